Source: an optimization exercise on an open RTL-to-GDS flow (aim: small area). Production flows keep margins and buffers that such runs may drop. In this exercise RTL edits were held to simulation tests only and were not proved equivalent to the original. The runs stand in the order in which they began. Some may have run side by side, so a run need not build on the results above it, and the first need not be the original design. Not every run is shown, and edits may drop behaviour that the tests do not exercise. Power is estimated from default activity; no workload was simulated.

==> flow/design.v <==
package core_pkg;
  typedef logic [31:0] xlen_t;
  typedef logic [4:0] reg_addr_t;
  typedef logic [3:0] uop_t;
  typedef logic [2:0] unit_sel_t;
  typedef logic [6:0] opcode_t;
  typedef logic [2:0] funct3_t;
  localparam opcode_t OPC_OP      = 7'b0110011;
  localparam opcode_t OPC_OP_IMM  = 7'b0010011;
  localparam opcode_t OPC_LUI     = 7'b0110111;
  localparam opcode_t OPC_AUIPC   = 7'b0010111;
  localparam opcode_t OPC_JAL     = 7'b1101111;
  localparam opcode_t OPC_JALR    = 7'b1100111;
  localparam opcode_t OPC_BRANCH  = 7'b1100011;
  localparam opcode_t OPC_LOAD    = 7'b0000011;
  localparam opcode_t OPC_STORE   = 7'b0100011;
  localparam opcode_t OPC_CUSTOM0 = 7'b0001011;
  localparam unit_sel_t UNIT_NONE = 3'b000;
  localparam unit_sel_t UNIT_INT  = 3'b001;
  localparam unit_sel_t UNIT_LSU  = 3'b010;
  localparam unit_sel_t UNIT_VEC  = 3'b100;
  typedef enum logic [1:0] {
    FETCH_RESET,
    FETCH_RUN,
    FETCH_HALTED
  } fetch_state_t;
endpackage
module fetch_unit #(
  parameter core_pkg::xlen_t RESET_PC = 32'hFFFF_FF00
) (
  input  logic            clock_in,
  input  logic            arst_n,
  input  logic            halt_in,
  input  core_pkg::xlen_t ins_data,
  output core_pkg::xlen_t ins_mem_addr,
  output logic            if_valid,
  output core_pkg::xlen_t if_instr,
  output core_pkg::xlen_t if_pc
);
  core_pkg::fetch_state_t state;
  core_pkg::fetch_state_t state_next;
  core_pkg::xlen_t        pc;
  logic                   fetch_en;
  always_comb begin
    state_next = state;
    case (state)
      core_pkg::FETCH_RESET: begin
        state_next = halt_in ? core_pkg::FETCH_HALTED : core_pkg::FETCH_RUN;
      end
      core_pkg::FETCH_RUN: begin
        if (halt_in) begin
          state_next = core_pkg::FETCH_HALTED;
        end
      end
      core_pkg::FETCH_HALTED: begin
        if (!halt_in) begin
          state_next = core_pkg::FETCH_RUN;
        end
      end
      default: state_next = core_pkg::FETCH_RESET;
    endcase
  end
  assign fetch_en = (state == core_pkg::FETCH_RUN) && !halt_in;
  always_ff @(posedge clock_in or negedge arst_n) begin
    if (!arst_n) begin
      state <= core_pkg::FETCH_RESET;
    end else begin
      state <= state_next;
    end
  end
  always_ff @(posedge clock_in or negedge arst_n) begin
    if (!arst_n) begin
      pc <= RESET_PC;
    end else if (fetch_en) begin
      pc <= pc + 32'd4;
    end
  end
  assign ins_mem_addr = pc;
  always_ff @(posedge clock_in or negedge arst_n) begin
    if (!arst_n) begin
      if_valid <= 1'b0;
      if_instr <= '0;
      if_pc    <= '0;
    end else begin
      if_valid <= fetch_en;
      if (fetch_en) begin
        if_instr <= ins_data;
        if_pc    <= pc;
      end
    end
  end
endmodule
module gpr_file (
  input  logic                clock_in,
  input  logic                arst_n,
  input  core_pkg::reg_addr_t rs1_addr,
  input  core_pkg::reg_addr_t rs2_addr,
  input  logic                wb_enable,
  input  core_pkg::reg_addr_t wb_addr,
  input  core_pkg::xlen_t     wb_data,
  output core_pkg::xlen_t     rs1_data,
  output core_pkg::xlen_t     rs2_data
);
  core_pkg::xlen_t regs [1:31];
  function automatic core_pkg::xlen_t read_port(input core_pkg::reg_addr_t addr);
    core_pkg::xlen_t value;
    if (addr == 5'd0) begin
      value = '0;
    end else if (wb_enable && (wb_addr == addr)) begin
      value = wb_data;
    end else begin
      value = regs[addr];
    end
    read_port = value;
  endfunction
  always_comb begin
    rs1_data = read_port(rs1_addr);
    rs2_data = read_port(rs2_addr);
  end
  always_ff @(posedge clock_in or negedge arst_n) begin
    if (!arst_n) begin
      for (int i = 1; i < 32; i++) begin
        regs[i] <= '0;
      end
    end else if (wb_enable && (wb_addr != 5'd0)) begin
      regs[wb_addr] <= wb_data;
    end
  end
endmodule
module decode_unit (
  input  logic                  clock_in,
  input  logic                  arst_n,
  input  logic                  if_valid,
  input  core_pkg::xlen_t       if_instr,
  input  core_pkg::xlen_t       if_pc,
  input  core_pkg::xlen_t       rs1_data,
  input  core_pkg::xlen_t       rs2_data,
  output logic                  issue_valid,
  output core_pkg::unit_sel_t   unit_sel,
  output core_pkg::uop_t        uop,
  output core_pkg::xlen_t       operand_a,
  output core_pkg::xlen_t       operand_b,
  output core_pkg::xlen_t       imm_value,
  output core_pkg::xlen_t       issue_pc,
  output core_pkg::reg_addr_t   rd_addr,
  output logic                  invalid_ins
);
  core_pkg::opcode_t   opcode;
  core_pkg::funct3_t   funct3;
  logic                alt_bit;
  core_pkg::xlen_t     imm_i;
  core_pkg::xlen_t     imm_s;
  core_pkg::xlen_t     imm_b;
  core_pkg::xlen_t     imm_u;
  core_pkg::xlen_t     imm_j;
  core_pkg::unit_sel_t unit_d;
  core_pkg::uop_t      uop_d;
  core_pkg::xlen_t     imm_d;
  logic                invalid_d;
  logic                a_from_pc;
  logic                a_zero;
  logic                b_from_rs2;
  logic                rd_none;
  core_pkg::xlen_t     op_a_d;
  core_pkg::xlen_t     op_b_d;
  core_pkg::reg_addr_t rd_d;
  assign opcode  = if_instr[6:0];
  assign funct3  = if_instr[14:12];
  assign alt_bit = if_instr[30];
  assign imm_i = {{20{if_instr[31]}}, if_instr[31:20]};
  assign imm_s = {{20{if_instr[31]}}, if_instr[31:25], if_instr[11:7]};
  assign imm_b = {{19{if_instr[31]}}, if_instr[31], if_instr[7], if_instr[30:25],
                  if_instr[11:8], 1'b0};
  assign imm_u = {if_instr[31:12], 12'h000};
  assign imm_j = {{11{if_instr[31]}}, if_instr[31], if_instr[19:12], if_instr[20],
                  if_instr[30:21], 1'b0};
  always_comb begin
    unit_d     = core_pkg::UNIT_INT;
    uop_d      = {1'b0, funct3};
    imm_d      = imm_i;
    invalid_d  = 1'b0;
    a_from_pc  = 1'b0;
    a_zero     = 1'b0;
    b_from_rs2 = 1'b0;
    rd_none    = 1'b0;
    case (opcode)
      core_pkg::OPC_OP: begin
        uop_d      = {alt_bit, funct3};
        imm_d      = '0;
        b_from_rs2 = 1'b1;
      end
      core_pkg::OPC_OP_IMM: begin
        if (funct3 == 3'd5) begin
          uop_d = {alt_bit, funct3};
        end
      end
      core_pkg::OPC_LUI: begin
        uop_d  = 4'd0;
        imm_d  = imm_u;
        a_zero = 1'b1;
      end
      core_pkg::OPC_AUIPC: begin
        uop_d     = 4'd1;
        imm_d     = imm_u;
        a_from_pc = 1'b1;
      end
      core_pkg::OPC_JAL: begin
        uop_d     = 4'd2;
        imm_d     = imm_j;
        a_from_pc = 1'b1;
      end
      core_pkg::OPC_JALR: begin
        uop_d = 4'd3;
      end
      core_pkg::OPC_BRANCH: begin
        imm_d      = imm_b;
        b_from_rs2 = 1'b1;
        rd_none    = 1'b1;
      end
      core_pkg::OPC_LOAD: begin
        unit_d = core_pkg::UNIT_LSU;
      end
      core_pkg::OPC_STORE: begin
        unit_d     = core_pkg::UNIT_LSU;
        uop_d      = {1'b1, funct3};
        imm_d      = imm_s;
        b_from_rs2 = 1'b1;
        rd_none    = 1'b1;
      end
      core_pkg::OPC_CUSTOM0: begin
        unit_d = core_pkg::UNIT_VEC;
      end
      default: begin
        unit_d    = core_pkg::UNIT_NONE;
        uop_d     = 4'd0;
        imm_d     = '0;
        invalid_d = 1'b1;
      end
    endcase
  end
  assign op_a_d = a_zero ? '0 : (a_from_pc ? if_pc : rs1_data);
  assign op_b_d = b_from_rs2 ? rs2_data : imm_d;
  assign rd_d   = rd_none ? 5'd0 : if_instr[11:7];
  always_ff @(posedge clock_in or negedge arst_n) begin
    if (!arst_n) begin
      issue_valid <= 1'b0;
      unit_sel    <= core_pkg::UNIT_NONE;
      invalid_ins <= 1'b0;
      uop         <= '0;
      operand_a   <= '0;
      operand_b   <= '0;
      imm_value   <= '0;
      issue_pc    <= '0;
      rd_addr     <= '0;
    end else begin
      issue_valid <= if_valid;
      unit_sel    <= if_valid ? unit_d : core_pkg::UNIT_NONE;
      invalid_ins <= if_valid & invalid_d;
      uop         <= uop_d;
      operand_a   <= op_a_d;
      operand_b   <= op_b_d;
      imm_value   <= imm_d;
      issue_pc    <= if_pc;
      rd_addr     <= rd_d;
    end
  end
endmodule
module core_frontend_top #(
  parameter core_pkg::xlen_t RESET_PC = 32'hFFFF_FF00
) (
  input  logic                clock_in,
  input  logic                arst_n,
  input  logic                halt_in,
  input  core_pkg::xlen_t     ins_data,
  input  logic                wb_enable,
  input  core_pkg::reg_addr_t wb_addr,
  input  core_pkg::xlen_t     wb_data,
  output core_pkg::xlen_t     ins_mem_addr,
  output logic                issue_valid,
  output core_pkg::unit_sel_t unit_sel,
  output core_pkg::uop_t      uop,
  output core_pkg::xlen_t     operand_a,
  output core_pkg::xlen_t     operand_b,
  output core_pkg::xlen_t     imm_value,
  output core_pkg::xlen_t     issue_pc,
  output core_pkg::reg_addr_t rd_addr,
  output logic                invalid_ins
);
  logic            if_valid;
  core_pkg::xlen_t if_instr;
  core_pkg::xlen_t if_pc;
  core_pkg::xlen_t rs1_data;
  core_pkg::xlen_t rs2_data;
  fetch_unit #(
    .RESET_PC (RESET_PC)
  ) u_fetch (
    .clock_in     (clock_in),
    .arst_n       (arst_n),
    .halt_in      (halt_in),
    .ins_data     (ins_data),
    .ins_mem_addr (ins_mem_addr),
    .if_valid     (if_valid),
    .if_instr     (if_instr),
    .if_pc        (if_pc)
  );
  gpr_file u_gpr (
    .clock_in  (clock_in),
    .arst_n    (arst_n),
    .rs1_addr  (if_instr[19:15]),
    .rs2_addr  (if_instr[24:20]),
    .wb_enable (wb_enable),
    .wb_addr   (wb_addr),
    .wb_data   (wb_data),
    .rs1_data  (rs1_data),
    .rs2_data  (rs2_data)
  );
  decode_unit u_decode (
    .clock_in    (clock_in),
    .arst_n      (arst_n),
    .if_valid    (if_valid),
    .if_instr    (if_instr),
    .if_pc       (if_pc),
    .rs1_data    (rs1_data),
    .rs2_data    (rs2_data),
    .issue_valid (issue_valid),
    .unit_sel    (unit_sel),
    .uop         (uop),
    .operand_a   (operand_a),
    .operand_b   (operand_b),
    .imm_value   (imm_value),
    .issue_pc    (issue_pc),
    .rd_addr     (rd_addr),
    .invalid_ins (invalid_ins)
  );
endmodule
==> flow/run.sh <==
#!/bin/bash
# synth_recipe.tcl (not shown) runs the flow's synth.tcl, then flattens the netlist and writes it again
# the make line also repeats each setting of config.mk as NAME=value (left out here)
make -C /OpenROAD-flow-scripts/flow DESIGN_CONFIG=/design/flow/config.mk WORK_HOME=/design/flow/orfs CLKGATE_MAP_FILE= SYNTH_SCRIPT=/design/flow/synth_recipe.tcl finish
==> flow/config.mk <==
export PLATFORM = sky130hd
export DESIGN_NAME = core_frontend_top
export DESIGN_NICKNAME = core_frontend_top
export VERILOG_FILES = /design/flow/design.v
export SDC_FILE = /design/flow/constraint.sdc
export NUM_CORES = 4
export LEC_CHECK = 0
export CAP_MARGIN = 20
export CORE_MARGIN = 2
export CORE_UTILIZATION = 30
export PLACE_DENSITY = 0.45
export SLEW_MARGIN = 20
==> flow/constraint.sdc <==
create_clock -name core_clock -period 5.0 [get_ports {clock_in}]
set_input_delay 1.0000 -clock core_clock [delete_from_list [all_inputs] [get_ports {clock_in}]]
set_output_delay 1.0000 -clock core_clock [all_outputs]
set_load 0.01 [all_outputs]
==> results of run 1 <==
worst min path at each step:
stage | startpoint | endpoint | slack [ns] | depth (start not counted)
6_report | arst_n | u_fetch.pc[6] | 0.13 | 1
3_3_place_gp | u_fetch.if_pc[28] | u_decode.issue_pc[28] | 0.41 | 0
2_1_floorplan | u_fetch.if_pc[10] | u_decode.issue_pc[10] | 0.37 | 0
3_5_place_dp | u_fetch.if_pc[3] | u_decode.issue_pc[3] | 0.41 | 0
4_1_cts | arst_n | u_gpr.regs[4][0] | 0.10 | 1
5_1_grt | arst_n | u_decode.issue_pc[2] | 0.15 | 1
layout by cell type, fill, tap and decap left out, types with 79 or more instances in the layout:
| cell | netlist | final |
|---|---|---|
| buf_4 | 21 | 310 |
| clkdlybuf4s50_1 | 0 | 230 |
| nand3_1 | 141 | 141 |
| o21ai_0 | 79 | 79 |
| dfrtp_1 | 1203 | 1193 |
| clkbuf_16 | 0 | 147 |
| nand2_1 | 139 | 128 |
| a22oi_1 | 606 | 606 |
| and3_1 | 410 | 410 |
| nand4_1 | 132 | 132 |
| a2111oi_0 | 119 | 119 |
| mux2_2 | 1049 | 1049 |
kinds of logic after synthesis:
logic type	after synthesis
DFF	1227
and+or+nand+nor	1160
AOI/OAI and AO/OA	1076
muxes	1059
buffers and inverters	512
xor gates and xnor gates	39
adders and majority gates	1
other	1
state kept, by name, summed over array words and instances, names as in the netlist, 5 cells and up:
name / cells
u_fetch.if_instr: 32
u_decode.operand_a: 32
u_decode.operand_b: 32
u_decode.imm_value: 32
u_fetch.pc: 30
u_decode.rd_addr: 5
u_fetch.if_pc: 30
u_gpr.regs: 992
u_decode.issue_pc: 30
per-stage QoR:
step / cell area [um2] / hold slack [ns] / setup WS (ns)
CTS: 72200 / 0.101 / 0.849
global placement: 67300 / 0.410 / 0.845
finish: 72300 / 0.126 / 0.615
global route: 72200 / 0.153 / 0.933
detailed placement: 67400 / 0.413 / 0.837
floorplan: 60100 / 0.371 / 2.36
per-layer routing:
layer | global-route usage, % | wire (um) | vias up
li1 | - | - | 19900
met1 | 43.6 | 138000 | 27800
met2 | 48.7 | 148000 | 4839
met3 | 13.0 | 47000 | 1469
met4 | 22.5 | 27800 | 18
met5 | 0 | 124 | -
power by group through the flow:
| stage | clock network [mW] | logic, mW | registers (mW) |
|---|---|---|---|
| after detailed placement | 0 | 7.86 | 14.0 |
| final | 10.8 | 8.33 | 13.9 |
| after CTS | 10.9 | 7.88 | 13.8 |
| after global routing | 11.3 | 8.34 | 14.1 |
| after floorplan | 0 | 3.72 | 13.0 |
| after global placement | 0 | 7.77 | 14.0 |
area by class of cell:
type | instances | area share (%)
flip-flops and latches | 1227 | 42.6
repair buffers | 597 | 7.82
diodes | 30 | 0.104
well taps | 2656 | 4.60
clock buffers | 219 | 5.89
multi-input cells | 3339 | 38.3
inverters | 11 | 0.0571
clock inverters | 39 | 0.663
==> results.py, run 1 <==
metrics = {
    "run_status": {
        "status": "timing/DRC/antenna clean",
    },
    "synth": {
        "synth_mux_area_share_pct": 19.8,
        "ys_seq_area_share_pct": 51.2,
        "synth_ff_type": "dfrtp_1",
        "synth_compound_area_share_pct": 13.2,
        "yosys.area.top_type": "dfrtp_1",
        "synth_cells": 5075,
        "syn-cell-area_um2": 60000,
        "synth_cell_types": 83,
        "synth_most_common_cell": "dfrtp_1",
        "synth_comb_area_leader": "multiplexers",
        "synth_edf_count": 0,
        "synth_area_leaders": "dfrtp_1 (50%), mux2_2 (20%), a22oi_1 (7.6%), and3_1 (4.3%), a2111oi_0 (1.7%)",
        "synth_fa_ha_area_share_pct": 0.0208,
        "synth_warnings": 4,
        "synth_xor_xnor_area_share_pct": 0.569,
        "synth_area_per_cell_um2": 11.8,
        "post_synth_and_or_nand_nor_area_fraction_pct": 11.3,
        "synthTopCellsByCount": "dfrtp_1 (1203), mux2_2 (1049), a22oi_1 (606)",
        "ys_ff_latch": 1227,
        "async_flop_share_pct": 100,
        "synth_top_area_share_pct": 50.1,
    },
    "clock_tree": {
        "postCtsHoldBufs": 0,
        "clk_latency_ns": 0.84,
        "cts_max_level": 4,
        "cts_root_buffer": "clkbuf_16",
        "clock_sinks": 1227,
        "ctsResizeCount": 0,
        "post_cts_buffers": 0,
        "path_clk_slew_ns": 0.06,
        "cts_max_path_buffers": 3,
        "cts_tree": "done",
        "cts_buffers": 144,
    },
    "drt": {
        "firstDrtPassIters": 10,
        "wl_per_cell_um": 44.4,
        "drtIter0Drc": 9714,
        "ant_nets": 0,
        "routed_wl_um": 361000,
        "drc_errors": 0,
        "avgViaCountPerCell": 6.66,
        "vias": 54100,
    },
    "grt": {
        "grt_usage_pct": 34.4,
        "grt_max_degree": 136,
        "grt_pass1_wl_um": 479000,
        "grt_overflow": 0,
        "grt_antenna_before_repair": 64,
        "grt_pass1_vias": 51900,
    },
    "setup_path": {
        "regToRegStartpoint": "u_fetch.if_instr[21]",
        "path_buf_inv": 3,
        "slowest_delay_ns": 0.92,
        "crit_start": "u_fetch.if_instr[21]",
        "worstSetupPathType": "reg -> reg",
        "crit_family": "simple AND/OR/NAND/NOR gates",
        "start_kind": "register",
        "cp-end-kind": "register",
        "worstPathCellList": "buf_12, and3_1, buf_4, and3_1, a2111oi_0, nand3_1, nor4_1, buf_4, o21ai_1",
        "cp_num_cells": 9,
        "critical_path_arrival_ns": 5.06,
        "critPathSlowestCell": "nor4_1",
        "ff2ff_path_depth": 9,
        "reg2reg_to": "u_decode.operand_b[5]",
        "cp.required_ns": 5.68,
        "cp_max_fo": 21,
        "cp-endpoint": "u_decode.operand_b[5]",
        "reg2reg_slack_ns": 0.62,
    },
    "placement": {
        "port_buffers": 242,
        "hpwl_um": 236000,
        "dp_cells": 7830,
        "gp_congestion": 0.975,
    },
    "cells_and_area": {
        "nFillCells": 19600,
        "drive_gt1_share_pct": 33.7,
        "final_util_pct": 36.3,
        "seq_area_um2": 30700,
        "area_delta_synth_final_pct": 20.3,
        "multi_input_area_um2": 27700,
        "final_nets": 5394,
        "fin_cells": 8118,
    },
    "power": {
        "p_switching_mw": 12.1,
        "p_leak_nw": 31.9,
        "pwr-share-clk_pct": 32.7,
        "p_int_mw": 21.0,
        "vdd_ir_drop_max_mv": 0.354,
        "sw_frac_of_total_pct": 36.5,
        "comb_power_share_pct": 25.2,
        "finalPower_mw": 33.1,
        "pwr-share-seq_pct": 42.2,
        "power_density_nw_per_um2": 458,
    },
    "timing": {
        "setup_tns_ns": 0,
        "slew_headroom_pct": 10.4,
        "hold_viol": 0,
        "setup_violations": 0,
        "finalClockSkew_ns": 0.0398,
        "period_share_pct": 87.7,
        "grt_setup_unrepaired": "false",
        "tightest_slew_ns": 1.34,
        "final.min_clock_period_ns": 4.38,
        "fmax_ghz": 0.228,
        "maxSlewViolCount": 0,
    },
    "floorplanning": {
        "die_y_um": 451,
        "ios": 247,
        "initial_core_util_pct": 30.1,
        "core_um2": 199000,
        "die_x_um": 451,
        "dieArea_um2": 204000,
        "fp-row-count": 164,
    },
    "run": {
        "cap_violations": 0,
    },
    "min_path": {
        "hold_class": "in -> async",
    },
}
==> run 2: changes to the inputs <==
==> flow/design.v (replaced) <==
package core_pkg;
  typedef logic [31:0] xlen_t;
  typedef logic [4:0] reg_addr_t;
  typedef logic [3:0] uop_t;
  typedef logic [2:0] unit_sel_t;
  typedef logic [6:0] opcode_t;
  typedef logic [2:0] funct3_t;
  localparam opcode_t OPC_OP      = 7'b0110011;
  localparam opcode_t OPC_OP_IMM  = 7'b0010011;
  localparam opcode_t OPC_LUI     = 7'b0110111;
  localparam opcode_t OPC_AUIPC   = 7'b0010111;
  localparam opcode_t OPC_JAL     = 7'b1101111;
  localparam opcode_t OPC_JALR    = 7'b1100111;
  localparam opcode_t OPC_BRANCH  = 7'b1100011;
  localparam opcode_t OPC_LOAD    = 7'b0000011;
  localparam opcode_t OPC_STORE   = 7'b0100011;
  localparam opcode_t OPC_CUSTOM0 = 7'b0001011;
  localparam unit_sel_t UNIT_NONE = 3'b000;
  localparam unit_sel_t UNIT_INT  = 3'b001;
  localparam unit_sel_t UNIT_LSU  = 3'b010;
  localparam unit_sel_t UNIT_VEC  = 3'b100;
  typedef enum logic [1:0] {
    FETCH_RESET,
    FETCH_RUN,
    FETCH_HALTED
  } fetch_state_t;
endpackage
module fetch_unit #(
  parameter core_pkg::xlen_t RESET_PC = 32'hFFFF_FF00
) (
  input  logic            clock_in,
  input  logic            arst_n,
  input  logic            halt_in,
  input  core_pkg::xlen_t ins_data,
  output core_pkg::xlen_t ins_mem_addr,
  output logic            if_valid,
  output core_pkg::xlen_t if_instr,
  output core_pkg::xlen_t pc_issue
);
  logic        run;
  logic        fetch_en;
  logic [29:0] pc;
  logic [29:0] pc_next;
  logic [30:0] carry;
  logic [29:1] low_set;
  logic [29:0] pc_back;
  assign fetch_en = run & ~halt_in;
  always_ff @(posedge clock_in or negedge arst_n) begin
    if (!arst_n) begin
      run      <= 1'b0;
      if_valid <= 1'b0;
      pc       <= RESET_PC[31:2];
    end else begin
      run      <= ~halt_in;
      if_valid <= fetch_en;
      pc       <= pc_next;
    end
  end
  always_ff @(posedge clock_in) begin
    if_instr <= ins_data;
  end
  assign ins_mem_addr = {pc, RESET_PC[1:0]};
  localparam int BLK = 5;
  localparam int NBLK = 6;
  logic [NBLK:0] blk_carry;
  assign blk_carry[0] = fetch_en;
  for (genvar j = 0; j < NBLK; j++) begin : g_inc_blk
    assign blk_carry[j+1] = blk_carry[j] & (&pc[BLK*j +: BLK]);
    assign carry[BLK*j] = blk_carry[j];
    for (genvar k = 0; k < BLK; k++) begin : g_bit
      assign pc_next[BLK*j+k] = pc[BLK*j+k] ^ carry[BLK*j+k];
      if (k < BLK - 1) begin : g_c
        assign carry[BLK*j+k+1] = carry[BLK*j+k] & pc[BLK*j+k];
      end
    end
  end
  assign carry[30] = blk_carry[NBLK];
  logic [NBLK:0] blk_set;
  logic [29:0]   pc_dec;
  assign blk_set[0] = 1'b0;
  for (genvar j = 0; j < NBLK; j++) begin : g_dec_blk
    assign blk_set[j+1] = blk_set[j] | (|pc[BLK*j +: BLK]);
  end
  for (genvar i = 1; i < 30; i++) begin : g_dec
    if (i % BLK == 0) begin : g_start
      assign low_set[i] = blk_set[i/BLK];
    end else begin : g_mid
      assign low_set[i] = blk_set[i/BLK] | (|pc[i-1:BLK*(i/BLK)]);
    end
    assign pc_dec[i] = ~(pc[i] ^ low_set[i]);
  end
  assign pc_dec[0] = ~pc[0];
  always_ff @(posedge clock_in) begin
    pc_back <= pc_dec;
  end
  assign pc_issue  = {pc_back, RESET_PC[1:0]};
endmodule
module gpr_file (
  input  logic                clock_in,
  input  logic                arst_n,
  input  core_pkg::reg_addr_t rs1_addr_d,
  input  logic                rs1_en_d,
  input  core_pkg::reg_addr_t rs2_addr_d,
  input  logic                rs2_en_d,
  input  logic                wb_enable,
  input  core_pkg::reg_addr_t wb_addr,
  input  core_pkg::xlen_t     wb_data,
  input  logic                ext1_sel,
  input  core_pkg::xlen_t     ext1_data,
  input  logic                ext2_sel,
  input  core_pkg::xlen_t     ext2_data,
  output core_pkg::xlen_t     rs1_data,
  output core_pkg::xlen_t     rs2_data
);
  core_pkg::xlen_t regs [1:31];
  logic [31:1]     written;
  logic [31:1]     we;
  logic [31:1]     sel1;
  logic [31:1]     sel2;
  logic [7:0]      rs1_hi;
  logic [3:0]      rs1_lo;
  logic [7:0]      rs2_hi;
  logic [3:0]      rs2_lo;
  always_ff @(posedge clock_in) begin
    for (int k = 0; k < 8; k++) begin
      rs1_hi[k] <= rs1_en_d && (rs1_addr_d[4:2] == k[2:0]);
      rs2_hi[k] <= rs2_en_d && (rs2_addr_d[4:2] == k[2:0]);
    end
    for (int k = 0; k < 4; k++) begin
      rs1_lo[k] <= (rs1_addr_d[1:0] == k[1:0]);
      rs2_lo[k] <= (rs2_addr_d[1:0] == k[1:0]);
    end
  end
  always_comb begin
    for (int r = 1; r < 32; r++) begin
      we[r]   = wb_enable && (wb_addr == r[4:0]);
      sel1[r] = rs1_hi[r/4] && rs1_lo[r%4] && written[r];
      sel2[r] = rs2_hi[r/4] && rs2_lo[r%4] && written[r];
    end
  end
  always_ff @(posedge clock_in or negedge arst_n) begin
    if (!arst_n) begin
      written <= '0;
    end else begin
      written <= written | we;
    end
  end
  always_ff @(posedge clock_in) begin
    for (int r = 1; r < 32; r++) begin
      if (we[r]) begin
        regs[r] <= wb_data;
      end
    end
  end
  for (genvar b = 0; b < 32; b++) begin : g_bit
    logic [31:1] col;
    for (genvar r = 1; r < 32; r++) begin : g_col
      assign col[r] = regs[r][b];
    end
    logic [2:0] part1;
    logic [2:0] part2;
    gpr_read_bit u_rd1 (.data(col), .sel(sel1), .xdata(ext1_data[b]), .xsel(ext1_sel), .part(part1));
    gpr_read_bit u_rd2 (.data(col), .sel(sel2), .xdata(ext2_data[b]), .xsel(ext2_sel), .part(part2));
    assign rs1_data[b] = |part1;
    assign rs2_data[b] = |part2;
  end
endmodule
module gpr_read_bit (
  input  logic [31:1] data,
  input  logic [31:1] sel,
  input  logic        xdata,
  input  logic        xsel,
  output logic [2:0]  part
);
  logic [10:0] grp_n;
  for (genvar g = 0; g < 10; g++) begin : g_grp
    gpr_aoi222 u_aoi (
      .a1 (sel[3*g+1]), .b1 (data[3*g+1]),
      .a2 (sel[3*g+2]), .b2 (data[3*g+2]),
      .a3 (sel[3*g+3]), .b3 (data[3*g+3]),
      .y  (grp_n[g])
    );
  end
  assign grp_n[10] = ~((sel[31] & data[31]) | (xsel & xdata));
  assign part[0] = ~(&grp_n[3:0]);
  assign part[1] = ~(&grp_n[7:4]);
  assign part[2] = ~(&grp_n[10:8]);
endmodule
module gpr_aoi222 (
  input  logic a1,
  input  logic b1,
  input  logic a2,
  input  logic b2,
  input  logic a3,
  input  logic b3,
  output logic y
);
  assign y = ~((a1 & b1) | (a2 & b2) | (a3 & b3));
endmodule
module decode_unit (
  input  logic                  clock_in,
  input  logic                  arst_n,
  input  logic                  if_valid,
  input  core_pkg::xlen_t       if_instr,
  input  core_pkg::xlen_t       pc_issue,
  output core_pkg::xlen_t       is_instr,
  output logic                  rs1_en_d,
  output logic                  rs2_en_d,
  output logic                  rs2_en,
  output logic                  issue_valid,
  output core_pkg::unit_sel_t   unit_sel,
  output core_pkg::uop_t        uop,
  output logic                  a_from_pc,
  output core_pkg::xlen_t       imm_value,
  output core_pkg::xlen_t       issue_pc,
  output core_pkg::reg_addr_t   rd_addr,
  output logic                  invalid_ins
);
  core_pkg::opcode_t   opcode;
  core_pkg::funct3_t   funct3;
  logic                alt_bit;
  core_pkg::xlen_t     imm_i;
  core_pkg::xlen_t     imm_s;
  core_pkg::xlen_t     imm_b;
  core_pkg::xlen_t     imm_u;
  core_pkg::xlen_t     imm_j;
  core_pkg::unit_sel_t unit_d;
  logic                invalid_d;
  logic                rd_none;
  always_ff @(posedge clock_in or negedge arst_n) begin
    if (!arst_n) begin
      issue_valid <= 1'b0;
    end else begin
      issue_valid <= if_valid;
    end
  end
  assign rs1_en_d = (if_instr[6:0] != core_pkg::OPC_LUI) && (if_instr[6:0] != core_pkg::OPC_AUIPC) &&
                    (if_instr[6:0] != core_pkg::OPC_JAL);
  assign rs2_en_d = (if_instr[6:0] == core_pkg::OPC_OP) || (if_instr[6:0] == core_pkg::OPC_BRANCH) ||
                    (if_instr[6:0] == core_pkg::OPC_STORE);
  always_ff @(posedge clock_in) begin
    is_instr <= if_instr;
    rs2_en   <= rs2_en_d;
  end
  assign opcode  = is_instr[6:0];
  assign funct3  = is_instr[14:12];
  assign alt_bit = is_instr[30];
  assign imm_i = {{20{is_instr[31]}}, is_instr[31:20]};
  assign imm_s = {{20{is_instr[31]}}, is_instr[31:25], is_instr[11:7]};
  assign imm_b = {{19{is_instr[31]}}, is_instr[31], is_instr[7], is_instr[30:25],
                  is_instr[11:8], 1'b0};
  assign imm_u = {is_instr[31:12], 12'h000};
  assign imm_j = {{11{is_instr[31]}}, is_instr[31], is_instr[19:12], is_instr[20],
                  is_instr[30:21], 1'b0};
  always_comb begin
    unit_d    = core_pkg::UNIT_INT;
    uop       = {1'b0, funct3};
    imm_value = imm_i;
    invalid_d = 1'b0;
    a_from_pc = 1'b0;
    rd_none   = 1'b0;
    case (opcode)
      core_pkg::OPC_OP: begin
        uop       = {alt_bit, funct3};
        imm_value = '0;
      end
      core_pkg::OPC_OP_IMM: begin
        if (funct3 == 3'd5) begin
          uop = {alt_bit, funct3};
        end
      end
      core_pkg::OPC_LUI: begin
        uop       = 4'd0;
        imm_value = imm_u;
      end
      core_pkg::OPC_AUIPC: begin
        uop       = 4'd1;
        imm_value = imm_u;
        a_from_pc = 1'b1;
      end
      core_pkg::OPC_JAL: begin
        uop       = 4'd2;
        imm_value = imm_j;
        a_from_pc = 1'b1;
      end
      core_pkg::OPC_JALR: begin
        uop = 4'd3;
      end
      core_pkg::OPC_BRANCH: begin
        imm_value = imm_b;
        rd_none   = 1'b1;
      end
      core_pkg::OPC_LOAD: begin
        unit_d = core_pkg::UNIT_LSU;
      end
      core_pkg::OPC_STORE: begin
        unit_d    = core_pkg::UNIT_LSU;
        uop       = {1'b1, funct3};
        imm_value = imm_s;
        rd_none   = 1'b1;
      end
      core_pkg::OPC_CUSTOM0: begin
        unit_d = core_pkg::UNIT_VEC;
      end
      default: begin
        unit_d    = core_pkg::UNIT_NONE;
        uop       = 4'd0;
        imm_value = '0;
        invalid_d = 1'b1;
      end
    endcase
  end
  assign rd_addr     = rd_none ? 5'd0 : is_instr[11:7];
  assign issue_pc    = pc_issue;
  assign unit_sel    = issue_valid ? unit_d : core_pkg::UNIT_NONE;
  assign invalid_ins = issue_valid & invalid_d;
endmodule
module core_frontend_top #(
  parameter core_pkg::xlen_t RESET_PC = 32'hFFFF_FF00
) (
  input  logic                clock_in,
  input  logic                arst_n,
  input  logic                halt_in,
  input  core_pkg::xlen_t     ins_data,
  input  logic                wb_enable,
  input  core_pkg::reg_addr_t wb_addr,
  input  core_pkg::xlen_t     wb_data,
  output core_pkg::xlen_t     ins_mem_addr,
  output logic                issue_valid,
  output core_pkg::unit_sel_t unit_sel,
  output core_pkg::uop_t      uop,
  output core_pkg::xlen_t     operand_a,
  output core_pkg::xlen_t     operand_b,
  output core_pkg::xlen_t     imm_value,
  output core_pkg::xlen_t     issue_pc,
  output core_pkg::reg_addr_t rd_addr,
  output logic                invalid_ins
);
  logic            if_valid;
  core_pkg::xlen_t if_instr;
  core_pkg::xlen_t is_instr;
  core_pkg::xlen_t pc_issue;
  logic            rs1_en_d;
  logic            rs2_en_d;
  logic            rs2_en;
  logic            a_from_pc;
  fetch_unit #(
    .RESET_PC (RESET_PC)
  ) u_fetch (
    .clock_in     (clock_in),
    .arst_n       (arst_n),
    .halt_in      (halt_in),
    .ins_data     (ins_data),
    .ins_mem_addr (ins_mem_addr),
    .if_valid     (if_valid),
    .if_instr     (if_instr),
    .pc_issue     (pc_issue)
  );
  gpr_file u_gpr (
    .clock_in  (clock_in),
    .arst_n    (arst_n),
    .rs1_addr_d  (if_instr[19:15]),
    .rs1_en_d    (rs1_en_d),
    .rs2_addr_d  (if_instr[24:20]),
    .rs2_en_d    (rs2_en_d),
    .wb_enable (wb_enable),
    .wb_addr   (wb_addr),
    .wb_data   (wb_data),
    .ext1_sel  (a_from_pc),
    .ext1_data (pc_issue),
    .ext2_sel  (~rs2_en),
    .ext2_data (imm_value),
    .rs1_data  (operand_a),
    .rs2_data  (operand_b)
  );
  decode_unit u_decode (
    .clock_in    (clock_in),
    .arst_n      (arst_n),
    .if_valid    (if_valid),
    .if_instr    (if_instr),
    .pc_issue    (pc_issue),
    .is_instr    (is_instr),
    .rs1_en_d    (rs1_en_d),
    .rs2_en_d    (rs2_en_d),
    .rs2_en      (rs2_en),
    .issue_valid (issue_valid),
    .unit_sel    (unit_sel),
    .uop         (uop),
    .a_from_pc   (a_from_pc),
    .imm_value   (imm_value),
    .issue_pc    (issue_pc),
    .rd_addr     (rd_addr),
    .invalid_ins (invalid_ins)
  );
endmodule
==> flow/flow/run.sh (new file) <==
#!/bin/bash
# Standard layout, with plain buf_1 cells as the port buffers (the standard flow picks a delay
# cell); every step's output goes to standard_flow.log and ORFS's own logs.
set -o pipefail
export BUFFER_PORTS_ARGS="-buffer_cell sky130_fd_sc_hd__buf_1"
bash standard.sh > standard_flow.log 2>&1
==> flow/standard.sh (new file) <==
#!/bin/bash
# synth_recipe.tcl (not shown) runs the flow's synth.tcl, then flattens the netlist and writes it again
# the make line also repeats each setting of config.mk as NAME=value (left out here)
make -C /OpenROAD-flow-scripts/flow DESIGN_CONFIG=/design/flow/config.mk WORK_HOME=/design/flow/orfs CLKGATE_MAP_FILE= SYNTH_SCRIPT=/design/flow/synth_recipe.tcl "${@:-finish}"
--- a/flow/config.mk
+++ b/flow/config.mk
@@ -8,5 +8,11 @@
 export CAP_MARGIN = 20
 export CORE_MARGIN = 2
-export CORE_UTILIZATION = 30
-export PLACE_DENSITY = 0.45
+export CORE_UTILIZATION = 45
+export CTS_BUF_LIST = sky130_fd_sc_hd__clkbuf_8
+export CTS_CLUSTER_DIAMETER = 60
+export CTS_CLUSTER_SIZE = 15
+export PLACE_DENSITY = 0.55
+export SETUP_SLACK_MARGIN = 0.15
 export SLEW_MARGIN = 20
+export SYNTH_HIERARCHICAL = 1
+export SYNTH_MINIMUM_KEEP_SIZE = 0
removed: flow/run.sh
==> run 2 against run 1 <==
Global-route usage increased by 1.7 points. Non-clock buffer count decreased by 226. Sequential share of layout area increased by 24 points. First-iteration DRC count decreased by 1.4%. Critical path depth decreased by 3. Via count decreased by 37%. Final cell count decreased by 46%. Clock power decreased by 48%. Utilization increased by 15 points. Critical endpoint is now operand_a[24]. Largest power group unchanged.
==> results.py, run 2 <==
metrics = {
    "drt": {
        "wl_per_cell_um": 43.6,
        "avgViaCountPerCell": 7.82,
        "drc_errors": 0,
        "firstDrtPassIters": 14,
        "ant_nets": 0,
        "routed_wl_um": 191000,
        "drtIter0Drc": 9578,
        "vias": 34200,
    },
    "cells_and_area": {
        "fin_cells": 4380,
        "final_util_pct": 51.1,
        "mostFrequentLayoutCells": "edfxtp_1 (992), a222oi_1 (640), buf_1 (218)",
        "top_register": "u_gpr.regs",
        "top_regs": "u_gpr.regs (992), u_decode.is_instr (32), u_fetch.if_instr (32)",
        "drive_gt1_share_pct": 12.8,
        "layout_commonest_cell": "edfxtp_1",
        "nFillCells": 8235,
        "final_nets": 3119,
        "area_delta_synth_final_pct": 12.6,
        "final_area_um2": 51100,
        "largest_reg_flops": 992,
    },
    "clock_tree": {
        "clk_latency_ns": 0.78,
        "cts_tree": "done",
        "path_clk_slew_ns": 0.09,
        "postCtsHoldBufs": 0,
        "cts_root_buffer": "clkbuf_8",
        "cts_buffers": 97,
        "cts_max_level": 3,
        "post_cts_buffers": 0,
        "cts_max_path_buffers": 3,
        "clock_sinks": 1175,
    },
    "synth": {
        "synth_cells": 2599,
        "synth_warnings": 10,
        "synth_area_per_cell_um2": 17.5,
        "syn-cell-area_um2": 45400,
    },
    "timing": {
        "hold_viol": 0,
        "setup_ws_ns": 0.296,
        "period_share_pct": 94.1,
        "maxSlewViolCount": 0,
        "slew_headroom_pct": 9.84,
        "tightest_slew_ns": 1.35,
        "holdWs_ns": 0.297,
        "setup_violations": 0,
        "grt_setup_unrepaired": "false",
        "finalClockSkew_ns": 0.0159,
        "final.min_clock_period_ns": 4.70,
        "fmax_ghz": 0.213,
        "setup_tns_ns": 0,
    },
    "floorplanning": {
        "ios": 247,
        "initial_core_util_pct": 45.4,
        "die_y_um": 322,
        "dieArea_um2": 103000,
        "core_um2": 100000,
        "fp-row-count": 116,
        "die_x_um": 322,
    },
    "setup_path": {
        "path_buf_inv": 2,
        "slowest_delay_ns": 0.57,
        "crit_family": "simple AND/OR/NAND/NOR gates",
        "cp-end-kind": "primary output",
        "start_kind": "register",
        "critPathSlowestCell": "and3_1",
        "cp_num_cells": 6,
        "critical_path_arrival_ns": 3.70,
        "worstPathCellList": "and3_1, buf_4, a222oi_1, nand4_1, or3_1, buf_1",
        "cp_max_fo": 17,
        "ff2ff_path_depth": 10,
        "cp.required_ns": 4.00,
        "worstSetupPathType": "reg -> out",
    },
    "placement": {
        "dp_cells": 4209,
        "place_worst_setup_slack_ns": 1.09,
        "dpl_cell_area_um2": 49100,
        "hpwl_um": 121000,
        "port_buffers": 242,
        "gp_congestion": 0.933,
    },
    "power": {
        "finalPower_mw": 18.1,
        "power_density_nw_per_um2": 353,
        "p_leak_nw": 17.0,
        "vdd_ir_drop_max_mv": 0.269,
    },
    "grt": {
        "grt_usage_pct": 36.1,
        "grt_pass1_wl_um": 258000,
        "grt_overflow": 0,
        "grt_max_degree": 46,
        "grt_pass1_vias": 33000,
        "grt_antenna_before_repair": 20,
    },
    "min_path": {
        "hold-path-cell-count": 1,
        "hold_class": "in -> reg",
    },
    "run_status": {
        "status": "timing/DRC/antenna clean",
    },
    "run": {
        "cap_violations": 0,
    },
}
run 2: repair_timing:
item | CTS | global route
resized for setup | 0 | 2
setup endpoints to repair | 0 | 10
endpoints found under the hold margin | 0 | 0
run 2: path summary, 6_finish.rpt:
path | end | slack, ns | start
hold reg to reg | u_decode.is_instr[29] | 0.33 | u_fetch.if_instr[29]
min in group asynchronous | u_fetch.pc[28] | 0.44 | arst_n
max in group asynchronous | u_gpr.written[4] | 3.87 | arst_n
setup reg to reg | u_fetch.pc[29] | 2.22 | u_fetch.pc[0]
setup / recovery | operand_a[24] | 0.30 | u_gpr.rs1_hi[4]
hold / removal | u_fetch.if_instr[22] | 0.30 | ins_data[22]
run 2: worst register-to-register path: stages, from the launching register on:
cell     delay (ns)
dfrtp_1        0.42
ha_1           0.18
nand4_2        0.12
or4_4          0.54
nor4_2         0.47
and3_1         0.23
ha_1           0.15
ha_1           0.14
ha_1           0.15
ha_1           0.16
xor2_1         0.16
run 2: final cells by class:
| type | count | area (um2) | share of cell area [%] |
|---|---|---|---|
| Sequential cell | 1175 | 33800 | 66.1 |
| Multi-Input combinational cell | 1343 | 11400 | 22.3 |
| Timing Repair Buffer | 371 | 2260 | 4.43 |
| Tap cell | 1298 | 1620 | 3.18 |
| Clock buffer | 102 | 1400 | 2.75 |
| Clock inverter | 57 | 517 | 1.01 |
| Inverter | 25 | 93.8 | 0.184 |
| Antenna cell | 9 | 22.5 | 0.0441 |
run 2: routing by layer:
metal,part of all wire (%),GRT usage (%),up-vias
li1,-,-,13000
met1,35,46.7,17200
met2,43,52.3,3430
met3,17,16.1,609
met4,5.1,15.6,16
met5,0.054,0,-
run 2: where the power goes:
group          total (mW)  switching [mW]  internal, mW
Combinational        1.09           0.755         0.339
Clock                5.62            3.29          2.33
Sequential           11.3           0.437          10.9
==> run 3: changes to the inputs <==
--- a/flow/design.v
+++ b/flow/design.v
@@ -99,8 +99,8 @@
   input  logic                clock_in,
   input  logic                arst_n,
-  input  core_pkg::reg_addr_t rs1_addr_d,
-  input  logic                rs1_en_d,
-  input  core_pkg::reg_addr_t rs2_addr_d,
-  input  logic                rs2_en_d,
+  input  core_pkg::reg_addr_t rs1_addr,
+  input  logic                rs1_en,
+  input  core_pkg::reg_addr_t rs2_addr,
+  input  logic                rs2_en,
   input  logic                wb_enable,
   input  core_pkg::reg_addr_t wb_addr,
@@ -118,23 +118,9 @@
   logic [31:1]     sel1;
   logic [31:1]     sel2;
-  logic [7:0]      rs1_hi;
-  logic [3:0]      rs1_lo;
-  logic [7:0]      rs2_hi;
-  logic [3:0]      rs2_lo;
-  always_ff @(posedge clock_in) begin
-    for (int k = 0; k < 8; k++) begin
-      rs1_hi[k] <= rs1_en_d && (rs1_addr_d[4:2] == k[2:0]);
-      rs2_hi[k] <= rs2_en_d && (rs2_addr_d[4:2] == k[2:0]);
-    end
-    for (int k = 0; k < 4; k++) begin
-      rs1_lo[k] <= (rs1_addr_d[1:0] == k[1:0]);
-      rs2_lo[k] <= (rs2_addr_d[1:0] == k[1:0]);
-    end
-  end
   always_comb begin
     for (int r = 1; r < 32; r++) begin
       we[r]   = wb_enable && (wb_addr == r[4:0]);
-      sel1[r] = rs1_hi[r/4] && rs1_lo[r%4] && written[r];
-      sel2[r] = rs2_hi[r/4] && rs2_lo[r%4] && written[r];
+      sel1[r] = rs1_en && written[r] && (rs1_addr == r[4:0]);
+      sel2[r] = rs2_en && written[r] && (rs2_addr == r[4:0]);
     end
   end
@@ -205,6 +191,5 @@
   input  core_pkg::xlen_t       pc_issue,
   output core_pkg::xlen_t       is_instr,
-  output logic                  rs1_en_d,
-  output logic                  rs2_en_d,
+  output logic                  rs1_en,
   output logic                  rs2_en,
   output logic                  issue_valid,
@@ -235,11 +220,10 @@
     end
   end
-  assign rs1_en_d = (if_instr[6:0] != core_pkg::OPC_LUI) && (if_instr[6:0] != core_pkg::OPC_AUIPC) &&
-                    (if_instr[6:0] != core_pkg::OPC_JAL);
-  assign rs2_en_d = (if_instr[6:0] == core_pkg::OPC_OP) || (if_instr[6:0] == core_pkg::OPC_BRANCH) ||
-                    (if_instr[6:0] == core_pkg::OPC_STORE);
   always_ff @(posedge clock_in) begin
     is_instr <= if_instr;
-    rs2_en   <= rs2_en_d;
+    rs1_en   <= (if_instr[6:0] != core_pkg::OPC_LUI) && (if_instr[6:0] != core_pkg::OPC_AUIPC) &&
+                (if_instr[6:0] != core_pkg::OPC_JAL);
+    rs2_en   <= (if_instr[6:0] == core_pkg::OPC_OP) || (if_instr[6:0] == core_pkg::OPC_BRANCH) ||
+                (if_instr[6:0] == core_pkg::OPC_STORE);
   end
   assign opcode  = is_instr[6:0];
@@ -341,6 +325,5 @@
   core_pkg::xlen_t is_instr;
   core_pkg::xlen_t pc_issue;
-  logic            rs1_en_d;
-  logic            rs2_en_d;
+  logic            rs1_en;
   logic            rs2_en;
   logic            a_from_pc;
@@ -360,8 +343,8 @@
     .clock_in  (clock_in),
     .arst_n    (arst_n),
-    .rs1_addr_d  (if_instr[19:15]),
-    .rs1_en_d    (rs1_en_d),
-    .rs2_addr_d  (if_instr[24:20]),
-    .rs2_en_d    (rs2_en_d),
+    .rs1_addr  (is_instr[19:15]),
+    .rs1_en    (rs1_en),
+    .rs2_addr  (is_instr[24:20]),
+    .rs2_en    (rs2_en),
     .wb_enable (wb_enable),
     .wb_addr   (wb_addr),
@@ -381,6 +364,5 @@
     .pc_issue    (pc_issue),
     .is_instr    (is_instr),
-    .rs1_en_d    (rs1_en_d),
-    .rs2_en_d    (rs2_en_d),
+    .rs1_en      (rs1_en),
     .rs2_en      (rs2_en),
     .issue_valid (issue_valid),
==> run 3 against run 2 <==
Combinational power rose by 6%. Largest power group unchanged. Largest cell class unchanged. Routed wire length down 0.71%. Highest routed layer unchanged. Final cell count shrank 0.64%. Synthesized cell count fell by 1.3%.
==> results.py, run 3 <==
metrics = {
    "grt": {
        "grt_pass1_vias": 32800,
        "grt_pass1_wl_um": 257000,
        "grt_overflow": 0,
        "grt_antenna_before_repair": 18,
        "grt_max_degree": 35,
        "grt_usage_pct": 36.0,
    },
    "clock_tree": {
        "post_cts_buffers": 0,
        "cts_root_buffer": "clkbuf_8",
        "cts_tree": "done",
        "cts_max_path_buffers": 3,
        "cts_max_level": 3,
        "clock_sinks": 1152,
        "cts_buffers": 99,
        "path_clk_slew_ns": 0.10,
        "clk_latency_ns": 0.81,
    },
    "timing": {
        "final.min_clock_period_ns": 4.88,
        "grt_setup_unrepaired": "true",
        "setup_violations": 0,
        "holdWs_ns": 0.256,
        "period_share_pct": 97.6,
        "fmax_ghz": 0.205,
        "finalClockSkew_ns": 0.0176,
        "maxSlewViolCount": 0,
        "hold_viol": 0,
        "setup_tns_ns": 0,
        "tightest_slew_ns": 1.15,
        "slew_headroom_pct": 23.5,
    },
    "cells_and_area": {
        "top_regs": "u_gpr.regs (992), u_decode.is_instr (32), u_fetch.if_instr (32)",
        "drive_gt1_share_pct": 14.0,
        "layout_commonest_cell": "edfxtp_1",
        "top_register": "u_gpr.regs",
        "largest_reg_flops": 992,
        "fin_cells": 4352,
        "area_delta_synth_final_pct": 13.4,
        "mostFrequentLayoutCells": "edfxtp_1 (992), a222oi_1 (640), buf_1 (238)",
        "final_nets": 3097,
        "final_util_pct": 51.6,
    },
    "placement": {
        "gp_congestion": 0.947,
        "dp_cells": 4176,
        "port_buffers": 242,
        "hpwl_um": 116000,
    },
    "drt": {
        "avgViaCountPerCell": 7.84,
        "ant_nets": 0,
        "drtIter0Drc": 9647,
        "routed_wl_um": 190000,
        "vias": 34100,
        "wl_per_cell_um": 43.6,
        "drc_errors": 0,
        "firstDrtPassIters": 14,
    },
    "setup_path": {
        "cp-end-kind": "primary output",
        "critical_path_arrival_ns": 3.88,
        "cp.required_ns": 4.00,
        "cp_max_fo": 25,
        "worstSetupPathType": "reg -> out",
        "start_kind": "register",
    },
    "power": {
        "p_switching_mw": 4.54,
        "p_int_mw": 13.5,
        "p_leak_nw": 16.8,
        "sw_frac_of_total_pct": 25.2,
        "pwr-share-seq_pct": 61.6,
        "finalPower_mw": 18.0,
        "comb_power_share_pct": 6.4,
        "vdd_ir_drop_max_mv": 0.301,
        "power_density_nw_per_um2": 353,
        "pwr-share-clk_pct": 31.9,
    },
    "floorplanning": {
        "fp-row-count": 115,
        "ios": 247,
        "initial_core_util_pct": 45.5,
        "dieArea_um2": 102000,
        "core_um2": 98700,
        "die_x_um": 320,
        "die_y_um": 320,
    },
    "synth": {
        "synth_cells": 2566,
        "synth_warnings": 10,
        "syn-cell-area_um2": 45000,
        "synth_area_per_cell_um2": 17.5,
    },
    "min_path": {
        "hold_class": "in -> async",
    },
    "run": {
        "cap_violations": 0,
    },
    "run_status": {
        "status": "timing/DRC/antenna clean",
    },
}
## run 3: changes by cell type in the layout (fill, tap and decap cells not counted), sizes merged, moves of 6 or more
cell / delta
and4b: +6
and4bb: +6
buf: +21
clkbuf: -10
dfxtp: -23
nand2b: -6
nor2: -12
## run 3: through the flow
step	worst slack [ns]	cell area, um2
after floorplan	1.43	45000
after global placement	0.742	48800
after detailed placement	0.726	48800
after CTS	0.114	50800
after global routing	0.0819	50900
final	0.119	51000
## run 3: timing repair
| item | 4_1_cts | 5_1_grt |
|---|---|---|
| pin swaps | 4 | 7 |
| gates resized for setup | 15 | 22 |
| hold buffers | 0 | 0 |
| endpoints found under the setup margin | 63 | 35 |
## run 3: layer usage
| metal | track usage [%] | wire length, um | vias up |
|---|---|---|---|
| li1 | - | - | 13000 |
| met1 | 47.3 | 67200 | 17100 |
| met2 | 53.6 | 82500 | 3383 |
| met3 | 10.4 | 27300 | 619 |
| met4 | 20.4 | 12600 | 12 |
| met5 | 0 | 86 | - |
## run 3: power groups by stage
stage | Sequential [mW] | Combinational [mW] | Clock, mW
2_1_floorplan | 11.1 | 0.609 | 0
3_3_place_gp | 11.3 | 1.11 | 0
3_5_place_dp | 11.3 | 1.13 | 0
4_1_cts | 11.1 | 1.14 | 5.78
5_1_grt | 11.1 | 1.22 | 6.12
6_report | 11.1 | 1.16 | 5.75
## run 3: path summary, 6_finish.rpt
kind                                             from                   end  slack, ns  cells past startpoint
worst max register to register          u_fetch.pc[0]        u_fetch.pc[29]       2.15                     10
worst min register to register    u_fetch.if_instr[7]  u_decode.is_instr[7]       0.33                      0
max in group asynchronous                      arst_n        u_fetch.pc[28]       3.78                      2
worst min-delay path                           arst_n         u_fetch.pc[5]       0.26                      1
worst max-delay path            u_decode.is_instr[20]         operand_b[21]       0.12                      7
min in group core_clock                  ins_data[21]  u_fetch.if_instr[21]       0.26                      1
## run 3: worst max-delay path, stage by stage (launching register included)
cell      delay, ns
dfxtp_1        0.55
and4bb_2       0.34
and3_1         0.44
buf_4          0.39
a222oi_1       0.40
nand3_1        0.34
or3_1          0.45
buf_1          0.15
## run 3: final cells by class
cell class              instances  area [um2]
well taps                    1287        1610
diodes                         10        25.0
multi-input cells            1333       11600
flip-flops and latches       1152       33300
clock buffers                 104        1430
repair buffers                380        2320
fillers                      8121       47700
inverters                      25        93.8
clock inverters                61         573
==> run 4: changes to the inputs <==
==> flow/flow/run.sh (replaced) <==
#!/bin/bash
# Standard layout, with plain buf_1 cells as the port buffers (the standard flow picks a delay
# cell) and a clock tree built without dummy loads; every step's output goes to
# standard_flow.log and ORFS's own logs.
set -o pipefail
export BUFFER_PORTS_ARGS="-buffer_cell sky130_fd_sc_hd__buf_1"
export CTS_ARGS="-sink_clustering_enable -repair_clock_nets -sink_clustering_size 15 -sink_clustering_max_diameter 60 -buf_list sky130_fd_sc_hd__clkbuf_8 -dont_use_dummy_load"
bash standard.sh > standard_flow.log 2>&1
==> run 4 against run 3 <==
Power shrank 5.4%. Clock skew is 0.021 ns higher. Largest power group unchanged. Non-clock buffer count is 1 lower. First-iteration DRC count rose by 2.3%. Clock power decreased by 17%. Final cell count shrank 1.6%. Sequential share of layout area grew 0.90 points. Highest routed layer unchanged. Routed wire length decreased by 0.24%.
==> results.py, run 4 <==
metrics = {
    "timing": {
        "final.min_clock_period_ns": 4.90,
        "fmax_ghz": 0.204,
        "slew_headroom_pct": 16.2,
        "finalClockSkew_ns": 0.0385,
        "maxSlewViolCount": 0,
        "period_share_pct": 98.1,
        "tightest_slew_ns": 1.26,
        "holdWs_ns": 0.279,
        "grt_setup_unrepaired": "true",
        "hold_viol": 0,
        "setup_violations": 0,
        "setup_tns_ns": 0,
    },
    "synth": {
        "synth_warnings": 10,
        "syn-cell-area_um2": 45000,
        "synth_area_per_cell_um2": 17.5,
        "synth_cells": 2566,
    },
    "placement": {
        "hpwl_um": 116000,
        "port_buffers": 242,
        "gp_congestion": 0.947,
        "dp_cells": 4176,
    },
    "floorplanning": {
        "ios": 247,
        "core_um2": 98700,
        "die_x_um": 320,
        "die_y_um": 320,
        "dieArea_um2": 102000,
        "fp-row-count": 115,
        "initial_core_util_pct": 45.5,
    },
    "setup_path": {
        "slowest_delay_ns": 0.54,
        "critPathSlowestCell": "nand4_1",
        "crit_family": "simple AND/OR/NAND/NOR gates",
        "worstPathCellList": "and4bb_2, and3_2, buf_6, a222oi_1, nand4_1, or3_4, buf_1",
        "cp.required_ns": 4.00,
        "critical_path_arrival_ns": 3.90,
        "start_kind": "register",
        "worstSetupPathType": "reg -> out",
        "path_buf_inv": 2,
        "cp-end-kind": "primary output",
        "cp_max_fo": 20,
    },
    "cells_and_area": {
        "final_nets": 3096,
        "nFillCells": 8156,
        "layout_commonest_cell": "edfxtp_1",
        "fin_cells": 4282,
        "drive_gt1_share_pct": 12.8,
        "top_regs": "u_gpr.regs (992), u_decode.is_instr (32), u_fetch.if_instr (32)",
        "mostFrequentLayoutCells": "edfxtp_1 (992), a222oi_1 (640), buf_1 (238)",
        "largest_reg_flops": 992,
        "area_delta_synth_final_pct": 11.8,
        "top_register": "u_gpr.regs",
    },
    "drt": {
        "m1WireLength_um": 66700,
        "met2WireLength_um": 82100,
        "wl_per_cell_um": 44.2,
        "dr_wl_met3_um": 27400,
        "drc_errors": 0,
        "vias": 33800,
        "avgViaCountPerCell": 7.88,
        "routed_wl_um": 189000,
        "firstDrtPassIters": 15,
        "top_layer": "met5",
        "drtIter0Drc": 9865,
        "ant_nets": 0,
    },
    "power": {
        "p_leak_nw": 16.4,
        "sw_frac_of_total_pct": 24.7,
        "pwr-share-seq_pct": 65.1,
        "vdd_ir_drop_max_mv": 0.298,
        "pwr-share-clk_pct": 28.1,
        "power_density_nw_per_um2": 339,
        "p_int_mw": 12.8,
        "comb_power_share_pct": 6.8,
        "p_switching_mw": 4.21,
    },
    "clock_tree": {
        "post_cts_buffers": 0,
        "cts_max_level": 3,
        "cts_max_path_buffers": 3,
        "clk_latency_ns": 0.79,
        "postCtsHoldBufs": 0,
        "path_clk_slew_ns": 0.09,
        "cts_buffers": 99,
        "clock_sinks": 1152,
        "cts_root_buffer": "clkbuf_8",
        "cts_tree": "done",
    },
    "min_path": {
        "hold_class": "in -> async",
    },
    "grt": {
        "grt_pass1_wl_um": 256000,
        "grt_overflow": 0,
        "grt_usage_pct": 36.0,
        "grt_max_degree": 35,
        "grt_pass1_vias": 32600,
        "grt_antenna_before_repair": 17,
    },
    "run": {
        "cap_violations": 0,
    },
    "run_status": {
        "status": "timing/DRC/antenna clean",
    },
}
## run 4: routing by layer
metal | global-route usage (%) | vias to the layer above
met3 | 10.1 | 576
met4 | 20.5 | 10
li1 | - | 12900
met5 | 0 | -
met1 | 47.3 | 16900
met2 | 53.6 | 3336
## run 4: cell type report
| cell class | instances | area [um2] | area share, % |
|---|---|---|---|
| repair buffers | 379 | 2300 | 4.57 |
| well taps | 1287 | 1610 | 3.20 |
| inverters | 25 | 93.8 | 0.187 |
| multi-input cells | 1333 | 11500 | 23.0 |
| diodes | 7 | 17.5 | 0.0348 |
| clock buffers | 99 | 1360 | 2.71 |
| flip-flops and latches | 1152 | 33300 | 66.3 |
## run 4: worst register-to-register path: cells and delay by family (launching register included)
family                     cells  cell delay [ns]
and+or+nand+nor                4             1.43
DFF                            1             0.42
adders and majority gates      5             0.79
xor gates and xnor gates       1             0.17
## run 4: timing repair
item,CTS,global route
setup endpoints to repair,63,36
pin swaps,4,7
gates cloned,0,0
resized for setup,10,22
## run 4: per-stage QoR
step / total power [mW] / instance area (um2) / setup slack [ns] / utilization (%)
5_1_grt: 17.4 / 50300 / 0.0607 / 50.9
3_3_place_gp: 12.4 / 48800 / 0.742 / 49.4
2_1_floorplan: 11.7 / 45000 / 1.43 / -
6_report: 17.0 / 50300 / 0.0955 / 50.9
4_1_cts: 17.0 / 50200 / 0.0560 / 50.8
3_5_place_dp: 12.4 / 48800 / 0.726 / 49.4
## run 4: path summary, 6_finish.rpt
kind / startpoint / end / slack [ns] / cells past startpoint
setup / recovery: u_decode.rs1_en / operand_a[16] / 0.1 / 7
hold / removal: arst_n / u_fetch.pc[5] / 0.28 / 1
setup reg to reg: u_fetch.pc[0] / u_fetch.pc[29] / 2.12 / 10
hold reg to reg: u_fetch.if_instr[7] / u_decode.is_instr[7] / 0.30 / 0
max in group asynchronous: arst_n / u_gpr.written[21] / 3.72 / 2
min in group core_clock: ins_data[21] / u_fetch.if_instr[21] / 0.29 / 1
## run 4: power by group through the flow
stage	clock [mW]	sequential, mW	combinational [mW]
after floorplan	0	11.1	0.609
after global placement	0	11.3	1.11
after detailed placement	0	11.3	1.13
after CTS	4.82	11.1	1.13
after global routing	5.14	11.1	1.21
final	4.79	11.1	1.15
==> run 5: changes to the inputs <==
==> flow/design.v: back to that of run 2 <==
--- a/flow/config.mk
+++ b/flow/config.mk
@@ -8,10 +8,10 @@
 export CAP_MARGIN = 20
 export CORE_MARGIN = 2
-export CORE_UTILIZATION = 45
+export CORE_UTILIZATION = 55
 export CTS_BUF_LIST = sky130_fd_sc_hd__clkbuf_8
 export CTS_CLUSTER_DIAMETER = 60
 export CTS_CLUSTER_SIZE = 15
-export PLACE_DENSITY = 0.55
-export SETUP_SLACK_MARGIN = 0.15
+export PLACE_DENSITY = 0.65
+export SETUP_SLACK_MARGIN = 0.05
 export SLEW_MARGIN = 20
 export SYNTH_HIERARCHICAL = 1
==> run 5 against run 4 <==
Fmax up 3.1%. Design area fell by 0.47%. First-iteration DRC count is 12% higher. Register-to-register slack better by 0.15 ns. Clock-buffer cell count shrank 3. Sequential power is essentially flat. Worst hold slack gained 0.043 ns. Routed wire length decreased by 4.4%. Utilization rose by 10 points. Die area is 17% lower. Critical path depth increased by 1. Final cell count shrank 4.9%.
==> results.py, run 5 <==
metrics = {
    "timing": {
        "slew_headroom_pct": 14.7,
        "tightest_slew_ns": 1.28,
        "finalClockSkew_ns": 0.0247,
        "final.min_clock_period_ns": 4.76,
        "fmax_ghz": 0.210,
        "period_share_pct": 95.1,
        "setup_tns_ns": 0,
        "setup_violations": 0,
        "maxSlewViolCount": 0,
        "hold_viol": 0,
        "setup_ws_ns": 0.244,
        "grt_setup_unrepaired": "false",
    },
    "clock_tree": {
        "ctsResizeCount": 0,
        "path_clk_slew_ns": 0.09,
        "cts_tree": "done",
        "postCtsHoldBufs": 0,
        "cts_root_buffer": "clkbuf_8",
        "cts_max_level": 3,
        "cts_buffers": 96,
        "post_cts_buffers": 0,
        "cts_max_path_buffers": 3,
        "clock_sinks": 1175,
        "clk_latency_ns": 0.77,
    },
    "floorplanning": {
        "die_y_um": 291,
        "fp-row-count": 105,
        "ios": 247,
        "die_x_um": 291,
        "dieArea_um2": 84800,
        "core_um2": 81800,
        "initial_core_util_pct": 55.5,
    },
    "setup_path": {
        "regToRegStartpoint": "u_fetch.pc[0]",
        "cp.required_ns": 4.00,
        "start_kind": "register",
        "crit_start": "u_decode.is_instr[2]",
        "cp-end-kind": "primary output",
        "worstSetupPathType": "reg -> out",
        "ff2ff_path_depth": 9,
        "critical_path_arrival_ns": 3.76,
        "cp_max_fo": 13,
    },
    "cells_and_area": {
        "top_register": "u_gpr.regs",
        "top_regs": "u_gpr.regs (992), u_decode.is_instr (32), u_fetch.if_instr (32)",
        "layout_commonest_cell": "edfxtp_1",
        "largest_reg_flops": 992,
        "mostFrequentLayoutCells": "edfxtp_1 (992), a222oi_1 (640), buf_1 (218)",
        "area_delta_synth_final_pct": 10.2,
        "drive_gt1_share_pct": 11.2,
        "final_nets": 3099,
    },
    "power": {
        "pwr-share-clk_pct": 27.6,
        "comb_power_share_pct": 6.5,
        "p_leak_nw": 16.5,
        "power_density_nw_per_um2": 342,
        "p_switching_mw": 4.13,
        "vdd_ir_drop_max_mv": 0.264,
        "pwr-share-seq_pct": 65.9,
        "p_int_mw": 13.0,
        "sw_frac_of_total_pct": 24.2,
    },
    "placement": {
        "port_buffers": 242,
        "hpwl_um": 111000,
        "place_worst_setup_slack_ns": 1.10,
        "gp_congestion": 1.02,
    },
    "drt": {
        "wl_per_cell_um": 44.4,
        "ant_nets": 0,
        "routed_wl_um": 181000,
        "vias": 34700,
        "drtIter0Drc": 11000,
        "avgViaCountPerCell": 8.51,
        "drc_errors": 0,
        "firstDrtPassIters": 12,
    },
    "grt": {
        "grt_pass1_vias": 33200,
        "grt_usage_pct": 41.5,
        "grt_antenna_before_repair": 12,
        "grt_pass1_wl_um": 246000,
        "grt_overflow": 0,
        "grt_max_degree": 65,
    },
    "min_path": {
        "hold_class": "in -> reg",
        "min_from": "ins_data[16]",
        "hold-path-cell-count": 1,
    },
    "synth": {
        "synth_warnings": 10,
        "syn-cell-area_um2": 45400,
        "synth_area_per_cell_um2": 17.5,
        "synth_cells": 2599,
    },
    "run": {
        "cap_violations": 0,
    },
    "run_status": {
        "status": "timing/DRC/antenna clean",
    },
}
run 5: metrics by stage:
step / instance area (um2) / cells / power (mW) / utilization, % / hold WS, ns
2_1_floorplan: 45400 / 2602 / 11.9 / - / 0.310
3_3_place_gp: 48600 / 3960 / 12.5 / 59.3 / 0.311
3_5_place_dp: 48700 / 3965 / 12.5 / 59.4 / 0.313
4_1_cts: 50000 / 4061 / 17.0 / 61.1 / 0.301
5_1_grt: 50000 / 4063 / 17.5 / 61.1 / 0.303
6_report: 50000 / 4072 / 17.1 / 61.1 / 0.322
run 5: critical path, cell delays in order (launching register included):
cell and delay (ns):
dfxtp_1 0.56, nor2_1 0.19, o21ai_0 0.35, nand2_1 0.34, and3_1 0.47, a22oi_1 0.29
nand3_1 0.20, or3_1 0.42, buf_1 0.16
run 5: cell type report:
class	instances	area, um2
multi-input cells	1343	11400
diodes	11	27.5
fillers	6043	31800
inverters	25	93.8
clock buffers	96	1320
flip-flops and latches	1175	33800
repair buffers	352	2040
well taps	1070	1340
run 5: worst paths after layout:
path                                    endpoint  slack, ns
max                                 operand_b[7]       0.24
max reg2reg                  u_fetch.pc_back[26]       2.27
max in group asynchronous      u_gpr.written[10]       4.00
min reg2reg                u_decode.is_instr[11]       0.32
min                         u_fetch.if_instr[16]       0.32
min in group asynchronous          u_fetch.pc[5]       0.42
run 5: layer usage:
metal	global-route usage, %	wire, um	share of wire [%]
met5	1.47	230	0.13
met4	19.6	10300	5.7
met3	20.6	37300	21
met2	57.5	74600	41
met1	54.5	58600	32
run 5: power groups by stage:
stage / Combinational, mW / Sequential (mW) / Clock (mW)
finish: 1.11 / 11.3 / 4.71
global route: 1.17 / 11.3 / 5.04
CTS: 1.09 / 11.2 / 4.68
detailed placement: 1.09 / 11.5 / 0
global placement: 1.06 / 11.4 / 0
floorplan: 0.610 / 11.3 / 0
==> run 6: changes to the inputs <==
==> flow/design.v: back to that of run 3 <==
==> flow/flow/run.sh (replaced) <==
#!/bin/bash
# Standard layout, with plain buf_1 cells as the port buffers (the standard flow picks a delay
# cell) and a clock tree built without dummy loads; every step's output goes to
# standard_flow.log and ORFS's own logs.
set -o pipefail
export BUFFER_PORTS_ARGS="-buffer_cell sky130_fd_sc_hd__buf_1"
export CTS_ARGS="-sink_clustering_enable -repair_clock_nets -sink_clustering_size 16 -sink_clustering_max_diameter 60 -buf_list sky130_fd_sc_hd__clkbuf_8 -dont_use_dummy_load"
bash standard.sh > standard_flow.log 2>&1
==> flow/config.mk (replaced) <==
export PLATFORM = sky130hd
export DESIGN_NAME = core_frontend_top
export DESIGN_NICKNAME = core_frontend_top
export VERILOG_FILES = /design/flow/design.v
export SDC_FILE = /design/flow/constraint.sdc
export NUM_CORES = 4
export LEC_CHECK = 0
export CAP_MARGIN = 15
export CORE_MARGIN = 2
export CORE_UTILIZATION = 45
export CTS_BUF_LIST = sky130_fd_sc_hd__clkbuf_8
export CTS_CLUSTER_DIAMETER = 60
export CTS_CLUSTER_SIZE = 16
export PLACE_DENSITY = 0.55
export SETUP_SLACK_MARGIN = 0.15
export SLEW_MARGIN = 15
export SYNTH_HIERARCHICAL = 1
export SYNTH_MINIMUM_KEEP_SIZE = 0
==> run 6 against run 5 <==
Still clean. Worst hold slack worse by 0.038 ns. Area after synthesis down 0.96%. Sequential share of layout area decreased by 1.2 points. Fmax down 3.1%. Combinational power is 4% higher. Clock power grew 0.8%. Via count down 2.5%. Die area up 21%. Sequential power is essentially flat. Critical path depth fell by 2. Design area is 0.39% higher. Synthesized cell count shrank 1.3%. Largest cell class unchanged. Highest routed layer unchanged.
==> results.py, run 6 <==
metrics = {
    "run_status": {
        "status": "timing/DRC/antenna clean",
    },
    "clock_tree": {
        "clk_latency_ns": 0.78,
        "path_clk_slew_ns": 0.10,
        "post_cts_buffers": 0,
        "cts_buffers": 97,
        "cts_tree": "done",
        "postCtsHoldBufs": 0,
        "clock_sinks": 1152,
        "cts_root_buffer": "clkbuf_8",
        "cts_max_level": 3,
        "cts_max_path_buffers": 3,
    },
    "setup_path": {
        "cp_num_cells": 6,
        "cp-end-kind": "primary output",
        "slowest_delay_ns": 0.60,
        "crit_family": "simple AND/OR/NAND/NOR gates",
        "ff2ff_path_depth": 10,
        "start_kind": "register",
        "critPathSlowestCell": "or3_1",
        "critical_path_arrival_ns": 3.91,
        "cp.required_ns": 4.00,
        "worstPathCellList": "and4bb_2, and3_2, a222oi_1, nand4_1, or3_1, buf_1",
        "path_buf_inv": 1,
        "cp_max_fo": 27,
        "worstSetupPathType": "reg -> out",
    },
    "cells_and_area": {
        "area_delta_synth_final_pct": 11.7,
        "layout_commonest_cell": "edfxtp_1",
        "drive_gt1_share_pct": 12.7,
        "nFillCells": 8180,
        "top_register": "u_gpr.regs",
        "mostFrequentLayoutCells": "edfxtp_1 (992), a222oi_1 (640), buf_1 (238)",
        "final_nets": 3094,
        "final_util_pct": 50.9,
        "top_regs": "u_gpr.regs (992), u_decode.is_instr (32), u_fetch.if_instr (32)",
        "largest_reg_flops": 992,
    },
    "timing": {
        "setup_tns_ns": 0,
        "hold_viol": 0,
        "setup_violations": 0,
        "slew_headroom_pct": 14.9,
        "maxSlewViolCount": 0,
        "grt_setup_unrepaired": "true",
        "final.min_clock_period_ns": 4.91,
        "fmax_ghz": 0.204,
        "finalClockSkew_ns": 0.0458,
        "tightest_slew_ns": 1.28,
        "period_share_pct": 98.2,
    },
    "grt": {
        "grt_pass1_vias": 32700,
        "grt_antenna_before_repair": 16,
        "grt_pass1_wl_um": 257000,
        "grt_overflow": 0,
        "grt_max_degree": 35,
        "grt_usage_pct": 35.9,
    },
    "placement": {
        "hpwl_um": 116000,
        "gp_congestion": 0.947,
        "port_buffers": 242,
    },
    "floorplanning": {
        "ios": 247,
        "fp-row-count": 115,
        "die_x_um": 320,
        "dieArea_um2": 102000,
        "initial_core_util_pct": 45.5,
        "die_y_um": 320,
        "core_um2": 98700,
    },
    "synth": {
        "synth_area_per_cell_um2": 17.5,
        "synth_warnings": 10,
        "synth_cells": 2566,
        "syn-cell-area_um2": 45000,
    },
    "drt": {
        "wl_per_cell_um": 44.3,
        "drtIter0Drc": 10100,
        "vias": 33800,
        "firstDrtPassIters": 13,
        "routed_wl_um": 189000,
        "drc_errors": 0,
        "ant_nets": 0,
        "avgViaCountPerCell": 7.90,
    },
    "power": {
        "power_density_nw_per_um2": 338,
        "p_leak_nw": 16.4,
        "vdd_ir_drop_max_mv": 0.253,
    },
    "min_path": {
        "hold-path-cell-count": 1,
        "hold_class": "in -> reg",
    },
    "run": {
        "cap_violations": 0,
    },
}
-- run 6: layer usage --
layer,share of wire [%],up-vias,track usage (%)
met5,0.041,-,0
met4,7.0,12,20.7
met3,15,625,10.5
met2,43,3269,53.7
met1,35,17000,46.9
li1,-,12900,-
-- run 6: where the power goes --
part / switching [mW] / internal (mW) / total (mW)
Combinational: 0.806 / 0.347 / 1.15
Sequential: 0.374 / 10.7 / 11.1
Clock: 3.02 / 1.73 / 4.75
-- run 6: worst paths after layout --
path | start | end | slack, ns
max in group asynchronous | arst_n | u_gpr.written[21] | 3.72
min in group asynchronous | arst_n | u_fetch.pc[5] | 0.29
min reg2reg | u_fetch.if_instr[1] | u_decode.is_instr[1] | 0.29
max reg2reg | u_fetch.pc[0] | u_fetch.pc[29] | 2.12
min | ins_data[18] | u_fetch.if_instr[18] | 0.28
max | u_decode.rs1_en | operand_a[2] | 0.09
-- run 6: repair_timing --
item,in CTS,in global routing
hold endpoints to repair,0,0
gates resized for setup,10,18
endpoints found under the setup margin,62,39
pin swaps,2,5
-- run 6: area by class of cell --
cell class                      instances  area [um2]  area share [%]
Inverter                               25        93.8           0.187
Multi-Input combinational cell       1333       11500            23.0
Tap cell                             1287        1610            3.21
Antenna cell                            5        12.5          0.0249
Timing Repair Buffer                  379        2300            4.57
Sequential cell                      1152       33300            66.4
Clock buffer                           97        1340            2.66
-- run 6: through the flow --
stage / area, um2 / hold slack, ns / power [mW] / instances / worst slack, ns
3_3_place_gp: 48800 / 0.312 / 12.4 / 4176 / 0.742
5_1_grt: 50200 / 0.262 / 17.4 / 4274 / 0.118
3_5_place_dp: 48800 / 0.313 / 12.4 / 4176 / 0.726
4_1_cts: 50100 / 0.257 / 17.0 / 4273 / 0.0772
6_report: 50200 / 0.284 / 17.0 / 4278 / 0.0914
2_1_floorplan: 45000 / 0.310 / 11.7 / 2569 / 1.43
==> run 7: changes to the inputs <==
==> flow/flow/run.sh (replaced) <==
#!/bin/bash
# Standard layout, with plain buf_1 cells as the port buffers (the standard flow picks a delay
# cell) and a clock tree built without dummy loads; every step's output goes to
# standard_flow.log and ORFS's own logs.
set -o pipefail
export BUFFER_PORTS_ARGS="-buffer_cell sky130_fd_sc_hd__buf_1"
export CTS_ARGS="-sink_clustering_enable -repair_clock_nets -sink_clustering_size 15 -sink_clustering_max_diameter 60 -buf_list sky130_fd_sc_hd__clkbuf_8 -dont_use_dummy_load"
bash standard.sh > standard_flow.log 2>&1
==> flow/config.mk (replaced) <==
export PLATFORM = sky130hd
export DESIGN_NAME = core_frontend_top
export DESIGN_NICKNAME = core_frontend_top
export VERILOG_FILES = /design/flow/design.v
export SDC_FILE = /design/flow/constraint.sdc
export NUM_CORES = 4
export LEC_CHECK = 0
export CAP_MARGIN = 20
export CORE_MARGIN = 2
export CORE_UTILIZATION = 55
export CTS_BUF_LIST = sky130_fd_sc_hd__clkbuf_8
export CTS_CLUSTER_DIAMETER = 60
export CTS_CLUSTER_SIZE = 15
export PLACE_DENSITY = 0.65
export SETUP_SLACK_MARGIN = 0.15
export SLEW_MARGIN = 20
export SYNTH_HIERARCHICAL = 1
export SYNTH_MINIMUM_KEEP_SIZE = 0
==> run 7 against run 6 <==
Global-route usage increased by 3.2 points. Clock power down 4%. Final cell count is 4.7% lower. Worst hold slack improved by 0.016 ns. Utilization up 11 points. Die area shrank 18%. Routed wire length down 9.9%. Fmax increased by 0.20%. Critical path type unchanged. Critical endpoint is now operand_b[17].
==> results.py, run 7 <==
metrics = {
    "floorplanning": {
        "core_um2": 80700,
        "die_y_um": 290,
        "ios": 247,
        "die_x_um": 290,
        "initial_core_util_pct": 55.7,
        "dieArea_um2": 84000,
        "fp-row-count": 104,
    },
    "setup_path": {
        "start_kind": "register",
        "critical_path_arrival_ns": 3.90,
        "worstSetupPathType": "reg -> out",
        "cp.required_ns": 4.00,
        "cp_max_fo": 32,
        "cp-end-kind": "primary output",
    },
    "timing": {
        "holdWs_ns": 0.300,
        "setup_violations": 0,
        "final.min_clock_period_ns": 4.90,
        "tightest_slew_ns": 1.32,
        "maxSlewViolCount": 0,
        "hold_viol": 0,
        "fmax_ghz": 0.204,
        "finalClockSkew_ns": 0.0358,
        "setup_ws_ns": 0.101,
        "period_share_pct": 98.0,
        "grt_setup_unrepaired": "true",
        "setup_tns_ns": 0,
        "slew_headroom_pct": 12.3,
    },
    "placement": {
        "place_worst_setup_slack_ns": 0.766,
        "dpl_cell_area_um2": 48500,
        "hpwl_um": 108000,
        "dp_cells": 3975,
        "gp_congestion": 0.972,
        "port_buffers": 242,
    },
    "cells_and_area": {
        "nFillCells": 5965,
        "top_regs": "u_gpr.regs (992), u_decode.is_instr (32), u_fetch.if_instr (32)",
        "drive_gt1_share_pct": 12.4,
        "final_nets": 3116,
        "mostFrequentLayoutCells": "edfxtp_1 (992), a222oi_1 (640), buf_1 (240)",
        "largest_reg_flops": 992,
        "fin_cells": 4077,
        "final_area_um2": 49800,
        "top_register": "u_gpr.regs",
        "layout_commonest_cell": "edfxtp_1",
        "final_util_pct": 61.7,
        "area_delta_synth_final_pct": 10.8,
    },
    "power": {
        "p_leak_nw": 16.5,
        "power_density_nw_per_um2": 336,
        "finalPower_mw": 16.7,
        "vdd_ir_drop_max_mv": 0.212,
    },
    "grt": {
        "grt_max_degree": 35,
        "grt_usage_pct": 39.2,
        "grt_pass1_wl_um": 234000,
        "grt_pass1_vias": 32100,
        "grt_antenna_before_repair": 16,
        "grt_overflow": 0,
    },
    "clock_tree": {
        "cts_root_buffer": "clkbuf_8",
        "cts_max_path_buffers": 3,
        "path_clk_slew_ns": 0.10,
        "cts_max_level": 3,
        "cts_tree": "done",
        "postCtsHoldBufs": 0,
        "cts_buffers": 93,
        "clock_sinks": 1152,
        "clk_latency_ns": 0.74,
    },
    "synth": {
        "synth_area_per_cell_um2": 17.5,
        "synth_warnings": 10,
        "synth_cells": 2566,
        "syn-cell-area_um2": 45000,
    },
    "run": {
        "cap_violations": 0,
    },
    "drt": {
        "drtIter0Drc": 10200,
        "avgViaCountPerCell": 8.27,
        "firstDrtPassIters": 15,
        "wl_per_cell_um": 41.8,
        "vias": 33700,
        "drc_errors": 0,
        "ant_nets": 0,
        "routed_wl_um": 171000,
    },
    "min_path": {
        "hold_class": "reg -> reg",
    },
    "run_status": {
        "status": "timing/DRC/antenna clean",
    },
}
run 7: changes by cell type in the layout (fill, tap and decap cells not counted), moves of 3 or more:
cell and delta:
and3_2 -3, and3_1 +20, diode_2 +4, buf_4 +42, buf_12 -15, and3_4 -17, clkbuf_2 -3, clkbuf_8 -4
run 7: power by group:
group / internal (mW) / switching [mW] / leakage [nW]
Sequential: 10.7 / 0.263 / 10.5
Clock: 1.66 / 2.90 / 0.669
Combinational: 0.343 / 0.825 / 5.34
run 7: routing by layer:
| layer | GRT usage [%] | vias up | part of all wire (%) |
|---|---|---|---|
| met4 | 18.6 | 16 | 5.6 |
| met2 | 57.7 | 3628 | 43 |
| met1 | 52.0 | 16600 | 33 |
| li1 | - | 12900 | - |
| met3 | 14.3 | 594 | 18 |
| met5 | 0.113 | - | 0.063 |
run 7: layout make-up:
cell class / instances / area (um2) / share of cell area, %
Timing Repair Buffer: 405 / 2300 / 4.61
Clock buffer: 93 / 1280 / 2.57
Inverter: 25 / 93.8 / 0.188
Antenna cell: 9 / 22.5 / 0.0452
Tap cell: 1060 / 1330 / 2.66
Sequential cell: 1152 / 33300 / 67.0
Multi-Input combinational cell: 1333 / 11400 / 22.9
run 7: repair_timing:
action | in CTS | in global routing
setup buffers | 0 | 0
endpoints found under the setup margin | 29 | 27
endpoints found under the hold margin | 0 | 0
resized for setup | 5 | 9
pin swaps | 0 | 4
run 7: worst paths after layout:
| check | from | end | slack (ns) | depth (start not counted) |
|---|---|---|---|---|
| max reg2reg | u_fetch.pc[0] | u_fetch.pc[29] | 2.08 | 10 |
| min in group asynchronous | arst_n | u_fetch.pc[1] | 0.33 | 1 |
| min reg2reg | u_fetch.if_instr[12] | u_decode.is_instr[12] | 0.30 | 0 |
| min | u_fetch.if_instr[12] | u_decode.is_instr[12] | 0.30 | 0 |
| max | u_decode.is_instr[20] | operand_b[17] | 0.10 | 6 |
| max in group asynchronous | arst_n | u_gpr.written[2] | 3.69 | 2 |
run 7: critical path, cell delays in order (launching register included):
cell and delay [ns]:
dfxtp_2 0.53, and4bb_2 0.31, and3_2 0.64, a222oi_1 0.48
nand4_1 0.35, or3_1 0.63, buf_1 0.19
==> run 8: changes to the inputs <==
==> flow/flow/run.sh (replaced) <==
#!/bin/bash
# Standard layout, with plain buf_1 cells as the port buffers (the standard flow picks a delay
# cell) and a clock tree built without dummy loads; every step's output goes to
# standard_flow.log and ORFS's own logs.
set -o pipefail
export BUFFER_PORTS_ARGS="-buffer_cell sky130_fd_sc_hd__buf_1"
export CTS_ARGS="-sink_clustering_enable -repair_clock_nets -sink_clustering_size 16 -sink_clustering_max_diameter 60 -buf_list sky130_fd_sc_hd__clkbuf_8 -dont_use_dummy_load"
bash standard.sh > standard_flow.log 2>&1
--- a/flow/config.mk
+++ b/flow/config.mk
@@ -6,13 +6,13 @@
 export NUM_CORES = 4
 export LEC_CHECK = 0
-export CAP_MARGIN = 20
+export CAP_MARGIN = 15
 export CORE_MARGIN = 2
 export CORE_UTILIZATION = 55
 export CTS_BUF_LIST = sky130_fd_sc_hd__clkbuf_8
 export CTS_CLUSTER_DIAMETER = 60
-export CTS_CLUSTER_SIZE = 15
+export CTS_CLUSTER_SIZE = 16
 export PLACE_DENSITY = 0.65
 export SETUP_SLACK_MARGIN = 0.15
-export SLEW_MARGIN = 20
+export SLEW_MARGIN = 15
 export SYNTH_HIERARCHICAL = 1
 export SYNTH_MINIMUM_KEEP_SIZE = 0
==> run 8 against run 7 <==
Die area unchanged. Still clean. Clock skew rose by 0.012 ns. Utilization about the same. Critical path type unchanged. Via count rose by 0.21%. Design area about the same.
==> results.py, run 8 <==
metrics = {
    "setup_path": {
        "critPathSlowestCell": "and3_1",
        "regToRegStartpoint": "u_fetch.pc[1]",
        "crit_start": "u_decode.is_instr[17]",
        "cp-end-kind": "primary output",
        "cp-endpoint": "operand_a[11]",
        "cp_num_cells": 7,
        "reg2reg_slack_ns": 2.14,
        "ff2ff_path_depth": 10,
        "start_kind": "register",
        "worstSetupPathType": "reg -> out",
        "slowest_delay_ns": 0.81,
        "path_buf_inv": 2,
        "crit_family": "simple AND/OR/NAND/NOR gates",
        "worstPathCellList": "nor2b_1, and3_1, buf_4, a222oi_1, nand4_1, or3_1, buf_1",
        "reg2reg_to": "u_fetch.pc[29]",
        "critical_path_arrival_ns": 3.91,
        "cp.required_ns": 4.00,
        "cp_max_fo": 22,
    },
    "cells_and_area": {
        "fin_cells": 4075,
        "largest_reg_flops": 992,
        "layout_commonest_cell": "edfxtp_1",
        "mostFrequentLayoutCells": "edfxtp_1 (992), a222oi_1 (640), buf_1 (240)",
        "drive_gt1_share_pct": 12.4,
        "final_nets": 3115,
        "top_regs": "u_gpr.regs (992), u_decode.is_instr (32), u_fetch.if_instr (32)",
        "nFillCells": 5933,
        "final_area_um2": 49800,
        "final_util_pct": 61.7,
        "top_register": "u_gpr.regs",
        "area_delta_synth_final_pct": 10.7,
    },
    "floorplanning": {
        "core_um2": 80700,
        "die_x_um": 290,
        "dieArea_um2": 84000,
        "ios": 247,
        "fp-row-count": 104,
        "die_y_um": 290,
        "initial_core_util_pct": 55.7,
    },
    "timing": {
        "setup_violations": 0,
        "finalClockSkew_ns": 0.0480,
        "slew_headroom_pct": 9.95,
        "period_share_pct": 98.3,
        "setup_tns_ns": 0,
        "final.min_clock_period_ns": 4.91,
        "tightest_slew_ns": 1.35,
        "maxSlewViolCount": 0,
        "grt_setup_unrepaired": "true",
        "fmax_ghz": 0.204,
        "hold_viol": 0,
    },
    "placement": {
        "dpl_cell_area_um2": 48500,
        "hpwl_um": 108000,
        "gp_congestion": 0.972,
        "dp_cells": 3975,
        "port_buffers": 242,
    },
    "drt": {
        "vias": 33800,
        "avgViaCountPerCell": 8.30,
        "ant_nets": 0,
        "drc_errors": 0,
        "drtIter0Drc": 9935,
        "wl_per_cell_um": 42.0,
        "firstDrtPassIters": 14,
        "routed_wl_um": 171000,
    },
    "grt": {
        "grt_pass1_wl_um": 234000,
        "grt_max_degree": 35,
        "grt_antenna_before_repair": 15,
        "grt_overflow": 0,
        "grt_usage_pct": 39.2,
        "grt_pass1_vias": 31900,
    },
    "synth": {
        "syn-cell-area_um2": 45000,
        "synth_cells": 2566,
        "synth_area_per_cell_um2": 17.5,
        "synth_warnings": 10,
    },
    "power": {
        "pwr-share-seq_pct": 65.7,
        "p_int_mw": 12.7,
        "power_density_nw_per_um2": 336,
        "vdd_ir_drop_max_mv": 0.224,
        "sw_frac_of_total_pct": 24.0,
        "pwr-share-clk_pct": 27.3,
        "comb_power_share_pct": 7.0,
        "p_leak_nw": 16.5,
        "p_switching_mw": 4.01,
    },
    "clock_tree": {
        "cts_max_level": 3,
        "path_clk_slew_ns": 0.10,
        "clock_sinks": 1152,
        "cts_max_path_buffers": 3,
        "postCtsHoldBufs": 0,
        "clk_latency_ns": 0.74,
        "cts_root_buffer": "clkbuf_8",
        "cts_buffers": 92,
        "cts_tree": "done",
    },
    "run_status": {
        "status": "timing/DRC/antenna clean",
    },
    "run": {
        "cap_violations": 0,
    },
    "min_path": {
        "hold_class": "reg -> reg",
    },
}
run 8: power by group through the flow:
stage	Sequential, mW	Combinational, mW	Clock [mW]
detailed placement	11.2	1.14	0
global placement	11.2	1.11	0
CTS	11.0	1.14	4.55
floorplan	11.1	0.609	0
finish	11.0	1.17	4.57
global route	11.0	1.23	4.88
run 8: area by class of cell:
class / instances / area [um2] / area share, %
Inverter: 25 / 93.8 / 0.188
Multi-Input combinational cell: 1333 / 11400 / 23.0
Antenna cell: 8 / 20.0 / 0.0402
Clock buffer: 92 / 1270 / 2.54
Tap cell: 1060 / 1330 / 2.66
Timing Repair Buffer: 405 / 2300 / 4.61
Sequential cell: 1152 / 33300 / 67.0
run 8: what timing repair did:
action                     4_1_cts  5_1_grt
setup endpoints to repair       38       24
pin swaps                        1        3
setup buffers                    0        0
gates resized for setup         14       11
run 8: metrics by stage:
stage | worst slack, ns | power (mW) | hold WS [ns]
4_1_cts | 0.157 | 16.7 | 0.291
2_1_floorplan | 1.43 | 11.7 | 0.310
3_5_place_dp | 0.748 | 12.3 | 0.312
3_3_place_gp | 0.769 | 12.3 | 0.311
6_report | 0.0863 | 16.7 | 0.319
5_1_grt | 0.128 | 17.1 | 0.313
run 8: worst min path at each step:
stage	to	start	cells after the start
global route	u_fetch.if_instr[7]	ins_data[7]	1
global placement	u_decode.is_instr[13]	u_fetch.if_instr[13]	0
CTS	u_fetch.if_instr[7]	ins_data[7]	1
finish	u_decode.is_instr[21]	u_fetch.if_instr[21]	0
detailed placement	u_decode.is_instr[11]	u_fetch.if_instr[11]	0
floorplan	u_decode.is_instr[10]	u_fetch.if_instr[10]	0
run 8: per-layer routing:
layer | vias up | wire length [um] | track usage, %
li1 | 12900 | - | -
met1 | 16600 | 56900 | 51.7
met3 | 575 | 31000 | 14.7
met5 | - | 64 | 1.25
met2 | 3665 | 73400 | 57.4
met4 | 10 | 9770 | 19.1

## what the ideal ports hide
In the flow no input, the clock included, has a driving cell. The finished layouts below were timed again as built, in two steps. Step 1 sets driving cells, clkbuf_16 on the clock port and buf_2 on the other inputs (assumed; they add their load-dependent delay and slew). Step 2 adds t to the input delays and takes it off the output delays; t is the mean of the earliest and latest rising clock arrival at the registers after step 1. Input paths then give back, and output paths get back, about the clock's delay inside the block. a / b / c = ideal / step 1 / step 2; a / b = the first two.
run	shift t [ns]	slack for setup (ns)	latest minus earliest clock arrival (ns)	worst slew at a driven data input, ns	pins driven straight from the clock port
run 1	0.909	0.615 / 0.615 / 0.405	0.045 / 0.044	0.23	1
run 2	0.853	0.296 / 0.224 / 1.078	0.046 / 0.047	0.23	1
run 3	0.871	0.119 / 0.044 / 0.916	0.055 / 0.055	0.08	1
run 4	0.825	0.095 / 0.026 / 0.851	0.099 / 0.099	0.08	1
run 5	0.804	0.244 / 0.173 / 0.977	0.092 / 0.092	0.18	1
run 6	0.834	0.091 / 0.015 / 0.849	0.122 / 0.122	0.08	1
run 7	0.763	0.101 / 0.035 / 0.798	0.122 / 0.121	0.13	1
run 8	0.786	0.086 / 0.022 / 0.808	0.065 / 0.064	0.12	1
After both steps setup and hold are still met in every run listed. For run 1, which loses most, drivers alone change the setup slack by 0.000 ns; drivers and shift together by -0.210 ns.
